Background: an optimization exercise with open tools, aiming at small area. Do not read the settings as production practice. The RTL was checked by simulation tests, not by an equivalence proof against the original design. The runs stand in the order in which they began. Some may have run side by side, so a run need not build on the results above it, and the first need not be the original design. The series may have gaps, and a smaller design here may also do less where the tests do not look.

### flow/run.sh
#!/bin/bash
# synth_recipe.tcl (not shown) runs the flow's synth.tcl, then flattens the netlist and writes it again
# the make line also repeats each setting of config.mk as NAME=value (left out here)
make -C /OpenROAD-flow-scripts/flow DESIGN_CONFIG=/design/flow/config.mk WORK_HOME=/design/flow/orfs CLKGATE_MAP_FILE= SYNTH_SCRIPT=/design/flow/synth_recipe.tcl finish
### flow/config.mk
export PLATFORM = sky130hd
export DESIGN_NAME = qoiEncoderTop
export DESIGN_NICKNAME = qoiEncoderTop
export VERILOG_FILES = /design/flow/design.v
export SDC_FILE = /design/flow/constraint.sdc
export NUM_CORES = 4
export LEC_CHECK = 0
export CAP_MARGIN = 20
export CORE_MARGIN = 2
export CORE_UTILIZATION = 35
export SLEW_MARGIN = 20
### flow/constraint.sdc
create_clock -name core_clock -period 11.0 [get_ports {clk}]
set_input_delay 2.2000 -clock core_clock [delete_from_list [all_inputs] [get_ports {clk}]]
set_output_delay 2.2000 -clock core_clock [all_outputs]
set_load 0.01 [all_outputs]
### flow/design.v
package qoiPkg;
	typedef struct packed {
		logic [7:0] r;
		logic [7:0] g;
		logic [7:0] b;
		logic [7:0] a;
	} pixelT;
	typedef struct packed {
		pixelT pixel;
		logic last;
	} pixelBeatT;
	typedef enum logic [2:0] {
		CHUNK_NONE,
		CHUNK_INDEX,
		CHUNK_DIFF,
		CHUNK_LUMA,
		CHUNK_RGB,
		CHUNK_RGBA
	} chunkKindT;
	typedef struct packed {
		logic [5:0] runLength;
		chunkKindT kind;
		pixelT pixel;
		logic [5:0] index;
		logic [5:0] deltaR;
		logic [5:0] deltaG;
		logic [5:0] deltaB;
		logic last;
	} chunkT;
endpackage
`timescale 1ns/1ns
module qoiEncoderTop (
	input logic clk,
	input logic reset,
	input logic pixelValid,
	input qoiPkg::pixelT pixelData,
	input logic pixelLast,
	output logic pixelReady,
	output logic byteValid,
	output logic [7:0] byteData,
	output logic byteLast,
	input logic byteReady
);
	localparam int W = 26;
	localparam int N = 64;
	typedef enum logic [2:0] {
		S_IDLE,
		S_RUN,
		S_LOOK,
		S_BYTES,
		S_ACC,
		S_END,
		S_CLRW,
		S_CLEAR
	} stateT;
	stateT state;
	logic [5:0] slot;
	logic [N*W-1:0] ringD;
	logic [N-1:0] ringV;
	logic [31:0] prev;
	logic [5:0] run;
	logic [2:0] pos;
	logic hitF;
	logic lastF;
	logic [7:0] r, g, b, a;
	logic [5:0] h;
	logic [W-1:0] headD;
	logic headV;
	logic rep;
	logic [5:0] runNext;
	logic [7:0] dr, dg, db, dgr, dgb;
	logic [7:0] drB, dgB, dbB, dgL, dgrL, dgbL;
	logic alphaSame, diffFits, lumaFits;
	logic hit, atSlot, wr, clr;
	logic advance;
	logic [2:0] nBytes;
	logic [7:0] opByte;
	assign r = pixelData.r;
	assign g = pixelData.g;
	assign b = pixelData.b;
	assign a = pixelData.a;
	assign h = 6'(r * 3 + g * 5 + b * 7 + a * 11);
	assign headD = ringD[N*W-1 -: W];
	assign headV = ringV[N-1];
	assign atSlot = (slot == h);
	assign hit = headV ? (headD == pixelData[31:6]) : (pixelData == 32'd0);
	assign wr = (state == S_LOOK) && atSlot && !hit;
	assign clr = (state == S_CLEAR);
	assign rep = (pixelData == prev);
	assign runNext = run + 6'd1;
	assign dr = r - prev[31:24];
	assign dg = g - prev[23:16];
	assign db = b - prev[15:8];
	assign dgr = dr - dg;
	assign dgb = db - dg;
	assign alphaSame = (a == prev[7:0]);
	assign drB = dr + 8'd2;
	assign dgB = dg + 8'd2;
	assign dbB = db + 8'd2;
	assign dgL = dg + 8'd32;
	assign dgrL = dgr + 8'd8;
	assign dgbL = dgb + 8'd8;
	assign diffFits = (drB[7:2] == 6'd0) && (dgB[7:2] == 6'd0) && (dbB[7:2] == 6'd0);
	assign lumaFits = (dgL[7:6] == 2'd0) && (dgrL[7:4] == 4'd0) && (dgbL[7:4] == 4'd0);
	always_comb begin
		nBytes = 3'd1;
		opByte = 8'h00;
		if (hitF) begin
			opByte = {2'b00, h};
		end else if (alphaSame && diffFits) begin
			opByte = {2'b01, drB[1:0], dgB[1:0], dbB[1:0]};
		end else if (alphaSame && lumaFits) begin
			nBytes = 3'd2;
			opByte = (pos == 3'd0) ? {2'b10, dgL[5:0]} : {dgrL[3:0], dgbL[3:0]};
		end else begin
			nBytes = alphaSame ? 3'd4 : 3'd5;
			case (pos)
				3'd0: opByte = alphaSame ? 8'hFE : 8'hFF;
				3'd1: opByte = r;
				3'd2: opByte = g;
				3'd3: opByte = b;
				default: opByte = a;
			endcase
		end
	end
	assign byteValid = (state == S_RUN) || (state == S_BYTES) || (state == S_END);
	assign byteLast = (state == S_END) && (pos == 3'd7);
	assign advance = byteValid && byteReady;
	always_comb begin
		case (state)
			S_RUN: byteData = {2'b11, run - 6'd1};
			S_END: byteData = {7'd0, byteLast};
			default: byteData = opByte;
		endcase
	end
	assign pixelReady = ((state == S_IDLE) && rep) || (state == S_ACC);
	always_ff @(posedge clk) begin
		ringD <= {ringD[(N-1)*W-1:0], wr ? pixelData[31:6] : headD};
		ringV <= {ringV[N-2:0], !clr && (wr || headV)};
	end
	always_ff @(posedge clk) begin
		if (clr) begin
			prev <= 32'h000000FF;
			run <= 6'd0;
			pos <= 3'd0;
		end else begin
			case (state)
				S_IDLE: begin
					if (pixelValid) begin
						if (rep) begin
							run <= runNext;
							lastF <= pixelLast;
						end else begin
							lastF <= 1'b0;
						end
					end
				end
				S_LOOK: begin
					hitF <= hit;
					pos <= 3'd0;
				end
				S_BYTES: begin
					if (advance)
						pos <= (pos == nBytes - 3'd1) ? 3'd0 : pos + 3'd1;
				end
				S_ACC: prev <= pixelData;
				S_RUN: begin
					if (advance)
						run <= 6'd0;
				end
				S_END: begin
					if (advance)
						pos <= pos + 3'd1;
				end
				default: ;
			endcase
		end
	end
	always_ff @(posedge clk or posedge reset) begin
		if (reset) begin
			state <= S_CLEAR;
			slot <= 6'd0;
		end else begin
			slot <= slot + 6'd1;
			case (state)
				S_IDLE: begin
					if (pixelValid) begin
						if (rep) begin
							if (runNext == 6'(62) || pixelLast)
								state <= S_RUN;
						end else if (run != 6'd0) begin
							state <= S_RUN;
						end else begin
							state <= S_LOOK;
						end
					end
				end
				S_LOOK: if (atSlot) state <= S_BYTES;
				S_BYTES: if (advance && pos == nBytes - 3'd1) state <= S_ACC;
				S_ACC: state <= pixelLast ? S_END : S_IDLE;
				S_RUN: if (advance) state <= lastF ? S_END : S_IDLE;
				S_END: if (advance && pos == 3'd7) state <= S_CLRW;
				S_CLRW: if (slot == 6'(N - 1)) state <= S_CLEAR;
				S_CLEAR: if (slot == 6'(N - 1)) state <= S_IDLE;
				default: state <= S_IDLE;
			endcase
		end
	end
endmodule
==> out/results.ini, run 1 <==
[critical_path]
crit_path_max_incr_delay_ns = 0.76
endpoint_kind = primary output
cp_top_family = buffers and inverters
crit_fanout = 11
path_buf_inv = 5
reg2reg_slack_ns = 6.25
cpMaxStageDelayCell = clkdlybuf4s50_1
crit_path_cell_trace = clkdlybuf4s50_1 -> ha_1 -> nand2_1 -> a211oi_1 -> nor2b_1 -> xnor2_1 -> buf_4 -> xor2_1 -> ha_1 -> o21ai_0 -> o21bai_1 -> a21oi_1 -> xnor2_1 -> xnor2_1 -> or4_1 -> a21oi_1 -> buf_4 -> mux2i_1 -> o41ai_1 -> buf_4 -> clkdlybuf4s50_1
start_kind = input port
criticalPathCategory = in -> out
setup.worst_path.start = pixelData[20]
critPathRequiredTime_ns = 8.80
critPathArrivalTime_ns = 8.00
r2r_start = prev[16]

[global_route]
antenna_found_initial = 11
grt_pass1_wl_microns = 98300
grt_max_degree = 39
grtUsageTotal_pct = 10.41
grt_overflow = 0
grt_pass1_vias = 17580

[hold_path]
hold_start = ringD[1388]
hp-class = reg -> reg

[yosys]
yosys_warnings = 1
yosysSeqAreaShare_pct = 85.80
synth.most_common_cell = dfxtp_1
synth_edf_count = 2
syn_area_sq_um = 41610
ys_types = 76
synth_area_per_cell_sq_um = 15.91
synth_common_cells = 1769 x dfxtp_1, 109 x nand2_1, 91 x inv_1, 78 x ha_1, 74 x a21oi_1
dominantRegCellSynth = dfxtp_1
synth_area_leader_cell = dfxtp_1
synthTopCellsByArea = dfxtp_1 85%, ha_1 2.3%, fa_1 1.3%
synth_top_area_share_pct = 85.10
synth_async_sr_flop_share_pct = 0.5056
postSynthCellCount = 2616
synth_seq_cells = 1780
syn-num-nets = 2759

[sta]
finalCritPeriodShare_pct = 92.77
grt_setup_unrepaired = no
worst_pin_slew_ns = 1.123
clock.fmax_mhz = 98.00
drv_slew = 0
fin_skew_ns = 0.03489
min_period_ns = 10.20
setup_violations = 0
finalSetupTns_ns = 0
hold_ws_ns = 0.2917
final-hold-violation-count = 0
slew-limit-headroom_pct = 23.22

[clocking]
cts_max_level = 4
cts.sinks = 1780
numCtsBuffers = 157
cts-hold-fix-buffers = 0
root_buffer = clkbuf_16
insertion_delay_ns = 0.73
postCtsSetupRepairBufs = 0
cts_tree = built
clk_pin_slew_ns = 0.06
cts.path.max_buffers = 3
cts_resized = 0

[die]
die_h_microns = 348.8
pin_count = 48
die_w_microns = 348.8
rows = 126
start_util_pct = 35.29
core_sq_um = 117900
fp.dieArea_sq_um = 121700

[detailed_routing]
drtPass1Iterations = 4
postRouteAntennaNets = 0
wl_microns = 61840
wl_per_cell_microns = 13.81
vias = 17527
drc = 0
first_iter_violations = 910
via_per_inst = 3.914

[layout]
syn2layout_area_growth_pct = 18.62
post-route-util_pct = 41.86
nets = 2949
layout-drive-gt1-share_pct = 10.27
fillers = 10482
final_cells = 4478

[outcome]
status = complete, no violations

[placement]
hpwl_microns = 37060
dp.cells = 4183
gp_congestion = 0.8323
portBuffers = 47

[job]
cap_violations = 0

cell families after synthesis:
logic type               count (synthesis)  synth area share (%)
flip-flops                            1780                 85.80
buffers and inverters                  131                 1.191
multiplexers                            40                 1.013
adder cells (fa/ha/maj)                106                 3.692
AO/OA/AOI/OAI                          189                 2.923
XOR/XNOR                                97                 2.147
AND/OR/NAND/NOR                        273                 3.238
worst paths after layout:
path	cells after the start	end
worst max register to register	19	pos[2]
min in group asynchronous	2	slot[0]
max in group asynchronous	2	state[0]
worst max-delay path	21	byteData[7]
worst min register to register	0	ringD[1414]
worst min-delay path	0	ringD[1414]
final cells by class:
type / count / area, sq um / share of cell area, %
sequential: 1780 / 35700 / 72.33
multi-input combinational: 705 / 5421 / 10.98
clock buffer: 240 / 4611 / 9.341
tap: 1536 / 1922 / 3.893
clock inverter: 54 / 713.2 / 1.445
timing repair buffer: 70 / 643.1 / 1.303
inverter: 92 / 345.3 / 0.6996
antenna: 1 / 2.502 / 0.005070
metrics by stage:
step | instance area (sq um) | setup slack, ns
after floorplan | 41610 | 2.294
after global placement | 44030 | 0.7703
after global routing | 49360 | 0.4273
after CTS | 49360 | 0.7748
after detailed placement | 44030 | 0.7995
final | 49360 | 0.7955
per-layer routing:
layer / part of all wire [%] / track usage [%] / wire length, microns
met5: 0.14 / 0 / 84
met4: 3.0 / 4.592 / 1830
met1: 51 / 14.54 / 31790
met2: 39 / 14.35 / 24290
met3: 6.2 / 3.742 / 3843
sequential cells by signal, summed over array words and instances, names as in the netlist:
name / count
hitF: 1
lastF: 1
pos: 3
prev: 32
ringD: 1664
ringV: 64
run: 6
slot: 6
state: 3
cells in the final DEF (no fill, tap or decap), drive strengths merged, types with 28 or more instances in the layout:
master,synthesis,final
dfxtp,1769,1769
clkbuf,36,240
nand2,109,109
inv,91,101
ha,78,78
a21oi,75,75
xnor2,51,51
clkdlybuf4s50,0,47
xor2,43,43
nor2,39,39
o21ai,33,33
clkinv,1,30
fa,28,28
Power of run 1 is not shown: the default activity estimate is doubtful for this run.
==> run 2, diff against run 1 <==
--- a/flow/design.v
+++ b/flow/design.v
@@ -70,5 +70,4 @@
 	logic [5:0] runNext;
 	logic [7:0] dr, dg, db, dgr, dgb;
-	logic [7:0] drB, dgB, dbB, dgL, dgrL, dgbL;
 	logic alphaSame, diffFits, lumaFits;
 	logic hit, atSlot, wr, clr;
@@ -80,5 +79,6 @@
 	assign b = pixelData.b;
 	assign a = pixelData.a;
-	assign h = 6'(r * 3 + g * 5 + b * 7 + a * 11);
+	assign h = (r[5:0] + {r[4:0], 1'b0}) + (g[5:0] + {g[3:0], 2'b0})
+		+ ({b[2:0], 3'b0} - b[5:0]) + (a[5:0] + {a[4:0], 1'b0} + {a[2:0], 3'b0});
 	assign headD = ringD[N*W-1 -: W];
 	assign headV = ringV[N-1];
@@ -95,12 +95,8 @@
 	assign dgb = db - dg;
 	assign alphaSame = (a == prev[7:0]);
-	assign drB = dr + 8'd2;
-	assign dgB = dg + 8'd2;
-	assign dbB = db + 8'd2;
-	assign dgL = dg + 8'd32;
-	assign dgrL = dgr + 8'd8;
-	assign dgbL = dgb + 8'd8;
-	assign diffFits = (drB[7:2] == 6'd0) && (dgB[7:2] == 6'd0) && (dbB[7:2] == 6'd0);
-	assign lumaFits = (dgL[7:6] == 2'd0) && (dgrL[7:4] == 4'd0) && (dgbL[7:4] == 4'd0);
+	assign diffFits = (dr[7:1] == 7'h00 || dr[7:1] == 7'h7F) && (dg[7:1] == 7'h00 || dg[7:1] == 7'h7F)
+		&& (db[7:1] == 7'h00 || db[7:1] == 7'h7F);
+	assign lumaFits = (dg[7:5] == 3'h0 || dg[7:5] == 3'h7) && (dgr[7:3] == 5'h00 || dgr[7:3] == 5'h1F)
+		&& (dgb[7:3] == 5'h00 || dgb[7:3] == 5'h1F);
 	always_comb begin
 		nBytes = 3'd1;
@@ -109,8 +105,8 @@
 			opByte = {2'b00, h};
 		end else if (alphaSame && diffFits) begin
-			opByte = {2'b01, drB[1:0], dgB[1:0], dbB[1:0]};
+			opByte = {2'b01, ~dr[1], dr[0], ~dg[1], dg[0], ~db[1], db[0]};
 		end else if (alphaSame && lumaFits) begin
 			nBytes = 3'd2;
-			opByte = (pos == 3'd0) ? {2'b10, dgL[5:0]} : {dgrL[3:0], dgbL[3:0]};
+			opByte = (pos == 3'd0) ? {2'b10, ~dg[5], dg[4:0]} : {~dgr[3], dgr[2:0], ~dgb[3], dgb[2:0]};
 		end else begin
 			nBytes = alphaSame ? 3'd4 : 3'd5;
==> flow/flow/run.sh (new file) <==
#!/bin/bash
# Standard layout, but clock tree synthesis without dummy loads.
set -euo pipefail
bash standard.sh "CTS_ARGS=-sink_clustering_enable -repair_clock_nets -dont_use_dummy_load -buf_list sky130_fd_sc_hd__clkbuf_4" finish > flow.log 2>&1
==> flow/standard.sh (new file) <==
#!/bin/bash
# synth_recipe.tcl (not shown) runs the flow's synth.tcl, then flattens the netlist and writes it again
# the make line also repeats each setting of config.mk as NAME=value (left out here)
make -C /OpenROAD-flow-scripts/flow DESIGN_CONFIG=/design/flow/config.mk WORK_HOME=/design/flow/orfs CLKGATE_MAP_FILE= SYNTH_SCRIPT=/design/flow/synth_recipe.tcl "${@:-finish}"
--- a/flow/config.mk
+++ b/flow/config.mk
@@ -9,3 +9,4 @@
 export CORE_MARGIN = 2
 export CORE_UTILIZATION = 35
+export CTS_BUF_LIST = sky130_fd_sc_hd__clkbuf_4
 export SLEW_MARGIN = 20
removed: flow/run.sh
==> out/results.ini, run 2 <==
[yosys]
synth_comb_area_leader = simple AND/OR/NAND/NOR gates
synth_area_per_cell_sq_um = 16.06
yosys.area_share.simple_pct = 3.283
synth.most_common_cell = dfxtp_1
synth_compound_area_share_pct = 3.213
synth_async_sr_flop_share_pct = 0.5056
syn_area_sq_um = 41200
synth_top_area_share_pct = 85.95
synth_seq_cells = 1780
synth_xor_xnor_area_share_pct = 2.022
syn-num-nets = 2679
ys_types = 73
synth_mux_area_share_pct = 0.8958
synth_edf_count = 2
dominantRegCellSynth = dfxtp_1
synthTopCellsByArea = dfxtp_1 86%, ha_1 1.5%, xnor2_1 1.3%
synth_common_cells = 1769 x dfxtp_1, 102 x nand2_1, 79 x inv_1, 63 x xnor2_1
yosys_warnings = 1
synthAdderAreaFrac_pct = 2.879
yosysSeqAreaShare_pct = 86.65
postSynthCellCount = 2565
synth_area_leader_cell = dfxtp_1

[global_route]
grt_overflow = 0
grt_pass1_vias = 19064
antenna_found_initial = 10
grt_max_degree = 37
grt_pass1_wl_microns = 99820
grtUsageTotal_pct = 10.55

[sta]
finalSetupTns_ns = 0
fin_skew_ns = 0.1098
layout_setup_ws_ns = 1.024
drv_slew = 0
worst_pin_slew_ns = 0.8411
finalCritPeriodShare_pct = 90.69
grt_setup_unrepaired = no
min_period_ns = 9.976
slew-limit-headroom_pct = 43.93
clock.fmax_mhz = 100.2
hold_ws_ns = 0.2254
final-hold-violation-count = 0
setup_violations = 0

[placement]
gp_congestion = 0.8486
post-place-ws_ns = 0.9966
portBuffers = 47
hpwl_microns = 36240

[critical_path]
timing.critical_path.to = byteData[3]
endpoint_kind = primary output
reg2reg_slack_ns = 6.81
cpMaxStageDelayCell = clkdlybuf4s50_1
critPathArrivalTime_ns = 7.78
setup.worst_path.start = pixelData[17]
r2r_start = prev[16]
crit_path_cell_trace = clkdlybuf4s50_1 -> inv_1 -> fa_1 -> nand2b_1 -> a21oi_1 -> xnor2_1 -> inv_1 -> ha_1 -> a21oi_1 -> maj3_1 -> xnor2_1 -> or3_1 -> mux2i_1 -> and3b_1 -> mux2_2 -> o21ai_1 -> clkdlybuf4s50_1
r2r_cells = 12
start_kind = input port
critPathRequiredTime_ns = 8.80
r2r_end = pos[0]
crit_path_max_incr_delay_ns = 0.78
crit_fanout = 9
criticalPathCategory = in -> out

[layout]
final_common_cell = dfxtp_1
fillers = 10731
post-route-util_pct = 40.04
largest_reg_flops = 1664
regMostFlops = ringD
top_regs = ringD x1664, ringV x64, prev x32
nets = 3116
syn2layout_area_growth_pct = 13.24
multiInputGateArea_sq_um = 5071
layout-drive-gt1-share_pct = 15.57
final_cell_mix = 1769 x dfxtp_1, 410 x clkbuf_4, 102 x nand2_1, 79 x inv_1, 63 x xnor2_1
seqCellArea_sq_um = 35700

[clocking]
cts.sinks = 1780
cts.path.max_buffers = 4
clk_pin_slew_ns = 0.06
cts_resized = 0
cts-hold-fix-buffers = 0
insertion_delay_ns = 1.13
numCtsBuffers = 410
root_buffer = clkbuf_4
cts_max_level = 5
cts_tree = built
postCtsSetupRepairBufs = 0

[detailed_routing]
vias = 18191
wl_per_cell_microns = 13.52
via_per_inst = 4.011
wl_microns = 61330
drtPass1Iterations = 5
postRouteAntennaNets = 0
first_iter_violations = 841
drc = 0

[die]
fp.dieArea_sq_um = 120500
pin_count = 48
die_h_microns = 347.1
die_w_microns = 347.1
core_sq_um = 116500
start_util_pct = 35.36
rows = 125

[hold_path]
hp-class = reg -> reg

[job]
cap_violations = 0

[outcome]
status = complete, no violations

==> run 2: through the flow <==
step	instance area, sq um	instances
finish	46660	4535
global route	46650	4531
CTS	46630	4524
detailed placement	43550	4114
global placement	43550	4114
floorplan	41200	2565
==> run 2: logic make-up (layout without fill, tap and decap cells) <==
group                      Yosys count  after routing
AOI/OAI and AO/OA                  188            188
xor gates and xnor gates            92             92
adders and majority gates           79             79
buffers and inverters              115            550
DFF                               1780           1780
muxes                               34             34
other                                0             11
and+or+nand+nor                    277            277
==> run 2: area by class of cell <==
class | instances | area share, %
Sequential cell | 1780 | 76.52
Multi-Input combinational cell | 670 | 10.87
Clock buffer | 410 | 6.597
Tap cell | 1524 | 4.087
Timing Repair Buffer | 61 | 1.234
Inverter | 79 | 0.6355
Antenna cell | 11 | 0.05900
==> run 2: worst min path at each step <==
| stage | end | slack, ns | cells after the start | from |
|---|---|---|---|---|
| after floorplan | ringD[1000] | 0.31 | 0 | ringD[974] |
| after global placement | ringD[1643] | 0.31 | 0 | ringD[1617] |
| after detailed placement | ringD[103] | 0.31 | 0 | ringD[77] |
| after CTS | ringD[621] | 0.19 | 0 | ringD[595] |
| after global routing | ringD[621] | 0.20 | 0 | ringD[595] |
| final | ringD[621] | 0.23 | 0 | ringD[595] |
==> run 2: critical path: cells and delay by family <==
family	cells	cell delay (ns)
mux	2	0.61
simple gates	3	1.11
xor+xnor	2	0.51
fa+ha+maj	3	1.22
buf+inv	4	1.74
compound gates	3	0.39
==> run 2: per-layer routing <==
layer / track usage [%] / wire length, microns / vias up
li1: - / - / 9181
met1: 14.02 / 30780 / 8473
met4: 5.404 / 1405 / 8
met5: 0 / 59 / -
met2: 14.51 / 25240 / 407
met3: 4.495 / 3847 / 122
Power of run 2 is not shown: the default activity estimate is doubtful for this run.
==> run 3, diff against run 2 <==
==> flow/run.sh (new file) <==
#!/bin/bash
# synth_recipe.tcl (not shown) runs the flow's synth.tcl, then flattens the netlist and writes it again
# the make line also repeats each setting of config.mk as NAME=value (left out here)
make -C /OpenROAD-flow-scripts/flow DESIGN_CONFIG=/design/flow/config.mk WORK_HOME=/design/flow/orfs CLKGATE_MAP_FILE= SYNTH_SCRIPT=/design/flow/synth_recipe.tcl finish
removed: flow/flow/run.sh
removed: flow/standard.sh
==> out/results.ini, run 3 <==
[global_route]
grt_max_degree = 37
grtUsageTotal_pct = 10.70
grt_pass1_vias = 19395
grtUsageMet1_pct = 14.15
antenna_found_initial = 10
use_met3_pct = 4.511
grt_overflow = 0
busiest_layer = met2
grt_use_met2_pct = 14.87
grt_pass1_wl_microns = 101800

[clocking]
cts_resized = 0
numCtsBuffers = 410
cts_tree = built
root_buffer = clkbuf_4
cts.sinks = 1780
cts.path.max_buffers = 4
insertion_delay_ns = 1.11
postCtsSetupRepairBufs = 0
cts_max_level = 5
clk_pin_slew_ns = 0.06
cts-hold-fix-buffers = 0

[die]
start_util_pct = 35.36
die_h_microns = 347.1
pin_count = 48
fp.dieArea_sq_um = 120500
die_w_microns = 347.1
core_sq_um = 116500
rows = 125

[yosys]
postSynthCellCount = 2565
synth_async_sr_flop_share_pct = 0.5056
yosysSeqAreaShare_pct = 86.65
synth_common_cells = 1769 x dfxtp_1, 102 x nand2_1, 79 x inv_1, 63 x xnor2_1
synth_comb_area_leader = simple AND/OR/NAND/NOR gates
yosys_warnings = 1
synth.most_common_cell = dfxtp_1
synth_seq_cells = 1780
synthAdderAreaFrac_pct = 2.879
synth_compound_area_share_pct = 3.213
synth_xor_xnor_area_share_pct = 2.022
synth_area_leader_cell = dfxtp_1
synth_area_per_cell_sq_um = 16.06
syn_area_sq_um = 41200
yosys.area_share.simple_pct = 3.283
synthTopCellsByArea = dfxtp_1 86%, ha_1 1.5%, xnor2_1 1.3%
synth_mux_area_share_pct = 0.8958
synth_top_area_share_pct = 85.95
ys_types = 73
synth_edf_count = 2
syn-num-nets = 2679
dominantRegCellSynth = dfxtp_1

[sta]
drv_slew = 0
fin_skew_ns = 0.08716
grt_setup_unrepaired = no
slew-limit-headroom_pct = 43.63
setup_violations = 0
final-hold-violation-count = 0
clock.fmax_mhz = 99.96
min_period_ns = 10.00
finalSetupTns_ns = 0
worst_pin_slew_ns = 0.8456
finalCritPeriodShare_pct = 90.94

[outcome]
status = complete, no violations

[hold_path]
holdPathStages = 0
hp-class = reg -> reg

[critical_path]
crit_path_cell_trace = clkdlybuf4s50_1 -> inv_1 -> fa_1 -> nand2b_1 -> a21oi_1 -> xnor2_1 -> inv_1 -> ha_1 -> a21oi_1 -> maj3_1 -> xnor2_1 -> or3_1 -> mux2i_1 -> and3b_1 -> mux2_2 -> o21ai_1 -> clkdlybuf4s50_1
path_buf_inv = 4
crit_path_max_incr_delay_ns = 0.79
endpoint_kind = primary output
cp.depth = 17
crit_fanout = 9
r2r_cells = 12
cpMaxStageDelayCell = clkdlybuf4s50_1
start_kind = input port
criticalPathCategory = in -> out
critPathArrivalTime_ns = 7.80
critPathRequiredTime_ns = 8.80
cp_top_family = buffers and inverters

[layout]
syn2layout_area_growth_pct = 18.04
top_regs = ringD x1664, ringV x64, prev x32
nets = 3116
final_cell_mix = 1769 x dfxtp_1, 617 x clkbuf_4, 102 x nand2_1, 79 x inv_1, 63 x xnor2_1
layout-drive-gt1-share_pct = 21.14
fillers = 10642
regMostFlops = ringD
largest_reg_flops = 1664
final_common_cell = dfxtp_1

[detailed_routing]
vias = 18623
via_per_inst = 3.869
postRouteAntennaNets = 0
drtPass1Iterations = 4
wl_per_cell_microns = 13.00
drc = 0
first_iter_violations = 832
wl_microns = 62580

[placement]
portBuffers = 47
hpwl_microns = 36240
gp_congestion = 0.8486

[job]
cap_violations = 0

[run 3: worst register-to-register path: cells and delay by family, from the launching register on]
| family | cells | cell delay [ns] |
|---|---|---|
| XOR/XNOR | 1 | 0.36 |
| adder cells (fa/ha/maj) | 2 | 0.60 |
| AND/OR/NAND/NOR | 3 | 0.99 |
| flip-flops | 1 | 0.32 |
| AO/OA/AOI/OAI | 6 | 1.80 |
[run 3: through the flow]
| step | worst slack, ns | hold WS [ns] | cells | util [%] | area, sq um |
|---|---|---|---|---|---|
| final | 0.9964 | 0.2570 | 4814 | 41.74 | 48640 |
| after global placement | 1.049 | 0.3100 | 4114 | 37.38 | 43550 |
| after CTS | 0.9664 | 0.2401 | 4807 | 41.73 | 48620 |
| after detailed placement | 0.9966 | 0.3121 | 4114 | 37.38 | 43550 |
| after floorplan | 2.803 | 0.3096 | 2565 | - | 41200 |
| after global routing | 0.5700 | 0.2337 | 4811 | 41.73 | 48630 |
[run 3: layer usage]
| metal | vias to the layer above | wire length (microns) |
|---|---|---|
| li1 | 9434 | - |
| met1 | 8667 | 31560 |
| met2 | 390 | 25820 |
| met3 | 124 | 3634 |
| met4 | 8 | 1503 |
| met5 | - | 51 |
[run 3: worst paths after layout]
path,slack [ns],endpoint,startpoint
max in group asynchronous,9.27,slot[2],reset
min in group asynchronous,1.43,slot[1],reset
worst min register to register,0.26,ringD[775],ringD[749]
worst max-delay path,1.0,byteData[3],pixelData[17]
worst min-delay path,0.26,ringD[775],ringD[749]
worst max register to register,6.79,pos[0],prev[16]
[run 3: kinds of logic (layout without fill, tap and decap cells)]
kind of cell               after synthesis  after routing
adders and majority gates               79             79
buffers and inverters                  115            833
DFF                                   1780           1780
and+or+nand+nor                        277            277
muxes                                   34             34
xor gates and xnor gates                92             92
AOI/OAI and AO/OA                      188            188
other                                    0              7
[run 3: cell type report]
type / instances / area [sq um] / area share, %
Antenna cell: 7 / 17.52 / 0.03602
Clock buffer: 617 / 4632 / 9.524
Clock inverter: 76 / 432.9 / 0.8901
Inverter: 79 / 296.5 / 0.6097
Multi-Input combinational cell: 670 / 5071 / 10.43
Sequential cell: 1780 / 35700 / 73.41
Tap cell: 1524 / 1907 / 3.921
Timing Repair Buffer: 61 / 575.6 / 1.183
Power of run 3 is not shown: the default activity estimate is doubtful for this run.
==> run 4, diff against run 3 <==
==> flow/flow/run.sh (new file) <==
#!/bin/bash
# The standard layout with two changes: the clock tree is built from clkbuf_8 leaf buffers
# driving clusters of up to 20 flip-flops, without dummy loads, and the port buffers are buf_1.
set -euo pipefail
bash standard.sh \
  "CTS_ARGS=-sink_clustering_enable -repair_clock_nets -dont_use_dummy_load -buf_list sky130_fd_sc_hd__clkbuf_8 -sink_clustering_size 20 -sink_clustering_max_diameter 60" \
  "BUFFER_PORTS_ARGS=-buffer_cell sky130_fd_sc_hd__buf_1" \
  finish > flow.log 2>&1
==> flow/standard.sh (new file) <==
#!/bin/bash
# synth_recipe.tcl (not shown) runs the flow's synth.tcl, then flattens the netlist and writes it again
# the make line also repeats each setting of config.mk as NAME=value (left out here)
make -C /OpenROAD-flow-scripts/flow DESIGN_CONFIG=/design/flow/config.mk WORK_HOME=/design/flow/orfs CLKGATE_MAP_FILE= SYNTH_SCRIPT=/design/flow/synth_recipe.tcl "${@:-finish}"
--- a/flow/config.mk
+++ b/flow/config.mk
@@ -8,5 +8,5 @@
 export CAP_MARGIN = 20
 export CORE_MARGIN = 2
-export CORE_UTILIZATION = 35
-export CTS_BUF_LIST = sky130_fd_sc_hd__clkbuf_4
+export CORE_UTILIZATION = 50
+export PLACE_DENSITY = 0.65
 export SLEW_MARGIN = 20
removed: flow/run.sh
==> out/results.ini, run 4 <==
[outcome]
status = complete, no violations

[sta]
worst_pin_slew_ns = 0.9834
final-hold-violation-count = 0
clock.fmax_mhz = 106.1
finalCritPeriodShare_pct = 85.67
layout_setup_ws_ns = 1.576
fin_skew_ns = 0.1168
grt_setup_unrepaired = no
slew-limit-headroom_pct = 34.44
min_period_ns = 9.424
finalSetupTns_ns = 0
hold_ws_ns = 0.2809
drv_slew = 0
setup_violations = 0

[layout]
post-route-util_pct = 53.89
nets = 2807
final_cell_mix = 1769 x dfxtp_1, 104 x clkbuf_8, 102 x nand2_1, 79 x inv_1, 63 x xnor2_1
layout-drive-gt1-share_pct = 5.909
final_common_cell = dfxtp_1
largest_reg_flops = 1664
fillers = 6494
top_regs = ringD x1664, ringV x64, prev x32
regMostFlops = ringD
syn2layout_area_growth_pct = 7.057

[yosys]
yosys.area_share.simple_pct = 3.283
yosys_warnings = 1
yosysSeqAreaShare_pct = 86.65
syn_area_sq_um = 41200
postSynthCellCount = 2565
synth_comb_area_leader = simple AND/OR/NAND/NOR gates
synth_common_cells = 1769 x dfxtp_1, 102 x nand2_1, 79 x inv_1, 63 x xnor2_1
synth_mux_area_share_pct = 0.8958
synth_area_per_cell_sq_um = 16.06
dominantRegCellSynth = dfxtp_1
synth_top_area_share_pct = 85.95
synth_compound_area_share_pct = 3.213
synth_seq_cells = 1780
synthTopCellsByArea = dfxtp_1 86%, ha_1 1.5%, xnor2_1 1.3%
synth_area_leader_cell = dfxtp_1
syn-num-nets = 2679
synth_xor_xnor_area_share_pct = 2.022
ys_types = 73
synthAdderAreaFrac_pct = 2.879
synth_async_sr_flop_share_pct = 0.5056
synth.most_common_cell = dfxtp_1
synth_edf_count = 2

[placement]
portBuffers = 47
post-place-ws_ns = 1.586
hpwl_microns = 38720
gp_congestion = 0.8334

[die]
die_w_microns = 291.1
die_h_microns = 291.1
pin_count = 48
rows = 105
start_util_pct = 50.34
core_sq_um = 81850
fp.dieArea_sq_um = 84720

[critical_path]
cp_top_family = compound AO/OA/AOI/OAI gates
crit_path_cell_trace = buf_1 -> inv_1 -> fa_1 -> nand2b_1 -> a21o_1 -> a311oi_1 -> ha_1 -> xor2_1 -> a31oi_1 -> a2111oi_0 -> mux2_2 -> and3b_1 -> mux2_2 -> o21ai_1 -> buf_1
path_buf_inv = 3
start_kind = input port
crit_path_max_incr_delay_ns = 0.73
endpoint_kind = primary output
cpMaxStageDelayCell = a311oi_1
critPathRequiredTime_ns = 8.80
setup.worst_path.start = pixelData[17]
critPathArrivalTime_ns = 7.22
r2r_start = prev[1]
criticalPathCategory = in -> out
crit_fanout = 8

[clocking]
insertion_delay_ns = 0.73
cts_tree = built
cts.path.max_buffers = 3
cts-hold-fix-buffers = 0
cts_resized = 0
clk_pin_slew_ns = 0.10
postCtsSetupRepairBufs = 0
numCtsBuffers = 104
cts.sinks = 1780
root_buffer = clkbuf_8
cts_max_level = 3

[detailed_routing]
vias = 16840
wl_microns = 61350
first_iter_violations = 912
postRouteAntennaNets = 0
drc = 0
wl_per_cell_microns = 16.29
via_per_inst = 4.473
drtPass1Iterations = 5

[hold_path]
hp-class = reg -> reg
hold_start = ringD[1480]

[global_route]
grt_overflow = 0
grt_pass1_vias = 17021
grtUsageTotal_pct = 14.71
grt_max_degree = 37
grt_pass1_wl_microns = 96700
antenna_found_initial = 7

[job]
cap_violations = 0

## run 4: cell counts after synthesis
No cell type changed its count.
## run 4: layer usage
layer	vias to the layer above	track usage, %	wire [microns]	part of all wire [%]
met2	314	21.26	25090	41
met5	-	0	57	0.093
met3	129	3.573	3296	5.4
met4	8	5.245	1691	2.8
li1	8438	-	-	-
met1	7951	21.53	31210	51
## run 4: final cells by class
class / count / area (sq um) / share of cell area (%)
Antenna cell: 4 / 10.01 / 0.02269
Inverter: 79 / 296.5 / 0.6722
Sequential cell: 1780 / 35700 / 80.94
Tap cell: 1070 / 1339 / 3.035
Clock buffer: 104 / 1431 / 3.245
Multi-Input combinational cell: 670 / 5072 / 11.50
Timing Repair Buffer: 58 / 259.0 / 0.5871
## run 4: kinds of logic (layout without fill, tap and decap cells)
| kind of cell | count (synthesis) | count (layout) |
|---|---|---|
| muxes | 34 | 34 |
| DFF | 1780 | 1780 |
| buffers and inverters | 115 | 241 |
| xor gates and xnor gates | 92 | 92 |
| AOI/OAI and AO/OA | 188 | 188 |
| adders and majority gates | 79 | 79 |
| other | 0 | 4 |
| and+or+nand+nor | 277 | 277 |
## run 4: final timing paths
kind	depth (start not counted)	to	slack, ns
setup / recovery	15	byteData[3]	1.58
min in group asynchronous	2	slot[0]	1.41
hold / removal	0	ringD[1506]	0.28
hold reg to reg	0	ringD[1506]	0.28
max in group asynchronous	2	state[1]	9.23
setup reg to reg	10	pos[1]	6.71
## run 4: per-stage QoR
stage,area (sq um),std cells
after floorplan,41200,2565
after global placement,42670,3657
after detailed placement,42670,3657
after CTS,44100,3761
after global routing,44100,3762
final,44110,3765
Power of run 4 is not shown: the default activity estimate is doubtful for this run.
==> run 5, diff against run 4 <==
--- a/flow/design.v
+++ b/flow/design.v
@@ -89,9 +89,18 @@
 	assign rep = (pixelData == prev);
 	assign runNext = run + 6'd1;
-	assign dr = r - prev[31:24];
-	assign dg = g - prev[23:16];
-	assign db = b - prev[15:8];
-	assign dgr = dr - dg;
-	assign dgb = db - dg;
+	function automatic logic [7:0] sub8(input logic [7:0] x, input logic [7:0] y);
+		logic bw;
+		sub8 = '0;
+		bw = 1'b0;
+		for (int i = 0; i < 8; i++) begin
+			sub8[i] = x[i] ^ y[i] ^ bw;
+			bw = (~x[i] & y[i]) | (~(x[i] ^ y[i]) & bw);
+		end
+	endfunction
+	assign dr = sub8(r, prev[31:24]);
+	assign dg = sub8(g, prev[23:16]);
+	assign db = sub8(b, prev[15:8]);
+	assign dgr = sub8(dr, dg);
+	assign dgb = sub8(db, dg);
 	assign alphaSame = (a == prev[7:0]);
 	assign diffFits = (dr[7:1] == 7'h00 || dr[7:1] == 7'h7F) && (dg[7:1] == 7'h00 || dg[7:1] == 7'h7F)
==> out/results.ini, run 5 <==
[die]
fp.dieArea_sq_um = 83800
core_sq_um = 80550
die_w_microns = 289.5
pin_count = 48
start_util_pct = 50.59
rows = 104
die_h_microns = 289.5

[yosys]
synth_seq_cells = 1780
synth_edf_count = 2
synth_area_leader_cell = dfxtp_1
synth_common_cells = 1769 x dfxtp_1, 104 x nand2_1, 91 x inv_1, 53 x xnor2_1, 52 x a21oi_1
synth_top_area_share_pct = 86.90
synth_area_per_cell_sq_um = 16.41
synthTopCellsByArea = dfxtp_1 87%, fa_1 2.5%, ha_1 1.3%
ys_types = 68
dominantRegCellSynth = dfxtp_1
synth_async_sr_flop_share_pct = 0.5056
syn_area_sq_um = 40750
syn-num-nets = 2613
yosysSeqAreaShare_pct = 87.61
yosys_warnings = 1
synth.most_common_cell = dfxtp_1
postSynthCellCount = 2484

[critical_path]
endpoint_kind = primary output
cp_common_cell = fa_1
crit_fanout = 11
crit_path_cell_trace = buf_1 -> inv_1 -> ha_1 -> inv_1 -> fa_1 -> fa_1 -> fa_1 -> fa_1 -> fa_1 -> fa_1 -> inv_1 -> fa_1 -> or4b_2 -> nor3_1 -> o21bai_1 -> a21oi_1 -> nor2b_1 -> buf_4 -> mux2i_1 -> a21oi_1 -> o21ai_0 -> buf_1
cpMaxStageDelayCell = or4b_2
start_kind = input port
critPathRequiredTime_ns = 8.80
cp_top_family = adder cells
path_buf_inv = 6
criticalPathCategory = in -> out
critPathArrivalTime_ns = 8.36
crit_path_max_incr_delay_ns = 0.63

[detailed_routing]
drc = 0
drtPass1Iterations = 5
wl_per_cell_microns = 16.32
postRouteAntennaNets = 0
first_iter_violations = 976
via_per_inst = 4.409
wl_microns = 59970
vias = 16197

[clocking]
numCtsBuffers = 104
insertion_delay_ns = 0.74
cts_max_level = 3
root_buffer = clkbuf_8
postCtsSetupRepairBufs = 0
cts_tree = built
clk_pin_slew_ns = 0.10
cts-hold-fix-buffers = 0
cts_resized = 0
cts.sinks = 1780
cts.path.max_buffers = 3

[layout]
final_common_cell = dfxtp_1
nets = 2743
syn2layout_area_growth_pct = 7.154
final_cell_mix = 1769 x dfxtp_1, 104 x clkbuf_8, 103 x nand2_1, 91 x inv_1, 53 x xnor2_1
fillers = 6362
layout-drive-gt1-share_pct = 5.360
top_regs = ringD x1664, ringV x64, prev x32
largest_reg_flops = 1664
regMostFlops = ringD

[sta]
final-hold-violation-count = 0
finalSetupTns_ns = 0
clock.fmax_mhz = 94.69
drv_slew = 0
min_period_ns = 10.56
worst_pin_slew_ns = 1.066
finalCritPeriodShare_pct = 96.01
grt_setup_unrepaired = no
fin_skew_ns = 0.1060
slew-limit-headroom_pct = 28.77
setup_violations = 0

[placement]
portBuffers = 47
hpwl_microns = 37730
gp_congestion = 0.8489

[global_route]
grt_pass1_vias = 16441
grtUsageTotal_pct = 14.59
grt_overflow = 0
grt_max_degree = 38
antenna_found_initial = 5
grt_pass1_wl_microns = 93980

[job]
cap_violations = 0

[outcome]
status = complete, no violations

[hold_path]
hp-class = reg -> reg

run 5: final timing paths:
path | from | to | slack, ns | depth (start not counted)
worst max-delay path | pixelData[16] | byteData[3] | 0.44 | 22
worst min-delay path | ringD[613] | ringD[639] | 0.25 | 0
worst max register to register | prev[16] | pos[0] | 4.98 | 18
worst min register to register | ringD[613] | ringD[639] | 0.25 | 0
max in group asynchronous | reset | state[0] | 9.17 | 2
min in group asynchronous | reset | slot[3] | 1.49 | 2
run 5: metal layers:
layer	GRT usage [%]	share of wire (%)	vias to the layer above	wire length, microns
li1	-	-	8017	-
met1	23.12	54	7763	32330
met2	19.34	38	296	22730
met3	3.776	5.5	113	3308
met4	4.423	2.6	8	1545
met5	0	0.092	-	55
run 5: final cells by class:
type | count | area [sq um] | area share [%]
antenna | 2 | 5.005 | 0.01146
inverter | 92 | 345.3 | 0.7908
multi-input combinational | 571 | 4546 | 10.41
timing repair buffer | 65 | 311.5 | 0.7134
sequential | 1780 | 35700 | 81.76
clock buffer | 104 | 1431 | 3.278
tap | 1060 | 1326 | 3.037
run 5: through the flow:
step	cells	area (sq um)	setup WS (ns)	hold WS (ns)	util, %
floorplan	2484	40750	1.280	0.3096	-
global placement	3568	42230	0.4557	0.3101	52.43
detailed placement	3568	42230	0.4014	0.3121	52.43
CTS	3672	43660	0.3975	0.2483	54.21
global route	3673	43670	0.1345	0.2407	54.21
finish	3674	43670	0.4388	0.2499	54.21
run 5: cells by family after synthesis:
group           synth area share, %
flops                         87.61
simple gates                  2.861
compound gates                2.223
buf+inv                       1.262
fa+ha+maj                     3.764
xor+xnor                      1.867
mux                          0.4145
run 5: worst register-to-register path, delay by kind of cell, from the launching register on:
kind	cells	cell delay [ns]
compound gates	4	0.82
xor+xnor	1	0.32
simple gates	3	0.90
buf+inv	2	0.20
fa+ha+maj	8	3.27
flops	1	0.35
Power of run 5 is not shown: the default activity estimate is doubtful for this run.
==> run 6, diff against run 5 <==
==> flow/flow/run.sh (replaced) <==
#!/bin/bash
# The standard layout (standard.sh) with three changes:
# - synthesis maps logic with an area-oriented abc script (flow/synth_area.tcl);
# - the clock tree is built from clkbuf_8 leaf buffers driving clusters of up to 20
#   flip-flops, without dummy loads;
# - the port buffers are buf_1.
# make and every tool it runs log to orfs/logs/; the make output is in flow.log.
set -euo pipefail
here=$(pwd)
export AREA_ABC_SCRIPT=$here/flow/abc_area.script
export FLOW_SYNTH_TCL=$here/synth_recipe.tcl
bash standard.sh \
  "SYNTH_SCRIPT=$here/flow/synth_area.tcl" \
  "CTS_ARGS=-sink_clustering_enable -repair_clock_nets -dont_use_dummy_load -buf_list sky130_fd_sc_hd__clkbuf_8 -sink_clustering_size 20 -sink_clustering_max_diameter 60" \
  "BUFFER_PORTS_ARGS=-buffer_cell sky130_fd_sc_hd__buf_1" \
  finish > flow.log 2>&1
==> flow/flow/abc_area.script (new file) <==
strash
dc2
dch -f
map -a
strash
dc2
dch -f
map -a
strash
balance
rewrite
refactor
balance
rewrite
rewrite -z
balance
refactor -z
rewrite -z
balance
dch -f
map -a
topo
==> flow/flow/synth_area.tcl (new file) <==
# The standard synthesis (synth_recipe.tcl, which sources ORFS's synth.tcl) with one change:
# abc runs an area-oriented script (flow/abc_area.script) in place of ORFS's speed script.
# Every other pass, and so every register and its name, is the standard synthesis's.
proc abc {args} {
  set i [lsearch -exact $args -script]
  if { $i >= 0 } { lset args [expr { $i + 1 }] $::env(AREA_ABC_SCRIPT) }
  yosys abc {*}$args
}
source $::env(FLOW_SYNTH_TCL)
==> out/results.ini, run 6 <==
[die]
rows = 103
core_sq_um = 79260
die_w_microns = 287.6
die_h_microns = 287.6
pin_count = 48
fp.dieArea_sq_um = 82690
start_util_pct = 50.73

[placement]
dp.cells = 3555
portBuffers = 47
hpwl_microns = 37010
gp_congestion = 0.8438

[yosys]
synth_seq_cells = 1780
syn_area_sq_um = 40200
synthTopCellsByArea = dfxtp_1 88%, fa_1 2.5%, clkinv_1 1.3%
yosysSeqAreaShare_pct = 88.81
synth_top_area_share_pct = 88.09
postSynthCellCount = 2453
synth_area_per_cell_sq_um = 16.39
synth_common_cells = 1769 x dfxtp_1, 139 x clkinv_1, 103 x nand2_1, 66 x o21ai_0
synth_area_leader_cell = dfxtp_1
synth.most_common_cell = dfxtp_1
synth_edf_count = 2
yosys_warnings = 1
ys_types = 38
synth_async_sr_flop_share_pct = 0.5056
syn-num-nets = 2582
dominantRegCellSynth = dfxtp_1

[sta]
finalCritPeriodShare_pct = 95.45
clock.fmax_mhz = 95.25
drv_slew = 0
setup_violations = 0
finalSetupTns_ns = 0
final-hold-violation-count = 0
worst_pin_slew_ns = 1.105
grt_setup_unrepaired = no
min_period_ns = 10.50
fin_skew_ns = 0.1118
slew-limit-headroom_pct = 25.85

[clocking]
cts_resized = 0
postCtsSetupRepairBufs = 0
cts-hold-fix-buffers = 0
clk_pin_slew_ns = 0.11
insertion_delay_ns = 0.73
numCtsBuffers = 105
cts.path.max_buffers = 3
cts_tree = built
root_buffer = clkbuf_8
cts_max_level = 3
cts.sinks = 1780

[critical_path]
crit_path_cell_trace = buf_1 -> clkinv_1 -> ha_1 -> clkinv_1 -> fa_1 -> fa_1 -> fa_1 -> fa_1 -> fa_1 -> fa_1 -> clkinv_1 -> fa_1 -> clkinv_1 -> o41ai_1 -> nand3_1 -> nor2_1 -> clkinv_1 -> o21ai_0 -> a21oi_1 -> o221ai_1 -> buf_1
setup.worst_path.start = pixelData[16]
critPathArrivalTime_ns = 8.30
endpoint_kind = primary output
path_buf_inv = 7
r2r_end = pos[2]
cp.depth = 21
crit_fanout = 9
criticalPathCategory = in -> out
critPathRequiredTime_ns = 8.80
r2r_start = prev[17]
timing.critical_path.to = byteData[0]
cp_top_family = adder cells
start_kind = input port
cp_common_cell = fa_1
crit_path_max_incr_delay_ns = 0.61
cpMaxStageDelayCell = o41ai_1
reg2reg_slack_ns = 5.15
r2r_cells = 19

[global_route]
grt_pass1_vias = 16280
grt_max_degree = 42
grtUsageTotal_pct = 14.32
antenna_found_initial = 2
grt_overflow = 0
grt_pass1_wl_microns = 92040

[detailed_routing]
vias = 16051
drtPass1Iterations = 5
wl_microns = 57840
first_iter_violations = 790
postRouteAntennaNets = 0
drc = 0
wl_per_cell_microns = 15.79
via_per_inst = 4.382

[hold_path]
hp-class = reg -> reg
holdPathStages = 0

[layout]
final_common_cell = dfxtp_1
regMostFlops = ringD
largest_reg_flops = 1664
nets = 2741
top_regs = ringD x1664, ringV x64, prev x32
fillers = 6370
layout-drive-gt1-share_pct = 4.598
post-route-util_pct = 54.50
final_cell_mix = 1769 x dfxtp_1, 139 x clkinv_1, 105 x clkbuf_8, 103 x nand2_1, 65 x o21ai_0
syn2layout_area_growth_pct = 7.432
final_cells = 3663

[job]
cap_violations = 0

[outcome]
status = complete, no violations

-- run 6: metrics by stage --
step / hold slack (ns) / setup WS, ns / area, sq um
floorplan: 0.3096 / 1.641 / 40200
global route: 0.2706 / 0.01376 / 43190
finish: 0.2635 / 0.5008 / 43190
global placement: 0.3097 / 0.5393 / 41740
detailed placement: 0.3121 / 0.5504 / 41740
CTS: 0.2537 / 0.4919 / 43180
-- run 6: worst reg2reg max path: stages, from the launching register on --
cell and delay [ns]:
dfxtp_1 0.36, clkinv_1 0.21, fa_1 0.46, fa_1 0.39, fa_1 0.43, fa_1 0.41
fa_1 0.39, fa_1 0.49, clkinv_1 0.17, fa_1 0.58, clkinv_1 0.08, o41ai_1 0.61
nand3_1 0.21, nand2_1 0.12, xor2_1 0.14, a31oi_1 0.12, nor2_1 0.16, nor2_1 0.10
a22oi_1 0.19, nor2_1 0.05
-- run 6: how the worst min path moves through the flow --
stage,endpoint,startpoint,slack [ns]
final,ringD[1157],ringD[1131],0.26
after floorplan,ringD[1000],ringD[974],0.31
after detailed placement,ringD[151],ringD[125],0.31
after CTS,ringD[183],ringD[157],0.25
after global placement,ringD[1649],ringD[1623],0.31
after global routing,ringD[594],ringD[568],0.27
-- run 6: layout make-up --
type,instances,area [sq um],share of cell area [%]
Multi-Input combinational cell,534,3986,9.229
Inverter,139,521.8,1.208
Sequential cell,1780,35700,82.66
Antenna cell,3,7.507,0.01738
Timing Repair Buffer,52,214.0,0.4954
Tap cell,1050,1314,3.042
Clock buffer,105,1445,3.346
-- run 6: cell families after synthesis --
logic type	count (synthesis)	share of synthesized area [%]
XOR/XNOR	38	0.8278
buffers and inverters	139	1.298
AO/OA/AOI/OAI	190	2.954
adder cells (fa/ha/maj)	92	3.816
flip-flops	1780	88.81
AND/OR/NAND/NOR	214	2.300
-- run 6: layer usage --
metal | global-route usage (%) | share of wire (%) | vias to the layer above
met2 | 20.97 | 41 | 256
met4 | 4.466 | 2.4 | 2
met1 | 21.31 | 52 | 7679
li1 | - | - | 8007
met3 | 3.035 | 4.6 | 107
met5 | 0 | 0.026 | -
Power of run 6 is not shown: the default activity estimate is doubtful for this run.
==> run 7, diff against run 6 <==
==> flow/design.v (replaced) <==
package qoiPkg;
	typedef struct packed {
		logic [7:0] r;
		logic [7:0] g;
		logic [7:0] b;
		logic [7:0] a;
	} pixelT;
	typedef struct packed {
		pixelT pixel;
		logic last;
	} pixelBeatT;
	typedef enum logic [2:0] {
		CHUNK_NONE,
		CHUNK_INDEX,
		CHUNK_DIFF,
		CHUNK_LUMA,
		CHUNK_RGB,
		CHUNK_RGBA
	} chunkKindT;
	typedef struct packed {
		logic [5:0] runLength;
		chunkKindT kind;
		pixelT pixel;
		logic [5:0] index;
		logic [5:0] deltaR;
		logic [5:0] deltaG;
		logic [5:0] deltaB;
		logic last;
	} chunkT;
endpackage
`timescale 1ns/1ns
module qoiEncoderTop (
	input logic clk,
	input logic reset,
	input logic pixelValid,
	input qoiPkg::pixelT pixelData,
	input logic pixelLast,
	output logic pixelReady,
	output logic byteValid,
	output logic [7:0] byteData,
	output logic byteLast,
	input logic byteReady
);
	localparam int W = 26;
	localparam int N = 64;
	typedef enum logic [3:0] {
		S_WAIT,    
		S_PASS,
		S_DEC,     
		S_RUN,
		S_LOOK,
		S_BYTES,
		S_ACC,
		S_END,
		S_CLRW,
		S_CLEAR
	} stateT;
	stateT state;
	logic [5:0] slot;
	logic [N*W-1:0] ringD;
	logic [N-1:0] ringV;
	logic [31:0] prev;
	logic first;
	logic pass2;
	logic passLoad;
	logic borrow;
	logic [5:0] hash;
	logic notSame;
	logic alphaDiffers;
	logic diffOut;
	logic lumaOut;
	logic [5:0] run;
	logic [2:0] pos;
	logic hitF;
	logic lastF;
	logic [4:0] t;
	logic [2:0] k;
	logic [1:0] ch;
	logic passing;
	logic x, y, d, bwNext, bwIn;
	logic insBit;
	logic [5:0] weight;
	logic [W-1:0] headD;
	logic headV;
	logic hit, atSlot, wr, clr;
	logic rep, alphaSame;
	logic [5:0] runNext;
	logic advance;
	logic [2:0] nBytes;
	logic [7:0] opByte;
	assign t = slot[4:0];
	assign k = t[2:0];
	assign ch = t[4:3];
	assign passing = (state == S_PASS);
	always_comb begin
		if (pass2) begin
			x = prev[0];
			y = t[4] ? prev[24] : prev[8];
		end else begin
			x = pixelData[t];
			y = first ? (ch == 2'd0) : prev[0];
		end
	end
	assign bwIn = (k != 3'd0) && borrow;
	assign d = x ^ y ^ bwIn;
	assign bwNext = (!x && y) || (!(x ^ y) && bwIn);
	always_comb begin
		if (passLoad)
			insBit = pixelData[t];
		else if (pass2 && !ch[0])
			insBit = prev[0];
		else
			insBit = d;
	end
	always_comb begin
		case (ch)
			2'd0: weight = 6'd11 << k;
			2'd1: weight = 6'd7 << k;
			2'd2: weight = 6'd5 << k;
			default: weight = 6'd3 << k;
		endcase
		if (k[2:1] == 2'b11)
			weight = 6'd0;
	end
	assign headD = ringD[N*W-1 -: W];
	assign headV = ringV[N-1];
	assign atSlot = (slot == hash);
	assign hit = headV ? (headD == pixelData[31:6]) : (pixelData == 32'd0);
	assign wr = (state == S_LOOK) && atSlot && !hit;
	assign clr = (state == S_CLEAR);
	assign rep = !notSame;
	assign alphaSame = !alphaDiffers;
	assign runNext = run + 6'd1;
	always_comb begin
		nBytes = 3'd1;
		opByte = 8'h00;
		if (hitF) begin
			opByte = {2'b00, hash};
		end else if (alphaSame && !diffOut) begin
			opByte = {2'b01, ~prev[25], prev[24], ~prev[17], prev[16], ~prev[9], prev[8]};
		end else if (alphaSame && !lumaOut) begin
			nBytes = 3'd2;
			opByte = (pos == 3'd0) ? {2'b10, ~prev[21], prev[20:16]}
				: {~prev[27], prev[26:24], ~prev[11], prev[10:8]};
		end else begin
			nBytes = alphaSame ? 3'd4 : 3'd5;
			case (pos)
				3'd0: opByte = alphaSame ? 8'hFE : 8'hFF;
				3'd1: opByte = pixelData.r;
				3'd2: opByte = pixelData.g;
				3'd3: opByte = pixelData.b;
				default: opByte = pixelData.a;
			endcase
		end
	end
	assign byteValid = (state == S_RUN) || (state == S_BYTES) || (state == S_END);
	assign byteLast = (state == S_END) && (pos == 3'd7);
	assign advance = byteValid && byteReady;
	always_comb begin
		case (state)
			S_RUN: byteData = {2'b11, run - 6'd1};
			S_END: byteData = {7'd0, byteLast};
			default: byteData = opByte;
		endcase
	end
	assign pixelReady = (state == S_ACC);
	always_ff @(posedge clk) begin
		ringD <= {ringD[(N-1)*W-1:0], wr ? pixelData[31:6] : headD};
		ringV <= {ringV[N-2:0], !clr && (wr || headV)};
	end
	always_ff @(posedge clk) begin
		if (passing)
			prev <= {insBit, prev[31:1]};
	end
	always_ff @(posedge clk) begin
		if (passing) begin
			borrow <= bwNext;
			if (passLoad) begin
			end else if (!pass2) begin
				hash <= ((t == 5'd0) ? 6'd0 : hash) + (x ? weight : 6'd0);
				notSame <= ((t == 5'd0) ? 1'b0 : notSame) || (x ^ y);
				alphaDiffers <= ((t == 5'd0) ? 1'b0 : alphaDiffers) || ((ch == 2'd0) && (x ^ y));
				diffOut <= ((t == 5'd0) ? 1'b0 : diffOut)
					|| ((ch != 2'd0) && (k >= 3'd2) && (d != prev[31]));
				lumaOut <= ((t == 5'd0) ? 1'b0 : lumaOut)
					|| ((ch == 2'd2) && (k >= 3'd6) && (d != prev[31]));
			end else begin
				lumaOut <= lumaOut || (ch[0] && (k >= 3'd4) && (d != prev[31]));
			end
		end
	end
	always_ff @(posedge clk) begin
		if (clr) begin
			first <= 1'b1;
			pass2 <= 1'b0;
			passLoad <= 1'b0;
			run <= 6'd0;
			pos <= 3'd0;
		end else begin
			case (state)
				S_DEC: begin
					lastF <= 1'b0;
					if (rep) begin
						run <= runNext;
						passLoad <= 1'b1;
					end
				end
				S_LOOK: begin
					if (atSlot) begin
						hitF <= hit;
						pos <= 3'd0;
						if (!hit && alphaSame && diffOut && !lumaOut)
							pass2 <= 1'b1;
					end
				end
				S_BYTES: begin
					if (advance) begin
						pos <= (pos == nBytes - 3'd1) ? 3'd0 : pos + 3'd1;
						if (pos == nBytes - 3'd1) begin
							pass2 <= 1'b0;
							passLoad <= 1'b1;
						end
					end
				end
				S_ACC: begin
					first <= 1'b0;
					passLoad <= 1'b0;
					lastF <= pixelLast;
				end
				S_RUN: begin
					if (advance)
						run <= 6'd0;
				end
				S_END: begin
					if (advance)
						pos <= pos + 3'd1;
				end
				default: ;
			endcase
		end
	end
	always_ff @(posedge clk or posedge reset) begin
		if (reset) begin
			state <= S_CLEAR;
			slot <= 6'd0;
		end else begin
			slot <= slot + 6'd1;
			case (state)
				S_WAIT: if (pixelValid && t == 5'd31) state <= S_PASS;
				S_PASS: if (t == 5'd31) state <= passLoad ? S_ACC : (pass2 ? S_BYTES : S_DEC);
				S_DEC: begin
					if (rep) begin
						state <= S_WAIT;
					end else if (run != 6'd0) begin
						state <= S_RUN;
					end else begin
						state <= S_LOOK;
					end
				end
				S_LOOK: begin
					if (atSlot) begin
						if (!hit && alphaSame && diffOut && !lumaOut)
							state <= S_WAIT;
						else
							state <= S_BYTES;
					end
				end
				S_BYTES: if (advance && pos == nBytes - 3'd1) state <= S_WAIT;
				S_ACC: begin
					if (rep)
						state <= (run == 6'(62) || pixelLast) ? S_RUN : S_WAIT;
					else
						state <= pixelLast ? S_END : S_WAIT;
				end
				S_RUN: if (advance) state <= lastF ? S_END : (notSame ? S_LOOK : S_WAIT);
				S_END: if (advance && pos == 3'd7) state <= S_CLRW;
				S_CLRW: if (slot == 6'(N - 1)) state <= S_CLEAR;
				S_CLEAR: if (slot == 6'(N - 1)) state <= S_WAIT;
				default: state <= S_CLEAR;
			endcase
		end
	end
endmodule
==> out/results.ini, run 7 <==
[global_route]
grt_max_degree = 55
grt_pass1_vias = 15521
grt_overflow = 0
antenna_found_initial = 23
grtUsageTotal_pct = 13.64
grt_pass1_wl_microns = 86730

[detailed_routing]
wl_microns = 53760
drtPass1Iterations = 5
drc = 0
vias = 15427
wl_per_cell_microns = 15.17
postRouteAntennaNets = 0
via_per_inst = 4.353
first_iter_violations = 717

[placement]
hpwl_microns = 32880
portBuffers = 47
gp_congestion = 0.8198

[critical_path]
cpMaxStageDelayCell = o221ai_1
cp_common_cell = buf_1
endpoint_kind = primary output
r2r_end = hash[5]
start_kind = input port
crit_path_max_incr_delay_ns = 0.34
cp_top_family = compound AO/OA/AOI/OAI gates
critPathRequiredTime_ns = 8.80
crit_path_cell_trace = buf_1 -> a22oi_1 -> nand2_1 -> o221ai_1 -> a21oi_1 -> a211oi_1 -> o21ai_0 -> buf_1
r2r_cells = 20
criticalPathCategory = in -> out
crit_fanout = 3
critPathArrivalTime_ns = 3.67
path_buf_inv = 2
r2r_start = slot[2]
reg2reg_slack_ns = 6.52

[sta]
setup_violations = 0
slew-limit-headroom_pct = 30.56
final-hold-violation-count = 0
fin_skew_ns = 0.08919
drv_slew = 0
finalSetupTns_ns = 0
min_period_ns = 5.867
finalCritPeriodShare_pct = 53.33
grt_setup_unrepaired = no
clock.fmax_mhz = 170.5
worst_pin_slew_ns = 1.034

[clocking]
cts_resized = 0
root_buffer = clkbuf_8
cts_tree = built
insertion_delay_ns = 0.74
cts_max_level = 3
cts.sinks = 1795
postCtsSetupRepairBufs = 0
numCtsBuffers = 105
cts.path.max_buffers = 3
clk_pin_slew_ns = 0.11
cts-hold-fix-buffers = 0

[yosys]
yosys_warnings = 1
synth.most_common_cell = dfxtp_1
synth_top_area_share_pct = 88.52
synth_seq_cells = 1795
ys_types = 36
synth_async_sr_flop_share_pct = 0.5571
synth_common_cells = 1740 x dfxtp_1, 103 x clkinv_1, 95 x nor2_1, 64 x a21oi_1, 57 x nand2_1
syn_area_sq_um = 39350
syn-num-nets = 2404
synth_edf_count = 45
postSynthCellCount = 2343
yosysSeqAreaShare_pct = 92.60
synth_area_leader_cell = dfxtp_1
dominantRegCellSynth = dfxtp_1
synth_area_per_cell_sq_um = 16.79
synthTopCellsByArea = dfxtp_1 89%, edfxtp_1 3.4%, clkinv_1 0.98%

[die]
die_h_microns = 284.5
die_w_microns = 284.5
rows = 102
fp.dieArea_sq_um = 80960
start_util_pct = 50.63
pin_count = 48
core_sq_um = 77720

[job]
cap_violations = 0

[layout]
syn2layout_area_growth_pct = 7.555
fillers = 6116
multiInputGateArea_sq_um = 2534
nets = 2562
seqCellArea_sq_um = 36440
layout-drive-gt1-share_pct = 4.602
top_regs = ringD x1664, ringV x64, prev x32
largest_reg_flops = 1664
final_common_cell = dfxtp_1
regMostFlops = ringD
final_cell_mix = 1740 x dfxtp_1, 105 x clkbuf_8, 103 x clkinv_1, 94 x nor2_1, 64 x a21oi_1

[hold_path]
holdPathStages = 0
hold_start = ringD[502]
hp-class = reg -> reg
min_to = ringD[528]

[outcome]
status = complete, no violations

[run 7: cell count changes after synthesis, sizes merged, moves of 8 or more]
cell	delta
a21oi	+38
clkinv	-36
dfxtp	-29
edfxtp	+43
fa	-49
ha	-19
nand2	-46
nand3	+10
nand4	-8
nor2	+44
nor3	+9
o21ai	-18
o22ai	-26
xnor2	-16
[run 7: how the worst max path moves through the flow]
stage	startpoint	end	slack [ns]	cells after the start
2_1_floorplan	pixelData[12]	pass2	5.10	9
3_3_place_gp	pixelData[8]	byteData[0]	5.13	8
3_5_place_dp	pixelData[16]	byteData[0]	5.15	8
4_1_cts	pixelData[16]	byteData[0]	5.14	8
5_1_grt	pixelData[16]	byteData[0]	5.05	8
6_report	pixelData[8]	byteData[0]	5.13	8
[run 7: worst reg2reg max path, delay by kind of cell, from the launching register on]
kind	cells	cell delay, ns
AO/OA/AOI/OAI	4	0.75
XOR/XNOR	2	0.27
adder cells (fa/ha/maj)	1	0.21
buffers and inverters	4	0.85
flip-flops	1	0.89
AND/OR/NAND/NOR	9	1.28
[run 7: cell type report]
type	instances	area share, %
Sequential cell	1795	86.09
Tap cell	1040	3.075
Clock buffer	105	3.415
Antenna cell	5	0.02956
Inverter	103	0.9135
Timing Repair Buffer	51	0.4878
Multi-Input combinational cell	445	5.987
[run 7: cell families (layout without fill, tap and decap cells)]
| logic type | Yosys count | in the layout | synth area share [%] |
|---|---|---|---|
| compound gates | 189 | 189 | 2.922 |
| xor+xnor | 18 | 18 | 0.4007 |
| fa+ha+maj | 24 | 24 | 0.8013 |
| simple gates | 214 | 214 | 2.296 |
| other cells | 0 | 5 | 0 |
| buf+inv | 103 | 259 | 0.9825 |
| flops | 1795 | 1795 | 92.60 |
[run 7: stage by stage]
| stage | instances | worst slack (ns) | hold WS [ns] | instance area (sq um) | utilization [%] |
|---|---|---|---|---|---|
| after global routing | 3541 | 5.047 | 0.2617 | 42320 | 54.44 |
| after detailed placement | 3434 | 5.149 | 0.3121 | 40870 | 52.58 |
| final | 3544 | 5.133 | 0.2647 | 42320 | 54.45 |
| after floorplan | 2343 | 5.101 | 0.3096 | 39350 | - |
| after global placement | 3434 | 5.132 | 0.3100 | 40870 | 52.58 |
| after CTS | 3539 | 5.136 | 0.2574 | 42310 | 54.44 |
[run 7: layer usage]
layer  GRT usage, %  share of wire, %
met2          17.88                37
met4          4.921               3.1
met3          4.173               6.4
met1          21.00                53
met5              0              0.24
Power of run 7 is not shown: the default activity estimate is doubtful for this run.
==> run 8, diff against run 7 <==
--- a/flow/design.v
+++ b/flow/design.v
@@ -71,5 +71,4 @@
 	logic lumaOut;
 	logic [5:0] run;
-	logic [2:0] pos;
 	logic hitF;
 	logic lastF;
@@ -86,4 +85,5 @@
 	logic rep, alphaSame;
 	logic [5:0] runNext;
+	logic [2:0] pos;
 	logic advance;
 	logic [2:0] nBytes;
@@ -127,9 +127,10 @@
 	assign atSlot = (slot == hash);
 	assign hit = headV ? (headD == pixelData[31:6]) : (pixelData == 32'd0);
-	assign wr = (state == S_LOOK) && atSlot && !hit;
+	assign wr = (state == S_LOOK) && atSlot;
 	assign clr = (state == S_CLEAR);
 	assign rep = !notSame;
 	assign alphaSame = !alphaDiffers;
 	assign runNext = run + 6'd1;
+	assign pos = run[2:0];
 	always_comb begin
 		nBytes = 3'd1;
@@ -174,6 +175,6 @@
 	end
 	always_ff @(posedge clk) begin
+		borrow <= bwNext;
 		if (passing) begin
-			borrow <= bwNext;
 			if (passLoad) begin
 			end else if (!pass2) begin
@@ -196,5 +197,4 @@
 			passLoad <= 1'b0;
 			run <= 6'd0;
-			pos <= 3'd0;
 		end else begin
 			case (state)
@@ -209,5 +209,4 @@
 					if (atSlot) begin
 						hitF <= hit;
-						pos <= 3'd0;
 						if (!hit && alphaSame && diffOut && !lumaOut)
 							pass2 <= 1'b1;
@@ -216,5 +215,5 @@
 				S_BYTES: begin
 					if (advance) begin
-						pos <= (pos == nBytes - 3'd1) ? 3'd0 : pos + 3'd1;
+						run <= (pos == nBytes - 3'd1) ? 6'd0 : runNext;
 						if (pos == nBytes - 3'd1) begin
 							pass2 <= 1'b0;
@@ -234,5 +233,5 @@
 				S_END: begin
 					if (advance)
-						pos <= pos + 3'd1;
+						run <= runNext;
 				end
 				default: ;
==> out/results.ini, run 8 <==
[yosys]
yosysSeqAreaShare_pct = 92.79
postSynthCellCount = 2329
synth_area_leader_cell = dfxtp_1
synthAdderAreaFrac_pct = 0.7725
synthTopCellsByArea = dfxtp_1 89%, edfxtp_1 3.4%, clkinv_1 0.97%
yosys.area_share.simple_pct = 2.251
synth_comb_area_leader = compound AO/OA/AOI/OAI gates
dominantRegCellSynth = dfxtp_1
synth_async_sr_flop_share_pct = 0.5580
ys_types = 35
synth_compound_area_share_pct = 2.864
yosys_warnings = 1
synth_xor_xnor_area_share_pct = 0.3575
synth_edf_count = 44
syn_area_sq_um = 39190
synth_seq_cells = 1792
synth_mux_area_share_pct = 0
synth_area_per_cell_sq_um = 16.83
synth_common_cells = 1738 x dfxtp_1, 101 x clkinv_1, 93 x nor2_1, 63 x o21ai_0, 62 x nand2_1
synth.most_common_cell = dfxtp_1
synth_top_area_share_pct = 88.77
syn-num-nets = 2389

[clocking]
cts.path.max_buffers = 3
insertion_delay_ns = 0.74
clk_pin_slew_ns = 0.10
cts_resized = 0
cts-hold-fix-buffers = 0
cts_max_level = 3
postCtsSetupRepairBufs = 0
cts_tree = built
cts.sinks = 1792
numCtsBuffers = 105
root_buffer = clkbuf_8

[detailed_routing]
vias = 15295
drtPass1Iterations = 4
via_per_inst = 4.333
drc = 0
first_iter_violations = 757
wl_microns = 55410
wl_per_cell_microns = 15.70
postRouteAntennaNets = 0

[sta]
finalCritPeriodShare_pct = 56.79
worst_pin_slew_ns = 0.9328
fin_skew_ns = 0.1218
drv_slew = 0
setup_violations = 0
slew-limit-headroom_pct = 37.48
clock.fmax_mhz = 160.1
grt_setup_unrepaired = no
finalSetupTns_ns = 0
final-hold-violation-count = 0
min_period_ns = 6.246
hold_ws_ns = 0.2695

[placement]
hpwl_microns = 34720
portBuffers = 47
gp_congestion = 0.8426

[layout]
regMostFlops = ringD
fillers = 6183
post-route-util_pct = 54.46
final_common_cell = dfxtp_1
top_regs = ringD x1664, ringV x64, prev x32
syn2layout_area_growth_pct = 7.642
largest_reg_flops = 1664
final_cell_mix = 1738 x dfxtp_1, 105 x clkbuf_8, 101 x clkinv_1, 91 x nor2_1, 63 x o21ai_0
nets = 2550
layout-drive-gt1-share_pct = 4.783

[hold_path]
hold_start = ringD[1118]
hp-class = reg -> reg

[critical_path]
timing.critical_path.to = byteData[6]
crit_fanout = 6
r2r_end = hash[5]
critPathArrivalTime_ns = 4.05
endpoint_kind = primary output
critPathRequiredTime_ns = 8.80
reg2reg_slack_ns = 5.77
setup.worst_path.start = pixelData[14]
r2r_cells = 20
start_kind = input port
criticalPathCategory = in -> out
r2r_start = slot[1]

[global_route]
grt_max_degree = 55
grt_pass1_vias = 15365
grt_overflow = 0
grtUsageTotal_pct = 14.00
antenna_found_initial = 8
grt_pass1_wl_microns = 87930

[die]
die_h_microns = 284.0
pin_count = 48
core_sq_um = 77470
rows = 102
start_util_pct = 50.59
die_w_microns = 284.0
fp.dieArea_sq_um = 80640

[outcome]
status = complete, no violations

[job]
cap_violations = 0

==> run 8: cell count changes after synthesis, moves of 3 or more <==
cell | previous run | this run
o21ai_0 | 48 | 63
o22ai_1 | 11 | 23
a21oi_1 | 64 | 54
a22oi_1 | 17 | 8
nor3_1 | 20 | 13
nand3_1 | 25 | 19
nand2_1 | 57 | 62
o211ai_1 | 10 | 5
a31oi_1 | 8 | 4
o311ai_0 | 3 | 0
==> run 8: through the flow <==
| step | instances | setup WS, ns | instance area [sq um] |
|---|---|---|---|
| finish | 3530 | 4.754 | 42190 |
| CTS | 3528 | 4.874 | 42180 |
| detailed placement | 3423 | 4.876 | 40740 |
| floorplan | 2329 | 5.738 | 39190 |
| global route | 3529 | 4.661 | 42190 |
| global placement | 3423 | 4.821 | 40740 |
==> run 8: critical path: stages <==
cell,delay (ns)
buf_1,0.36
clkinv_1,0.32
o22ai_1,0.27
a21oi_1,0.06
o211ai_1,0.10
a21oi_1,0.09
o31ai_1,0.41
buf_1,0.23
==> run 8: cell families (layout without fill, tap and decap cells) <==
kind of cell,count (synthesis),count (layout)
compound gates,188,188
xor+xnor,16,16
flops,1792,1792
fa+ha+maj,23,23
simple gates,209,209
buf+inv,101,260
other cells,0,2
==> run 8: layout make-up <==
class / count / area, sq um / area share (%)
clock buffers: 105 / 1445 / 3.425
inverters: 101 / 379.1 / 0.8986
well taps: 1040 / 1301 / 3.084
flip-flops and latches: 1792 / 36370 / 86.20
repair buffers: 54 / 229.0 / 0.5427
diodes: 2 / 5.005 / 0.01186
multi-input cells: 436 / 2462 / 5.836
==> run 8: per-layer routing <==
| layer | track usage (%) | share of wire, % | up-vias |
|---|---|---|---|
| met1 | 21.94 | 54 | 7228 |
| met5 | 0 | 0.087 | - |
| met2 | 18.57 | 38 | 271 |
| met3 | 3.650 | 5.4 | 124 |
| li1 | - | - | 7664 |
| met4 | 4.789 | 2.7 | 8 |
==> run 8: how the worst min path moves through the flow <==
stage	to	slack (ns)	cells after the start
finish	ringD[1144]	0.27	0
global route	ringD[186]	0.27	0
CTS	ringD[1144]	0.27	0
detailed placement	ringD[1514]	0.31	0
global placement	ringD[1017]	0.31	0
floorplan	ringD[1000]	0.31	0
Power of run 8 is not shown: the default activity estimate is doubtful for this run.
==> run 9, diff against run 8 <==
--- a/flow/design.v
+++ b/flow/design.v
@@ -59,5 +59,8 @@
 	logic [5:0] slot;
 	logic [N*W-1:0] ringD;
-	logic [N-1:0] ringV;
+	logic [5:0] nextEmpty;
+	logic [5:0] lastEmpty;
+	logic anyEmpty;
+	logic fixPending;
 	logic [31:0] prev;
 	logic first;
@@ -81,5 +84,7 @@
 	logic [5:0] weight;
 	logic [W-1:0] headD;
-	logic headV;
+	logic headEmpty;
+	logic fixNow;
+	logic [5:0] slotNext;
 	logic hit, atSlot, wr, clr;
 	logic rep, alphaSame;
@@ -124,7 +129,9 @@
 	end
 	assign headD = ringD[N*W-1 -: W];
-	assign headV = ringV[N-1];
-	assign atSlot = (slot == hash);
-	assign hit = headV ? (headD == pixelData[31:6]) : (pixelData == 32'd0);
+	assign headEmpty = anyEmpty && (slot == nextEmpty);
+	assign fixNow = fixPending && (slot == lastEmpty);
+	assign slotNext = slot + 6'd1;
+	assign atSlot = (slot == hash) && !fixPending;
+	assign hit = headEmpty ? (pixelData == 32'd0) : (headD == pixelData[31:6]);
 	assign wr = (state == S_LOOK) && atSlot;
 	assign clr = (state == S_CLEAR);
@@ -167,6 +174,31 @@
 	assign pixelReady = (state == S_ACC);
 	always_ff @(posedge clk) begin
-		ringD <= {ringD[(N-1)*W-1:0], wr ? pixelData[31:6] : headD};
-		ringV <= {ringV[N-2:0], !clr && (wr || headV)};
+		if (wr)
+			ringD <= {ringD[(N-1)*W-1:0], pixelData[31:6]};
+		else if (clr)
+			ringD <= {ringD[(N-1)*W-1:0], headD[W-1:6], slotNext};
+		else if (fixNow)
+			ringD <= {ringD[(N-1)*W-1:0], headD[W-1:6], nextEmpty};
+		else
+			ringD <= {ringD[(N-1)*W-1:0], headD};
+	end
+	always_ff @(posedge clk) begin
+		if (clr) begin
+			nextEmpty <= 6'd0;
+			lastEmpty <= 6'(N - 1);
+			anyEmpty <= 1'b1;
+			fixPending <= 1'b0;
+		end else if (fixPending) begin
+			if (fixNow)
+				fixPending <= 1'b0;
+		end else if (headEmpty) begin
+			nextEmpty <= headD[5:0];
+			if (!wr)
+				lastEmpty <= slot;
+			else if (headD[5:0] == slot)
+				anyEmpty <= 1'b0;
+			else
+				fixPending <= 1'b1;
+		end
 	end
 	always_ff @(posedge clk) begin
==> out/results.ini, run 9 <==
[yosys]
synth_async_sr_flop_share_pct = 0.5741
synth_common_cells = 1688 x dfxtp_1, 121 x clkinv_1, 95 x nor2_1, 90 x nand2_1, 74 x o21ai_0
yosys_warnings = 1
syn-num-nets = 2425
synth_area_leader_cell = dfxtp_1
postSynthCellCount = 2365
ys_types = 35
dominantRegCellSynth = dfxtp_1
synth_area_per_cell_sq_um = 16.34
synth_seq_cells = 1742
syn_area_sq_um = 38660
synth_top_area_share_pct = 87.42
yosysSeqAreaShare_pct = 91.49
synthTopCellsByArea = dfxtp_1 87%, edfxtp_1 3.4%, clkinv_1 1.2%
synth_edf_count = 44
synth.most_common_cell = dfxtp_1

[job]
cap_violations = 0

[clocking]
cts_resized = 0
cts-hold-fix-buffers = 0
cts_max_level = 3
insertion_delay_ns = 0.75
clk_pin_slew_ns = 0.10
postCtsSetupRepairBufs = 0
root_buffer = clkbuf_8
cts.path.max_buffers = 3
cts.sinks = 1742
cts_tree = built
numCtsBuffers = 102

[layout]
regMostFlops = ringD
largest_reg_flops = 1664
nets = 2583
syn2layout_area_growth_pct = 7.616
top_regs = ringD x1664, prev x32
layout-drive-gt1-share_pct = 4.641
final_cells = 3553
final_cell_mix = 1688 x dfxtp_1, 121 x clkinv_1, 102 x clkbuf_8, 93 x nor2_1, 90 x nand2_1
final_common_cell = dfxtp_1

[placement]
gp_congestion = 0.8057
dp.cells = 3448
hpwl_microns = 35920
portBuffers = 47

[critical_path]
criticalPathCategory = in -> out
start_kind = input port
crit_fanout = 4
r2r_start = slot[1]
r2r_cells = 20
endpoint_kind = primary output
critPathArrivalTime_ns = 3.89
setup.worst_path.start = pixelData[23]
reg2reg_slack_ns = 6.12
critPathRequiredTime_ns = 8.80
r2r_end = hash[5]
timing.critical_path.to = byteData[7]

[detailed_routing]
wl_per_cell_microns = 16.22
first_iter_violations = 924
postRouteAntennaNets = 0
wl_microns = 57640
via_per_inst = 4.434
drtPass1Iterations = 8
vias = 15754
drc = 0

[hold_path]
holdPathStages = 0
hp-class = reg -> reg

[sta]
setup_violations = 0
grt_setup_unrepaired = no
min_period_ns = 6.092
clock.fmax_mhz = 164.1
fin_skew_ns = 0.09728
finalSetupTns_ns = 0
finalCritPeriodShare_pct = 55.38
drv_slew = 0
slew-limit-headroom_pct = 35.51
final-hold-violation-count = 0
worst_pin_slew_ns = 0.9572

[die]
fp.dieArea_sq_um = 79550
rows = 101
pin_count = 48
core_sq_um = 76200
die_w_microns = 282.1
die_h_microns = 282.1
start_util_pct = 50.73

[global_route]
grt_max_degree = 51
grt_pass1_vias = 15966
grt_overflow = 0
grt_pass1_wl_microns = 91490
grtUsageTotal_pct = 14.99
antenna_found_initial = 12

[outcome]
status = complete, no violations

-- run 9: cell types whose count changed in the layout (fill, tap and decap cells not counted), sizes merged, moves of 4 or more --
cell | before | now
dfxtp | 1738 | 1688
clkinv | 101 | 121
a22oi | 8 | 19
xor2 | 13 | 17
nand2 | 62 | 90
nand3 | 19 | 13
o21ai | 63 | 74
o221ai | 7 | 14
a221oi | 6 | 12
nand4 | 13 | 8
-- run 9: cell type report --
cell class	instances	area, sq um
clock buffers	102	1404
well taps	1030	1289
multi-input cells	502	2855
inverters	121	454.2
fillers	6150	34600
flip-flops and latches	1742	35370
repair buffers	54	226.5
diodes	2	5.005
-- run 9: stage by stage --
step           instance area, sq um  utilization [%]  setup WS [ns]  hold WS [ns]
2_1_floorplan                 38660                -          5.742        0.3096
3_3_place_gp                  40180            52.73          4.944        0.3096
3_5_place_dp                  40190            52.74          4.956        0.3121
4_1_cts                       41590            54.58          4.941        0.2600
5_1_grt                       41600            54.59          4.785        0.2658
6_report                      41600            54.59          4.908        0.2773
-- run 9: metal layers --
layer	global-route usage (%)	wire length [microns]	share of wire, %
met5	0	86	0.15
met4	5.060	1601	2.8
met3	4.022	3414	5.9
met2	19.85	21370	37
met1	23.45	31170	54
-- run 9: cell families after synthesis --
group / synth area share (%)
adders and majority gates: 0.7833
DFF: 91.49
xor gates and xnor gates: 0.4305
and+or+nand+nor: 2.421
buffers and inverters: 1.175
AOI/OAI and AO/OA: 3.700
-- run 9: critical path, cell delays in order --
cell	delay [ns]
buf_1	0.18
clkinv_1	0.28
o221ai_1	0.31
a21oi_1	0.14
o41ai_1	0.55
buf_1	0.23
-- run 9: how the worst min path moves through the flow --
stage                start     endpoint  slack [ns]
4_1_cts         ringD[426]   ringD[452]        0.26
6_report        ringD[397]   ringD[423]        0.28
3_5_place_dp   ringD[1014]  ringD[1040]        0.31
3_3_place_gp   ringD[1070]  ringD[1096]        0.31
2_1_floorplan   ringD[974]  ringD[1000]        0.31
5_1_grt         ringD[247]   ringD[273]        0.27
Power of run 9 is not shown: the default activity estimate is doubtful for this run.
==> run 10, diff against run 9 <==
--- a/flow/design.v
+++ b/flow/design.v
@@ -74,6 +74,4 @@
 	logic lumaOut;
 	logic [5:0] run;
-	logic hitF;
-	logic lastF;
 	logic [4:0] t;
 	logic [2:0] k;
@@ -143,5 +141,5 @@
 		nBytes = 3'd1;
 		opByte = 8'h00;
-		if (hitF) begin
+		if (!notSame) begin
 			opByte = {2'b00, hash};
 		end else if (alphaSame && !diffOut) begin
@@ -221,4 +219,6 @@
 				lumaOut <= lumaOut || (ch[0] && (k >= 3'd4) && (d != prev[31]));
 			end
+		end else if (state == S_LOOK && atSlot) begin
+			notSame <= !hit;
 		end
 	end
@@ -232,5 +232,4 @@
 			case (state)
 				S_DEC: begin
-					lastF <= 1'b0;
 					if (rep) begin
 						run <= runNext;
@@ -240,5 +239,4 @@
 				S_LOOK: begin
 					if (atSlot) begin
-						hitF <= hit;
 						if (!hit && alphaSame && diffOut && !lumaOut)
 							pass2 <= 1'b1;
@@ -257,5 +255,4 @@
 					first <= 1'b0;
 					passLoad <= 1'b0;
-					lastF <= pixelLast;
 				end
 				S_RUN: begin
@@ -282,5 +279,8 @@
 				S_DEC: begin
 					if (rep) begin
-						state <= S_WAIT;
+						if (runNext == 6'(62) || pixelLast)
+							state <= S_RUN;
+						else
+							state <= S_WAIT;
 					end else if (run != 6'd0) begin
 						state <= S_RUN;
@@ -298,11 +298,6 @@
 				end
 				S_BYTES: if (advance && pos == nBytes - 3'd1) state <= S_WAIT;
-				S_ACC: begin
-					if (rep)
-						state <= (run == 6'(62) || pixelLast) ? S_RUN : S_WAIT;
-					else
-						state <= pixelLast ? S_END : S_WAIT;
-				end
-				S_RUN: if (advance) state <= lastF ? S_END : (notSame ? S_LOOK : S_WAIT);
+				S_ACC: state <= pixelLast ? S_END : S_WAIT;
+				S_RUN: if (advance) state <= notSame ? S_LOOK : S_WAIT;
 				S_END: if (advance && pos == 3'd7) state <= S_CLRW;
 				S_CLRW: if (slot == 6'(N - 1)) state <= S_CLEAR;
==> out/results.ini, run 10 <==
[outcome]
status = complete, no violations

[global_route]
grt_max_degree = 49
grtUsageTotal_pct = 14.87
grt_pass1_vias = 15881
grt_overflow = 0
grt_pass1_wl_microns = 90810
antenna_found_initial = 15

[yosys]
yosys_warnings = 1
dominantRegCellSynth = dfxtp_1
synth_area_per_cell_sq_um = 16.37
synth.most_common_cell = dfxtp_1
synth_seq_cells = 1740
synth_area_leader_cell = dfxtp_1
synth_async_sr_flop_share_pct = 0.5747
syn_area_sq_um = 38610
synth_edf_count = 42
synthTopCellsByArea = dfxtp_1 88%, edfxtp_1 3.3%, o21ai_0 1.1%
ys_types = 37
synth_common_cells = 1688 x dfxtp_1, 106 x clkinv_1, 99 x nand2_1, 83 x o21ai_0, 79 x nor2_1
synth_top_area_share_pct = 87.52
yosysSeqAreaShare_pct = 91.44
syn-num-nets = 2419
postSynthCellCount = 2358

[sta]
fin_skew_ns = 0.1415
setup_violations = 0
finalCritPeriodShare_pct = 58.69
drv_slew = 0
worst_pin_slew_ns = 0.9390
finalSetupTns_ns = 0
final-hold-violation-count = 0
slew-limit-headroom_pct = 36.92
grt_setup_unrepaired = no
min_period_ns = 6.456
layout_setup_ws_ns = 4.544
hold_ws_ns = 0.2597
clock.fmax_mhz = 154.9

[critical_path]
r2r_start = slot[2]
reg2reg_slack_ns = 5.67
setup.worst_path.start = run[0]
cp.depth = 11
critPathRequiredTime_ns = 8.80
timing.critical_path.to = byteData[4]
r2r_end = hash[5]
crit_fanout = 10
endpoint_kind = primary output
criticalPathCategory = reg -> out
critPathArrivalTime_ns = 4.26
path_buf_inv = 3
crit_path_max_incr_delay_ns = 0.83
r2r_cells = 18
cpMaxStageDelayCell = nor3_1
crit_path_cell_trace = clkinv_1 -> ha_1 -> nand2_1 -> clkinv_1 -> nor3_1 -> nand2_1 -> nand4_1 -> o21ai_0 -> o311a_2 -> o21ai_0 -> buf_1
start_kind = register
cp_top_family = simple AND/OR/NAND/NOR gates

[clocking]
numCtsBuffers = 105
cts_resized = 0
cts_tree = built
cts.sinks = 1740
cts_max_level = 3
cts.path.max_buffers = 3
clk_pin_slew_ns = 0.10
postCtsSetupRepairBufs = 0
root_buffer = clkbuf_8
insertion_delay_ns = 0.77
cts-hold-fix-buffers = 0

[layout]
layout-drive-gt1-share_pct = 4.811
syn2layout_area_growth_pct = 7.719
final_cell_mix = 1688 x dfxtp_1, 106 x clkinv_1, 105 x clkbuf_8, 99 x nand2_1, 83 x o21ai_0
post-route-util_pct = 54.58
regMostFlops = ringD
top_regs = ringD x1664, prev x32
final_common_cell = dfxtp_1
nets = 2578
largest_reg_flops = 1664

[hold_path]
hp-class = reg -> reg

[placement]
post-place-ws_ns = 5.043
portBuffers = 47
gp_congestion = 0.8806
hpwl_microns = 36120

[detailed_routing]
postRouteAntennaNets = 0
via_per_inst = 4.434
drc = 0
wl_microns = 57580
drtPass1Iterations = 5
wl_per_cell_microns = 16.22
first_iter_violations = 854
vias = 15741

[die]
rows = 101
start_util_pct = 50.67
core_sq_um = 76200
die_h_microns = 281.9
fp.dieArea_sq_um = 79460
pin_count = 48
die_w_microns = 281.9

[job]
cap_violations = 0

-- run 10: cell types whose count changed in the layout (fill, tap and decap cells not counted), sizes merged, moves of 4 or more --
cell and delta:
o221ai -11, a21oi -5, nand2 +9, xnor2 +4
o2111ai +5, nor2 -16, nand3 +9, o21ai +9
clkinv -15
-- run 10: logic make-up (layout without fill, tap and decap cells) --
family / Yosys count / count (layout) / share of synthesized area, %
DFF: 1740 / 1740 / 91.44
adders and majority gates: 24 / 24 / 0.8166
and+or+nand+nor: 231 / 231 / 2.489
buffers and inverters: 106 / 263 / 1.030
xor gates and xnor gates: 22 / 22 / 0.4990
AOI/OAI and AO/OA: 235 / 235 / 3.723
other: 0 / 5 / 0
-- run 10: metal layers --
layer	share of wire [%]	GRT usage, %	up-vias
li1	-	-	7837
met1	54	23.21	7435
met2	37	19.59	322
met3	6.3	4.102	135
met4	2.7	5.005	12
met5	0.13	0	-
-- run 10: worst min-delay path by stage --
stage               cells past startpoint   startpoint           to  slack, ns
finish                                  0    ringD[81]   ringD[107]       0.26
global route                            0    ringD[81]   ringD[107]       0.25
detailed placement                      0  ringD[1219]  ringD[1245]       0.31
floorplan                               0   ringD[974]  ringD[1000]       0.31
global placement                        0   ringD[550]   ringD[576]       0.31
CTS                                     0     ringD[3]    ringD[29]       0.26
-- run 10: area by class of cell --
class | instances | area (sq um)
Sequential cell | 1740 | 35310
Inverter | 106 | 397.9
Tap cell | 1030 | 1289
Timing Repair Buffer | 52 | 214.0
Multi-Input combinational cell | 512 | 2927
Clock buffer | 105 | 1445
Antenna cell | 5 | 12.51
Fill cell | 6043 | 34610
-- run 10: stage by stage --
step / instances / instance area (sq um)
floorplan: 2358 / 38610
global route: 3548 / 41590
CTS: 3545 / 41570
finish: 3550 / 41590
detailed placement: 3440 / 40130
global placement: 3440 / 40130
Power of run 10 is not shown: the default activity estimate is doubtful for this run.
==> run 11, diff against run 10 <==
==> flow/flow/run.sh (replaced) <==
#!/bin/bash
# The standard layout (standard.sh) with three changes:
# - synthesis maps logic with an area-oriented abc script (flow/synth_area.tcl);
# - the clock tree is built from clkbuf_8 leaf buffers driving clusters of up to 20
#   flip-flops and clkbuf_4 buffers above them,
#   without dummy loads;
# - the port buffers are buf_1.
# make and every tool it runs log to orfs/logs/; the make output is in flow.log.
set -euo pipefail
here=$(pwd)
export AREA_ABC_SCRIPT=$here/flow/abc_area.script
export FLOW_SYNTH_TCL=$here/synth_recipe.tcl
bash standard.sh \
  "SYNTH_SCRIPT=$here/flow/synth_area.tcl" \
  "CTS_ARGS=-sink_clustering_enable -repair_clock_nets -dont_use_dummy_load -buf_list sky130_fd_sc_hd__clkbuf_4 -sink_clustering_buffer sky130_fd_sc_hd__clkbuf_8 -sink_clustering_size 20 -sink_clustering_max_diameter 60" \
  "BUFFER_PORTS_ARGS=-buffer_cell sky130_fd_sc_hd__buf_1" \
  finish > flow.log 2>&1
==> out/results.ini, run 11 <==
[clocking]
cts_resized = 0
cts_max_level = 3
cts-hold-fix-buffers = 0
clk_pin_slew_ns = 0.11
cts_tree = built
root_buffer = clkbuf_4
numCtsBuffers = 105
cts.path.max_buffers = 3
cts.sinks = 1740
postCtsSetupRepairBufs = 0
insertion_delay_ns = 0.99

[yosys]
synth.most_common_cell = dfxtp_1
synthTopCellsByArea = dfxtp_1 88%, edfxtp_1 3.3%, o21ai_0 1.1%
synth_edf_count = 42
syn_area_sq_um = 38610
synth_async_sr_flop_share_pct = 0.5747
synth_area_per_cell_sq_um = 16.37
ys_types = 37
synth_top_area_share_pct = 87.52
dominantRegCellSynth = dfxtp_1
synth_area_leader_cell = dfxtp_1
yosys_warnings = 1
synth_seq_cells = 1740
yosysSeqAreaShare_pct = 91.44
syn-num-nets = 2419
postSynthCellCount = 2358
synth_common_cells = 1688 x dfxtp_1, 106 x clkinv_1, 99 x nand2_1, 83 x o21ai_0, 79 x nor2_1

[die]
start_util_pct = 50.67
rows = 101
core_sq_um = 76200
die_h_microns = 281.9
die_w_microns = 281.9
fp.dieArea_sq_um = 79460
pin_count = 48

[critical_path]
reg2reg_slack_ns = 5.72
endpoint_kind = primary output
r2r_cells = 18
setup.worst_path.start = run[0]
critPathArrivalTime_ns = 4.36
start_kind = register
r2r_start = slot[2]
r2r_end = hash[5]
timing.critical_path.to = byteData[4]
criticalPathCategory = reg -> out
crit_fanout = 10
critPathRequiredTime_ns = 8.80

[placement]
gp_congestion = 0.8806
dp.cells = 3440
portBuffers = 47
hpwl_microns = 36120

[global_route]
antenna_found_initial = 17
grt_max_degree = 49
grt_pass1_vias = 15898
grt_overflow = 0
grtUsageTotal_pct = 14.88
grt_pass1_wl_microns = 90890

[layout]
layout-drive-gt1-share_pct = 4.811
top_regs = ringD x1664, prev x32
regMostFlops = ringD
syn2layout_area_growth_pct = 7.592
final_common_cell = dfxtp_1
nets = 2578
largest_reg_flops = 1664
final_cell_mix = 1688 x dfxtp_1, 106 x clkinv_1, 99 x nand2_1, 96 x clkbuf_8, 83 x o21ai_0
final_cells = 3553
fillers = 6048

[outcome]
status = complete, no violations

[detailed_routing]
via_per_inst = 4.429
drc = 0
drtPass1Iterations = 5
first_iter_violations = 923
wl_microns = 57450
postRouteAntennaNets = 0
vias = 15737
wl_per_cell_microns = 16.17

[sta]
fin_skew_ns = 0.1942
clock.fmax_mhz = 152.5
grt_setup_unrepaired = no
final-hold-violation-count = 0
min_period_ns = 6.558
finalSetupTns_ns = 0
drv_slew = 0
worst_pin_slew_ns = 0.8796
finalCritPeriodShare_pct = 59.62
slew-limit-headroom_pct = 40.74
setup_violations = 0

[hold_path]
hp-class = reg -> reg
holdPathStages = 0

[job]
cap_violations = 0

## run 11: cell counts after synthesis
No cell type changed its count.
## run 11: critical path, stage by stage (launching register included)
cell      delay [ns]
dfxtp_1         0.51
clkinv_1        0.25
ha_1            0.26
nand2_1         0.19
clkinv_1        0.27
nor3_1          0.77
nand2_1         0.11
nand4_1         0.18
o21ai_0         0.14
o311a_2         0.38
o21ai_0         0.28
buf_1           0.20
## run 11: cells by family after synthesis
kind of cell	synth area share [%]
and+or+nand+nor	2.489
xor gates and xnor gates	0.4990
DFF	91.44
adders and majority gates	0.8166
AOI/OAI and AO/OA	3.723
buffers and inverters	1.030
## run 11: area by class of cell
cell class,count,area (sq um),share of cell area (%)
antenna,8,20.02,0.04819
sequential,1740,35310,84.99
multi-input combinational,512,2927,7.045
timing repair buffer,52,214.0,0.5150
inverter,106,397.9,0.9578
tap,1030,1289,3.102
clock buffer,105,1389,3.343
## run 11: per-stage QoR
step / area [sq um] / utilization (%) / hold WS, ns / worst slack (ns)
finish: 41540 / 54.52 / 0.2172 / 4.442
CTS: 41520 / 54.48 / 0.2232 / 4.312
floorplan: 38610 / - / 0.3096 / 5.803
global route: 41530 / 54.51 / 0.2162 / 4.017
detailed placement: 40130 / 52.66 / 0.3121 / 5.043
global placement: 40130 / 52.66 / 0.3098 / 5.011
## run 11: how the worst min path moves through the flow
stage | endpoint | from
global placement | ringD[576] | ringD[550]
detailed placement | ringD[1245] | ringD[1219]
global route | ringD[1578] | ringD[1552]
CTS | ringD[898] | ringD[872]
floorplan | ringD[1000] | ringD[974]
finish | ringD[1578] | ringD[1552]
## run 11: routing by layer
| metal | up-vias | global-route usage, % | routed length, microns |
|---|---|---|---|
| met4 | 14 | 4.542 | 1502 |
| met5 | - | 0 | 72 |
| met1 | 7439 | 23.12 | 30740 |
| met3 | 139 | 4.574 | 3785 |
| met2 | 292 | 19.58 | 21350 |
| li1 | 7853 | - | - |
Power of run 11 is not shown: the default activity estimate is doubtful for this run.
==> run 12, diff against run 11 <==
--- a/flow/design.v
+++ b/flow/design.v
@@ -54,5 +54,6 @@
 		S_END,
 		S_CLRW,
-		S_CLEAR
+		S_CLEAR,
+		S_BLD      
 	} stateT;
 	stateT state;
@@ -69,4 +70,5 @@
 	logic borrow;
 	logic [5:0] hash;
+	logic [1:0] lumaHi;
 	logic notSame;
 	logic alphaDiffers;
@@ -109,5 +111,7 @@
 	assign bwNext = (!x && y) || (!(x ^ y) && bwIn);
 	always_comb begin
-		if (passLoad)
+		if (!passing)
+			insBit = prev[0];
+		else if (passLoad)
 			insBit = pixelData[t];
 		else if (pass2 && !ch[0])
@@ -138,4 +142,15 @@
 	assign runNext = run + 6'd1;
 	assign pos = run[2:0];
+	logic isDiff;
+	logic [7:0] copyByte;
+	assign isDiff = alphaSame && !diffOut;
+	always_comb begin
+		if (isDiff)
+			copyByte = {2'b00, ~prev[25], prev[24], ~prev[17], prev[16], ~prev[9], prev[8]};
+		else if (pos == 3'd0)
+			copyByte = {2'b00, ~prev[21], prev[20:16]};
+		else
+			copyByte = {~prev[27], prev[26:24], ~prev[11], prev[10:8]};
+	end
 	always_comb begin
 		nBytes = 3'd1;
@@ -144,9 +159,8 @@
 			opByte = {2'b00, hash};
 		end else if (alphaSame && !diffOut) begin
-			opByte = {2'b01, ~prev[25], prev[24], ~prev[17], prev[16], ~prev[9], prev[8]};
+			opByte = {2'b01, hash};
 		end else if (alphaSame && !lumaOut) begin
 			nBytes = 3'd2;
-			opByte = (pos == 3'd0) ? {2'b10, ~prev[21], prev[20:16]}
-				: {~prev[27], prev[26:24], ~prev[11], prev[10:8]};
+			opByte = (pos == 3'd0) ? {2'b10, hash} : {lumaHi, hash};
 		end else begin
 			nBytes = alphaSame ? 3'd4 : 3'd5;
@@ -201,6 +215,5 @@
 	end
 	always_ff @(posedge clk) begin
-		if (passing)
-			prev <= {insBit, prev[31:1]};
+		prev <= {insBit, prev[31:1]};
 	end
 	always_ff @(posedge clk) begin
@@ -221,4 +234,7 @@
 		end else if (state == S_LOOK && atSlot) begin
 			notSame <= !hit;
+		end else if (state == S_BLD && t == 5'd0) begin
+			hash <= copyByte[5:0];
+			lumaHi <= copyByte[7:6];
 		end
 	end
@@ -276,5 +292,5 @@
 			case (state)
 				S_WAIT: if (pixelValid && t == 5'd31) state <= S_PASS;
-				S_PASS: if (t == 5'd31) state <= passLoad ? S_ACC : (pass2 ? S_BYTES : S_DEC);
+				S_PASS: if (t == 5'd31) state <= passLoad ? S_ACC : (pass2 ? S_BLD : S_DEC);
 				S_DEC: begin
 					if (rep) begin
@@ -293,9 +309,19 @@
 						if (!hit && alphaSame && diffOut && !lumaOut)
 							state <= S_WAIT;
+						else if (!hit && isDiff)
+							state <= S_BLD;
 						else
 							state <= S_BYTES;
 					end
 				end
-				S_BYTES: if (advance && pos == nBytes - 3'd1) state <= S_WAIT;
+				S_BYTES: begin
+					if (advance) begin
+						if (pos == nBytes - 3'd1)
+							state <= S_WAIT;
+						else if (nBytes == 3'd2)
+							state <= S_BLD;
+					end
+				end
+				S_BLD: if (t == 5'd0) state <= S_BYTES;
 				S_ACC: state <= pixelLast ? S_END : S_WAIT;
 				S_RUN: if (advance) state <= notSame ? S_LOOK : S_WAIT;
==> out/results.ini, run 12 <==
[outcome]
status = complete, no violations

[yosys]
synthTopCellsByArea = dfxtp_1 89%, clkinv_1 1.1%, nor2_1 1.0%
synth_area_per_cell_sq_um = 16.07
synth_edf_count = 12
ys_types = 38
syn-num-nets = 2457
syn_area_sq_um = 38480
synth_area_leader_cell = dfxtp_1
synth_async_sr_flop_share_pct = 0.5741
dominantRegCellSynth = dfxtp_1
synth.most_common_cell = dfxtp_1
synth_common_cells = 1720 x dfxtp_1, 117 x clkinv_1, 107 x nor2_1, 100 x nand2_1, 67 x o21ai_0
synth_seq_cells = 1742
synth_top_area_share_pct = 89.47
yosysSeqAreaShare_pct = 91.07
postSynthCellCount = 2395
yosys_warnings = 1

[sta]
fin_skew_ns = 0.1318
min_period_ns = 6.116
finalSetupTns_ns = 0
drv_slew = 0
slew-limit-headroom_pct = 40.15
final-hold-violation-count = 0
grt_setup_unrepaired = no
clock.fmax_mhz = 163.5
setup_violations = 0
finalCritPeriodShare_pct = 55.60
worst_pin_slew_ns = 0.8909

[critical_path]
crit_path_cell_trace = clkinv_1 -> ha_1 -> nand2_1 -> clkinv_1 -> nor4_1 -> buf_4 -> nor2_1 -> nand3_1 -> a21oi_1 -> o41ai_1 -> buf_1
criticalPathCategory = reg -> out
cpMaxStageDelayCell = dfxtp_1
crit_fanout = 9
endpoint_kind = primary output
cp.depth = 11
critPathRequiredTime_ns = 8.80
critPathArrivalTime_ns = 3.92
r2r_cells = 22
start_kind = register
crit_path_max_incr_delay_ns = 0.49
path_buf_inv = 4
cp_top_family = buffers and inverters
cp_common_cell = clkinv_1

[detailed_routing]
first_iter_violations = 812
wl_microns = 60020
drtPass1Iterations = 5
vias = 15770
postRouteAntennaNets = 0
wl_per_cell_microns = 16.74
drc = 0
via_per_inst = 4.399

[layout]
nets = 2616
top_regs = ringD x1664, prev x32
fillers = 6149
largest_reg_flops = 1664
final_common_cell = dfxtp_1
regMostFlops = ringD
multiInputGateArea_sq_um = 3009
layout-drive-gt1-share_pct = 4.545
syn2layout_area_growth_pct = 7.543
seqCellArea_sq_um = 35050
final_cell_mix = 1720 x dfxtp_1, 117 x clkinv_1, 105 x nor2_1, 100 x nand2_1, 95 x clkbuf_8

[clocking]
numCtsBuffers = 104
cts_resized = 0
insertion_delay_ns = 0.92
root_buffer = clkbuf_4
cts.sinks = 1742
clk_pin_slew_ns = 0.11
cts_max_level = 3
cts.path.max_buffers = 3
cts-hold-fix-buffers = 0
postCtsSetupRepairBufs = 0
cts_tree = built

[placement]
portBuffers = 47
gp_congestion = 0.8719
hpwl_microns = 39270

[die]
die_h_microns = 281.4
die_w_microns = 281.4
start_util_pct = 50.59
rows = 101
pin_count = 48
core_sq_um = 76080
fp.dieArea_sq_um = 79200

[global_route]
grt_pass1_vias = 15852
grt_overflow = 0
grt_pass1_wl_microns = 92770
grtUsageTotal_pct = 15.45
grt_max_degree = 49
antenna_found_initial = 10

[hold_path]
hp-class = reg -> reg
holdPathStages = 0

[job]
cap_violations = 0

-- run 12: final cells by class --
cell class | count | share of cell area, %
Multi-Input combinational cell | 536 | 7.271
Tap cell | 1030 | 3.114
Clock buffer | 104 | 3.322
Timing Repair Buffer | 53 | 0.5351
Antenna cell | 3 | 0.01814
Inverter | 117 | 1.061
Sequential cell | 1742 | 84.68
-- run 12: worst paths after layout --
path                               end  slack (ns)      start
max                        byteData[6]        4.88     run[1]
min                          ringD[42]        0.22  ringD[16]
max reg2reg                    hash[5]        5.88    slot[1]
min reg2reg                  ringD[42]        0.22  ringD[16]
max in group asynchronous     state[0]        9.30      reset
min in group asynchronous      slot[3]        1.27      reset
-- run 12: kinds of logic after synthesis --
kind of cell | count (synthesis) | synth area share (%)
DFF | 1742 | 91.07
AOI/OAI and AO/OA | 226 | 3.599
adders and majority gates | 25 | 0.8518
xor gates and xnor gates | 23 | 0.5234
buffers and inverters | 117 | 1.141
and+or+nand+nor | 262 | 2.819
-- run 12: per-layer routing --
layer  vias up  GRT usage (%)  wire (microns)
met3       127          3.091            2600
met1      7450          23.41           31670
met2       278          21.47           23670
met4         6          6.478            2030
li1       7909              -               -
met5         -              0              43
-- run 12: stage by stage --
step	cells	instance area (sq um)	hold slack, ns	util (%)	setup slack (ns)
2_1_floorplan	2395	38480	0.3096	-	5.950
3_3_place_gp	3478	40000	0.3095	52.59	5.222
3_5_place_dp	3478	40000	0.3121	52.59	5.236
4_1_cts	3582	41380	0.2024	54.39	4.725
5_1_grt	3583	41380	0.2036	54.40	4.496
6_report	3585	41390	0.2153	54.40	4.884
Power of run 12 is not shown: the default activity estimate is doubtful for this run.
==> run 13, diff against run 12 <==
--- a/flow/design.v
+++ b/flow/design.v
@@ -142,9 +142,16 @@
 	assign runNext = run + 6'd1;
 	assign pos = run[2:0];
-	logic isDiff;
+	logic isDiff, isRgb;
+	logic copyNow;
+	logic [1:0] rgbTurn;
 	logic [7:0] copyByte;
 	assign isDiff = alphaSame && !diffOut;
+	assign isRgb = notSame && !isDiff && !(alphaSame && !lumaOut);
+	assign rgbTurn = pos[1:0] - 2'd1;
+	assign copyNow = isRgb ? (k == 3'd0 && t[4:3] == ~rgbTurn) : (t == 5'd0);
 	always_comb begin
-		if (isDiff)
+		if (isRgb)
+			copyByte = prev[7:0];
+		else if (isDiff)
 			copyByte = {2'b00, ~prev[25], prev[24], ~prev[17], prev[16], ~prev[9], prev[8]};
 		else if (pos == 3'd0)
@@ -165,11 +172,8 @@
 		end else begin
 			nBytes = alphaSame ? 3'd4 : 3'd5;
-			case (pos)
-				3'd0: opByte = alphaSame ? 8'hFE : 8'hFF;
-				3'd1: opByte = pixelData.r;
-				3'd2: opByte = pixelData.g;
-				3'd3: opByte = pixelData.b;
-				default: opByte = pixelData.a;
-			endcase
+			if (pos == 3'd0)
+				opByte = alphaSame ? 8'hFE : 8'hFF;
+			else
+				opByte = {lumaHi, hash};
 		end
 	end
@@ -234,5 +238,5 @@
 		end else if (state == S_LOOK && atSlot) begin
 			notSame <= !hit;
-		end else if (state == S_BLD && t == 5'd0) begin
+		end else if (state == S_BLD && copyNow && !(isRgb && !passLoad)) begin
 			hash <= copyByte[5:0];
 			lumaHi <= copyByte[7:6];
@@ -268,4 +272,8 @@
 					end
 				end
+				S_BLD: begin
+					if (isRgb)
+						passLoad <= 1'b1;
+				end
 				S_ACC: begin
 					first <= 1'b0;
@@ -292,5 +300,8 @@
 			case (state)
 				S_WAIT: if (pixelValid && t == 5'd31) state <= S_PASS;
-				S_PASS: if (t == 5'd31) state <= passLoad ? S_ACC : (pass2 ? S_BLD : S_DEC);
+				S_PASS: begin
+					if (t == 5'd31)
+						state <= passLoad ? (isRgb ? S_BYTES : S_ACC) : (pass2 ? S_BLD : S_DEC);
+				end
 				S_DEC: begin
 					if (rep) begin
@@ -307,10 +318,10 @@
 				S_LOOK: begin
 					if (atSlot) begin
-						if (!hit && alphaSame && diffOut && !lumaOut)
+						if (hit)
+							state <= S_BYTES;
+						else if (alphaSame && diffOut && !lumaOut)
 							state <= S_WAIT;
-						else if (!hit && isDiff)
-							state <= S_BLD;
 						else
-							state <= S_BYTES;
+							state <= S_BLD;
 					end
 				end
@@ -318,10 +329,15 @@
 					if (advance) begin
 						if (pos == nBytes - 3'd1)
-							state <= S_WAIT;
-						else if (nBytes == 3'd2)
+							state <= isRgb ? S_ACC : S_WAIT;
+						else
 							state <= S_BLD;
 					end
 				end
-				S_BLD: if (t == 5'd0) state <= S_BYTES;
+				S_BLD: begin
+					if (isRgb && !passLoad)
+						state <= S_WAIT;
+					else if (copyNow)
+						state <= S_BYTES;
+				end
 				S_ACC: state <= pixelLast ? S_END : S_WAIT;
 				S_RUN: if (advance) state <= notSame ? S_LOOK : S_WAIT;
==> out/results.ini, run 13 <==
[yosys]
yosysSeqAreaShare_pct = 91.47
synth_async_sr_flop_share_pct = 0.5741
synth_top_area_share_pct = 89.87
postSynthCellCount = 2366
synth.most_common_cell = dfxtp_1
dominantRegCellSynth = dfxtp_1
syn_area_sq_um = 38310
synth_seq_cells = 1742
synth_edf_count = 12
yosys_warnings = 1
synthTopCellsByArea = dfxtp_1 90%, clkinv_1 1.1%, nor2_1 1.1%
syn-num-nets = 2424
synth_area_leader_cell = dfxtp_1
ys_types = 39
synth_common_cells = 1720 x dfxtp_1, 111 x clkinv_1, 109 x nor2_1, 80 x nand2_1, 72 x a21oi_1
synth_area_per_cell_sq_um = 16.19

[clocking]
numCtsBuffers = 102
insertion_delay_ns = 0.95
cts_tree = built
cts.path.max_buffers = 3
cts_resized = 0
cts.sinks = 1742
root_buffer = clkbuf_4
cts-hold-fix-buffers = 0
postCtsSetupRepairBufs = 0
cts_max_level = 3
clk_pin_slew_ns = 0.11

[sta]
clock.fmax_mhz = 169.9
drv_slew = 0
slew-limit-headroom_pct = 19.98
min_period_ns = 5.887
fin_skew_ns = 0.1590
hold_ws_ns = 0.1835
grt_setup_unrepaired = no
finalCritPeriodShare_pct = 53.52
setup_violations = 0
finalSetupTns_ns = 0
final-hold-violation-count = 0
worst_pin_slew_ns = 1.189

[die]
start_util_pct = 50.45
pin_count = 48
core_sq_um = 75950
rows = 101
die_h_microns = 280.8
die_w_microns = 280.8
fp.dieArea_sq_um = 78860

[detailed_routing]
wl_microns = 53650
postRouteAntennaNets = 0
route.met3.wl_microns = 3683
first_iter_violations = 1151
wl_per_cell_microns = 15.10
drtPass1Iterations = 5
topRoutingLayerUsed = met4
wl_met2_microns = 20310
via_per_inst = 4.402
drc = 0
met1_length_microns = 28620
vias = 15640

[layout]
layout-drive-gt1-share_pct = 4.562
final_common_cell = dfxtp_1
largest_reg_flops = 1664
top_regs = ringD x1664, prev x32
syn2layout_area_growth_pct = 7.491
post-route-util_pct = 54.23
final_cell_mix = 1720 x dfxtp_1, 111 x clkinv_1, 108 x nor2_1, 93 x clkbuf_8, 80 x nand2_1
regMostFlops = ringD
fillers = 6137
nets = 2581

[critical_path]
start_kind = register
criticalPathCategory = reg -> out
endpoint_kind = primary output
critPathArrivalTime_ns = 3.69
critPathRequiredTime_ns = 8.80
crit_fanout = 8

[outcome]
status = complete, no violations

[global_route]
grt_pass1_wl_microns = 84920
antenna_found_initial = 3
grt_overflow = 0
grt_pass1_vias = 15405
grtUsageTotal_pct = 13.84
grt_max_degree = 50

[placement]
portBuffers = 47
hpwl_microns = 33340
gp_congestion = 0.9255

[job]
cap_violations = 0

[hold_path]
hp-class = reg -> reg

run 13: changes by cell type after synthesis, moves of 3 or more:
cell       previous run  this run
xor2_1               18        12
a2111oi_0             5         1
o22ai_1              27        21
nand2_1             100        80
nor4_1               10        13
clkinv_1            117       111
ha_1                 23        19
nand4_1               8         5
nand3_1              20        10
a21oi_1              55        72
a22oi_1              26        22
run 13: routing by layer:
metal / global-route usage, % / vias up
met1: 21.82 / 7360
met4: 4.360 / 0
met3: 3.625 / 93
met2: 18.33 / 384
met5: 0 / -
li1: - / 7803
run 13: kinds of logic (layout without fill, tap and decap cells):
group                    after synthesis  count (layout)  synth area share, %
buffers and inverters                111             266                1.087
flip-flops                          1742            1742                91.47
adder cells (fa/ha/maj)               21              21               0.7250
AND/OR/NAND/NOR                      237             237                2.567
XOR/XNOR                              18              18               0.4115
other                                  0               2                    0
AO/OA/AOI/OAI                        237             237                3.739
run 13: area by class of cell:
cell class / instances / area (sq um) / area share (%)
antenna: 2 / 5.005 / 0.01215
timing repair buffer: 53 / 221.5 / 0.5377
tap: 1030 / 1289 / 3.129
clock buffer: 102 / 1348 / 3.272
multi-input combinational: 513 / 2859 / 6.942
inverter: 111 / 416.7 / 1.012
sequential: 1742 / 35050 / 85.10
run 13: critical path, stage by stage (launching register included):
cell and delay [ns]:
dfstp_2 0.60, clkinv_1 0.11, nor3_1 0.61, clkinv_1 0.40, nor2_1 0.33, clkinv_1 0.24, o31ai_1 0.28, buf_1 0.18
run 13: through the flow:
stage	area (sq um)	worst slack, ns	instances
3_5_place_dp	39830	5.257	3449
2_1_floorplan	38310	6.318	2366
4_1_cts	41180	4.955	3551
6_report	41180	5.113	3553
5_1_grt	41180	4.697	3552
3_3_place_gp	39830	5.076	3449
run 13: final timing paths:
path                       cells past startpoint  slack, ns     endpoint   startpoint
hold reg to reg                                0       0.18  ringD[1235]  ringD[1209]
min in group asynchronous                      2       1.19     state[1]        reset
max in group asynchronous                      2       9.45      slot[1]        reset
hold / removal                                 0       0.18  ringD[1235]  ringD[1209]
setup reg to reg                              20       5.84      hash[5]      slot[2]
setup / recovery                               7       5.11  byteData[3]     state[0]
Power of run 13 is not shown: the default activity estimate is doubtful for this run.
==> run 14, diff against run 13 <==
--- a/flow/design.v
+++ b/flow/design.v
@@ -65,5 +65,4 @@
 	logic fixPending;
 	logic [31:0] prev;
-	logic first;
 	logic pass2;
 	logic passLoad;
@@ -104,5 +103,5 @@
 		end else begin
 			x = pixelData[t];
-			y = first ? (ch == 2'd0) : prev[0];
+			y = prev[0];
 		end
 	end
@@ -111,5 +110,7 @@
 	assign bwNext = (!x && y) || (!(x ^ y) && bwIn);
 	always_comb begin
-		if (!passing)
+		if (clr)
+			insBit = (ch == 2'd0);
+		else if (!passing)
 			insBit = prev[0];
 		else if (passLoad)
@@ -245,5 +246,4 @@
 	always_ff @(posedge clk) begin
 		if (clr) begin
-			first <= 1'b1;
 			pass2 <= 1'b0;
 			passLoad <= 1'b0;
@@ -277,5 +277,4 @@
 				end
 				S_ACC: begin
-					first <= 1'b0;
 					passLoad <= 1'b0;
 				end
==> out/results.ini, run 14 <==
[global_route]
grtUsageTotal_pct = 13.94
grt_max_degree = 51
grt_pass1_wl_microns = 84690
grt_overflow = 0
antenna_found_initial = 12
grt_pass1_vias = 15313

[yosys]
postSynthCellCount = 2353
syn_area_sq_um = 38250
synth_top_area_share_pct = 89.98
ys_types = 36
yosys_warnings = 1
synth_common_cells = 1719 x dfxtp_1, 114 x nor2_1, 106 x clkinv_1, 78 x o21ai_0, 73 x nand2_1
dominantRegCellSynth = dfxtp_1
synthTopCellsByArea = dfxtp_1 90%, nor2_1 1.1%, clkinv_1 1.0%
synth_seq_cells = 1741
synth.most_common_cell = dfxtp_1
synth_edf_count = 12
synth_async_sr_flop_share_pct = 0.5744
synth_area_per_cell_sq_um = 16.25
synth_area_leader_cell = dfxtp_1
syn-num-nets = 2411
yosysSeqAreaShare_pct = 91.58

[clocking]
root_buffer = clkbuf_4
cts-hold-fix-buffers = 0
cts.sinks = 1741
numCtsBuffers = 105
cts_resized = 0
insertion_delay_ns = 0.97
cts.path.max_buffers = 3
cts_tree = built
clk_pin_slew_ns = 0.11
cts_max_level = 3
postCtsSetupRepairBufs = 0

[sta]
finalCritPeriodShare_pct = 50.77
grt_setup_unrepaired = no
drv_slew = 0
clock.fmax_mhz = 179.1
min_period_ns = 5.584
setup_violations = 0
worst_pin_slew_ns = 1.152
final-hold-violation-count = 0
fin_skew_ns = 0.1794
slew-limit-headroom_pct = 22.39
layout_setup_ws_ns = 5.416
finalSetupTns_ns = 0

[layout]
final_cells = 3496
top_regs = ringD x1664, prev x32
largest_reg_flops = 1664
regMostFlops = ringD
layout-drive-gt1-share_pct = 4.855
post-route-util_pct = 54.25
final_common_cell = dfxtp_1
final_cell_mix = 1719 x dfxtp_1, 113 x nor2_1, 106 x clkinv_1, 96 x clkbuf_8, 78 x o21ai_0
syn2layout_area_growth_pct = 7.547
nets = 2573
fillers = 6082

[detailed_routing]
postRouteAntennaNets = 0
wl_microns = 54140
wl_per_cell_microns = 15.49
via_per_inst = 4.440
drtPass1Iterations = 5
vias = 15521
drc = 0
first_iter_violations = 1043

[critical_path]
crit_path_cell_trace = clkinv_1 -> nor2_1 -> clkinv_1 -> nor2_1 -> clkinv_1 -> nor2_1 -> a21oi_1 -> o21ai_0 -> buf_1
r2r_end = hash[5]
timing.critical_path.to = byteData[0]
start_kind = register
r2r_start = slot[1]
reg2reg_slack_ns = 6.12
endpoint_kind = primary output
critPathArrivalTime_ns = 3.38
setup.worst_path.start = notSame
crit_path_max_incr_delay_ns = 0.51
critPathRequiredTime_ns = 8.80
cp_top_family = buffers and inverters
cp.depth = 9
cpMaxStageDelayCell = edfxtp_1
criticalPathCategory = reg -> out
path_buf_inv = 4
crit_fanout = 15
r2r_cells = 21

[placement]
gp_congestion = 0.9056
portBuffers = 47
hpwl_microns = 33810
post-place-ws_ns = 5.457
dp.cells = 3385

[die]
start_util_pct = 50.44
die_w_microns = 280.6
core_sq_um = 75820
rows = 101
pin_count = 48
die_h_microns = 280.6
fp.dieArea_sq_um = 78720

[hold_path]
hp-class = reg -> reg

[outcome]
status = complete, no violations

[job]
cap_violations = 0

==> run 14: logic make-up after synthesis <==
group,count (synthesis),share of synthesized area [%]
flops,1741,91.58
fa+ha+maj,21,0.7263
compound gates,233,3.687
xor+xnor,21,0.4809
simple gates,231,2.483
buf+inv,106,1.040
==> run 14: metal layers <==
layer	vias to the layer above	GRT usage (%)	wire length, microns
li1	7777	-	-
met1	7278	21.18	28880
met5	-	0	51
met2	320	18.25	19750
met3	138	4.788	3841
met4	8	4.827	1621
==> run 14: worst min path at each step <==
stage	start	end	slack, ns	cells past startpoint
2_1_floorplan	prev[12]	prev[11]	0.31	0
3_3_place_gp	ringD[1175]	ringD[1201]	0.31	0
3_5_place_dp	ringD[1382]	ringD[1408]	0.31	0
4_1_cts	ringD[777]	ringD[803]	0.20	0
5_1_grt	ringD[777]	ringD[803]	0.22	0
6_report	ringD[777]	ringD[803]	0.22	0
==> run 14: worst register-to-register path, stage by stage, from the launching register on <==
cell	delay, ns
dfrtp_1	0.71
clkinv_1	0.36
nor2_1	0.54
clkinv_1	0.42
o221ai_1	0.26
a21oi_1	0.07
a31oi_1	0.22
o211ai_1	0.13
nand3_1	0.14
o21ai_0	0.11
buf_4	0.18
nor2_1	0.21
ha_1	0.28
a21oi_1	0.15
o21ai_0	0.12
nand2_1	0.10
nand2_1	0.05
a21oi_1	0.15
xnor2_1	0.18
nand2_1	0.09
nand2_1	0.07
o22ai_1	0.06
==> run 14: metrics by stage <==
stage	hold slack (ns)	cell area [sq um]
final	0.2221	41130
after global routing	0.2196	41120
after CTS	0.2049	41090
after detailed placement	0.3121	39710
after global placement	0.3095	39710
after floorplan	0.3096	38250
==> run 14: cell type report <==
type	instances	area, sq um	share of cell area [%]
Clock buffer	105	1389	3.377
Timing Repair Buffer	55	249.0	0.6053
Antenna cell	5	12.51	0.03042
Multi-Input combinational cell	506	2834	6.890
Inverter	106	397.9	0.9673
Tap cell	978	1224	2.975
Sequential cell	1741	35030	85.16
Power of run 14 is not shown: the default activity estimate is doubtful for this run.

-- static timing again, ports no longer ideal --
How much do the figures lean on ideal ports? The routed layouts below were timed once more, with nothing changed but the port constraints.
Step 1 (the two cells are an assumption about what drives the block):
set clk [get_ports {clk}]
set_driving_cell -lib_cell sky130_fd_sc_hd__clkbuf_16 $clk
set_driving_cell -lib_cell sky130_fd_sc_hd__buf_2 [delete_from_list [all_inputs] $clk]
Step 2, shift: input delay + t, output delay - t, t = (earliest + latest rising clock arrival at the registers) / 2. This alone moves slack from input paths to output paths.
Slacks: ideal ports / drivers / drivers and shift; pairs: ideal ports / drivers.
| run | t, ns | setup WS [ns] | hold slack, ns | worst setup path after step 2 |
|---|---|---|---|---|
| run 1 | 0.788 | 0.795 / 0.606 / 0.606 | 0.292 / 0.292 / 0.292 | input to output |
| run 2 | 1.127 | 1.024 / 0.937 / 0.937 | 0.225 / 0.225 / 0.225 | input to output |
| run 3 | 1.132 | 0.996 / 0.908 / 0.908 | 0.257 / 0.257 / 0.257 | input to output |
| run 4 | 0.734 | 1.576 / 1.492 / 1.492 | 0.281 / 0.281 / 0.281 | input to output |
| run 5 | 0.744 | 0.439 / 0.372 / 0.372 | 0.250 / 0.250 / 0.250 | input to output |
| run 6 | 0.733 | 0.501 / 0.475 / 0.475 | 0.263 / 0.263 / 0.263 | input to output |
| run 7 | 0.756 | 5.133 / 5.076 / 5.076 | 0.265 / 0.265 / 0.265 | input to output |
| run 8 | 0.734 | 4.754 / 4.726 / 4.726 | 0.270 / 0.270 / 0.270 | input to output |
| run 9 | 0.748 | 4.908 / 4.819 / 4.819 | 0.277 / 0.277 / 0.277 | input to output |
| run 10 | 0.758 | 4.544 / 4.480 / 4.974 | 0.260 / 0.260 / 0.260 | input to output |
| run 11 | 0.954 | 4.442 / 4.383 / 4.928 | 0.217 / 0.217 / 0.217 | input to output |
| run 12 | 0.920 | 4.884 / 4.822 / 5.151 | 0.215 / 0.215 / 0.215 | input to register |
| run 13 | 0.948 | 5.113 / 5.052 / 5.113 | 0.184 / 0.184 / 0.184 | input to register |
| run 14 | 0.935 | 5.416 / 5.361 / 5.294 | 0.222 / 0.222 / 0.222 | input to register |
After both steps every run listed still meets setup and hold. For run 1, which loses most, drivers alone change the setup slack by -0.189 ns; drivers and shift together by -0.189 ns.
